This is an optimization exercise on Yosys and OpenROAD, whose aim is a short achievable clock period and few clock cycles, not a production implementation. The RTL was checked by simulation tests, not by an equivalence proof against the original design. The runs stand in the order in which they began. Some may have run side by side, so a run need not build on the results above it, and the first need not be the original design. Not every run is shown, and edits may drop behaviour that the tests do not exercise.

File: flow/design.v
module dot_product_unit #(
   parameter int LENGTH    = 96,
   parameter int A_WIDTH   = 5,
   parameter int B_WIDTH   = 5,
   parameter int OUT_WIDTH = 16
) (
   input  logic [LENGTH*A_WIDTH-1:0] feature,
   input  logic [LENGTH*B_WIDTH-1:0] weight,
   output logic [OUT_WIDTH-1:0]      result
);
   localparam int RAW_W = A_WIDTH + B_WIDTH + $clog2(LENGTH);
   localparam int ACC_W = (RAW_W > OUT_WIDTH) ? RAW_W : OUT_WIDTH;
   logic [ACC_W-1:0] acc;
   always_comb begin
      acc = '0;
      for (int k = 0; k < LENGTH; k++) begin
         acc = acc + ACC_W'(feature[k*A_WIDTH +: A_WIDTH]) * ACC_W'(weight[k*B_WIDTH +: B_WIDTH]);
      end
   end
   assign result = acc[OUT_WIDTH-1:0];
endmodule
module transformation_block #(
   parameter int FEATURE_COLS      = 96,
   parameter int WEIGHT_ROWS       = 96,
   parameter int FEATURE_ROWS      = 6,
   parameter int WEIGHT_COLS       = 3,
   parameter int FEATURE_WIDTH     = 5,
   parameter int WEIGHT_WIDTH      = 5,
   parameter int DOT_PROD_WIDTH    = 16,
   parameter int ADDRESS_WIDTH     = 13,
   parameter int FEATURE_BASE_ADDR = 512
) (
   input  logic                                             clk,
   input  logic                                             reset,
   input  logic                                             start,
   input  logic [WEIGHT_ROWS*WEIGHT_WIDTH-1:0]              data_in,
   output logic [ADDRESS_WIDTH-1:0]                         read_address,
   output logic                                             enable_read,
   output logic [FEATURE_ROWS*WEIGHT_COLS*DOT_PROD_WIDTH-1:0] fm_row_out,
   output logic                                             done
);
   localparam logic [1:0] IDLE   = 2'd0;
   localparam logic [1:0] READ_W = 2'd1;
   localparam logic [1:0] READ_F = 2'd2;
   localparam logic [1:0] DONE   = 2'd3;
   localparam int ROW_W = (FEATURE_ROWS > 1) ? $clog2(FEATURE_ROWS) : 1;
   localparam int COL_W = (WEIGHT_COLS > 1) ? $clog2(WEIGHT_COLS) : 1;
   localparam logic [ROW_W-1:0] LAST_ROW = ROW_W'(FEATURE_ROWS - 1);
   localparam logic [COL_W-1:0] LAST_COL = COL_W'(WEIGHT_COLS - 1);
   localparam logic [ADDRESS_WIDTH-1:0] BASE_ADDR = ADDRESS_WIDTH'(FEATURE_BASE_ADDR);
   logic [1:0]                             state;
   logic [1:0]                             next_state;
   logic [ROW_W-1:0]                       row_idx;
   logic [COL_W-1:0]                       col_idx;
   logic [WEIGHT_ROWS*WEIGHT_WIDTH-1:0]    weight_buf;
   logic [FEATURE_COLS*FEATURE_WIDTH-1:0]  feature_vec;
   logic [DOT_PROD_WIDTH-1:0]              dot_result;
   always_comb begin
      for (int k = 0; k < FEATURE_COLS; k++) begin
         feature_vec[k*FEATURE_WIDTH +: FEATURE_WIDTH] =
            FEATURE_WIDTH'(data_in[k*WEIGHT_WIDTH +: WEIGHT_WIDTH]);
      end
   end
   dot_product_unit #(
      .LENGTH   (FEATURE_COLS),
      .A_WIDTH  (FEATURE_WIDTH),
      .B_WIDTH  (WEIGHT_WIDTH),
      .OUT_WIDTH(DOT_PROD_WIDTH)
   ) u_dot (
      .feature(feature_vec),
      .weight (weight_buf),
      .result (dot_result)
   );
   always_ff @(posedge clk or posedge reset) begin
      if (reset) begin
         state <= IDLE;
      end else begin
         state <= next_state;
      end
   end
   always_comb begin
      next_state   = state;
      enable_read  = 1'b0;
      read_address = '0;
      done         = 1'b0;
      case (state)
         IDLE: begin
            if (start) next_state = READ_W;
         end
         READ_W: begin
            enable_read  = 1'b1;
            read_address = ADDRESS_WIDTH'(col_idx);
            next_state   = READ_F;
         end
         READ_F: begin
            enable_read  = 1'b1;
            read_address = BASE_ADDR + ADDRESS_WIDTH'(row_idx);
            if (row_idx == LAST_ROW) begin
               next_state = (col_idx == LAST_COL) ? DONE : READ_W;
            end
         end
         DONE: begin
            done = 1'b1;
            if (!start) next_state = IDLE;
         end
         default: next_state = IDLE;
      endcase
   end
   always_ff @(posedge clk or posedge reset) begin
      if (reset) begin
         row_idx    <= '0;
         col_idx    <= '0;
         weight_buf <= '0;
         fm_row_out <= '0;
      end else begin
         case (state)
            IDLE: begin
               if (start) begin
                  row_idx <= '0;
                  col_idx <= '0;
               end
            end
            READ_W: begin
               weight_buf <= data_in;
               row_idx    <= '0;
            end
            READ_F: begin
               fm_row_out[(row_idx*WEIGHT_COLS + col_idx)*DOT_PROD_WIDTH +: DOT_PROD_WIDTH] <= dot_result;
               if (row_idx != LAST_ROW) begin
                  row_idx <= row_idx + 1'b1;
               end else if (col_idx != LAST_COL) begin
                  col_idx <= col_idx + 1'b1;
               end
            end
            default: ;
         endcase
      end
   end
endmodule
File: flow/run.sh
#!/bin/bash
# synth_recipe.tcl (not shown) runs the flow's synth.tcl, then flattens the netlist and writes it again
# the make line also repeats each setting of config.mk as NAME=value (left out here)
make -C /OpenROAD-flow-scripts/flow DESIGN_CONFIG=/design/flow/config.mk WORK_HOME=/design/flow/orfs CLKGATE_MAP_FILE= SYNTH_SCRIPT=/design/flow/synth_recipe.tcl finish
File: flow/config.mk
export PLATFORM = sky130hd
export DESIGN_NAME = transformation_block
export DESIGN_NICKNAME = transformation_block
export VERILOG_FILES = /design/flow/design.v
export SDC_FILE = /design/flow/constraint.sdc
export NUM_CORES = 4
export LEC_CHECK = 0
export CAP_MARGIN = 20
export CORE_MARGIN = 2
export CORE_UTILIZATION = 35
export SLEW_MARGIN = 20
File: flow/constraint.sdc
create_clock -name core_clock -period 15.0 [get_ports {clk}]
set_input_delay 3.0000 -clock core_clock [delete_from_list [all_inputs] [get_ports {clk}]]
set_output_delay 3.0000 -clock core_clock [all_outputs]
set_load 0.01 [all_outputs]
==> results of run 1 <==
[cell usage in the layout (no fill, tap or decap), types with 18 or more instances in the layout]
cell type / instances
nand2b_1: 33
fa_1: 1795
buf_4: 59
o21ai_1: 39
xnor2_1: 359
nor2_1: 316
diode_2: 46
o21ai_0: 253
o41ai_1: 96
clkdlybuf4s50_1: 776
a21o_1: 196
clkbuf_16: 113
ha_1: 1839
inv_1: 2113
nand2_1: 1415
a21oi_1: 281
nor3_1: 101
nor2b_1: 34
o21bai_1: 65
xor2_1: 229
and2_1: 1412
mux2_2: 571
dfrtp_1: 775
clkbuf_8: 18
[how the worst max path moves through the flow]
stage	endpoint	slack (ns)	depth (start not counted)
finish	fm_row_out[186]$_DFFE_PP0P_	1.07	34
global placement	fm_row_out[250]$_DFFE_PP0P_	0.29	34
floorplan	col_idx[0]$_DFFE_PP0P_	1.37	1
CTS	fm_row_out[186]$_DFFE_PP0P_	1.17	34
detailed placement	fm_row_out[12]$_DFFE_PP0P_	0.24	33
global route	fm_row_out[207]$_DFFE_PP0P_	0.76	34
[layer usage]
layer	wire length, um	up-vias	share of wire	GRT usage
li1	-	40000	-	-
met1	159000	42100	0.44	0.274
met2	168000	1517	0.47	0.342
met3	22800	447	0.063	0.0479
met4	9960	96	0.028	0.0562
met5	575	-	0.0016	0
[logic make-up after synthesis]
| kind of cell | after synthesis |
|---|---|
| xor+xnor | 602 |
| compound gates | 966 |
| fa+ha+maj | 3635 |
| mux | 583 |
| other cells | 1 |
| flops | 775 |
| buf+inv | 2241 |
| simple gates | 3337 |
[worst min-delay path, delay by kind of cell, from the launching register on]
| family | cells | cell delay [ns] |
|---|---|---|
| DFF | 1 | 0.34 |
| AOI/OAI and AO/OA | 1 | 0.06 |
| and+or+nand+nor | 1 | 0.05 |
[flip-flops by register name (all words and copies together), names as in the netlist]
signal      cells
fm_row_out    288
state           2
col_idx         2
row_idx         3
weight_buf    480
[area by class of cell]
cell class / instances / area (um^2)
Antenna cell: 46 / 115
Clock buffer: 145 / 3130
Clock inverter: 58 / 701
Fill cell: 34100 / 206000
Inverter: 2114 / 7940
Multi-Input combinational cell: 9132 / 93500
Sequential cell: 775 / 19400
Tap cell: 4578 / 5730
Timing Repair Buffer: 845 / 8410
[stage by stage]
step / utilization / instance area (um^2)
3_5_place_dp: 0.391 / 135000
5_1_grt: 0.402 / 139000
3_3_place_gp: 0.391 / 135000
6_report: 0.402 / 139000
2_1_floorplan: - / 121000
4_1_cts: 0.402 / 139000
==> notes.md, run 1 <==
- Status: no timing/DRC/antenna violations
- Worst Tran Pin Value: 1.12 ns
- Max Cap Viol: 0
- Inserted Clock Buffers: between 100 and 150
- Drt drc: 0
- # hold bufs at CTS: 0
- Reg2Reg Depth: 33
- Placed insts: 17400
- XOR/XNOR Fraction of Synth Area: 0.0437
- Drt wl/cell: 20.4 um
- Post-synth EDFFs: 0
- Yosys warning total: 2
- Critical path's largest stage delay: 0.76 ns
- Area delta synth->final: 14.6%
- Antenna violations before repair: 119
- Post-DP HPWL: around 310 mm
- Largest net degree at the start of global routing: between 100 and 150
- Critical Path AT: 14.65 ns
- Max_slew headroom: 0.250
- Most common cell in the synthesized netlist: inv_1
- Period minus WS final: roughly 14 ns
- Final Non-Filler Cells: 17700
- CTS Buffer Depth: 4
- CORE AREA: 345000 um^2
- Number of global-route vias before repair: 88000
- ANT nets after route: 0
- Internal reg-to-reg setup slack: 3.40 ns
- Hold Path Stages: 2
- RSZ-0062 raised after global routing: no
- Buf/Inv on CP: 8
- Total grt overflow: 0
- Crit path from: data_in[172]
- Final setup fails: 0
- H-tree depth: 3
- Post-CTS Resized: 0
- Clock sink count: 775
- TritonRoute pass-1 iters: 5
- CP Data Required Time: 15.72 ns
- Vias per Instance: 4.76
- RR Endpoint: fm_row_out[186]$_DFFE_PP0P_
- Root buffer selected by CTS: clkbuf_16
- Post-CTS Setup Inserts: 0
- Std cell rows: 216
- Iteration-0 DRC count of the detailed router: 4165
- Crit-path max FO: 12
- Die Wd: 593 um
- Sequential share of the synthesized area: 0.160
- Via count: 84100
- Total Wirelength: 361 mm
- Final slew viol count: 0
- CP top delay family: adder cells
- Critical path startpoint category: input port
- # port buffers: 776
- Area share of and/or/nand/nor cells after synthesis: 0.136
- Post-synthesis mux area share: 0.0543
- I/O pin total: approximately 790
- Final WS setup: around 1.1 ns
- Final hold vios: 0
- Top cells by count, synth: 2114 x inv_1, 1840 x ha_1, 1795 x fa_1
- Fmax: 71.8 MHz
- Synthesized area: 121000 um^2
- Setup Slack @ Placement: 0.238 ns
- Hold WC Path Type: reg -> reg
- Count of cell types in the netlist: 62
- Largest family of logic cells by synthesized area: adder cells
- Top_reg_cell synth: dfrtp_1
- Setup CP Type: in -> reg
- Die height: 593 um
- CP endpoint kind: flop
- Setup Skew: roughly 0.13 ns
- Nets: 17100
- Gate Count Post-Synth: 12100
- Period utilization: 0.929
- Die Footprint: roughly 350000 um^2
- Adder-Cell Fraction of Synth Area: 0.486
- Initial Util: 0.351
- Routability cong.: 0.908
- Slowest cell on crit path: xnor2_4
- Clock-pin slew on the worst setup and hold paths: 0.06 ns
- #FFs+latches synth: 775
- First-pass GRT wire length: approximately 550 mm
- Share of cells above drive strength 1: 0.0672
- TritonCTS clock tree: done
- Synth area leader: fa_1
- Synth top area share: 0.296
- RR Startpoint: weight_buf[172]$_DFFE_PP0N_
- Clock latency on the worst-skew pair: 0.93 ns
- Critical Path Most Common Cell: fa_1
- Avg Inst Size Synth: 9.99 um^2
- Worst hold slack: 0.478 ns
- Post-synth ARST share: 1.00
- Total track usage: 0.208
- Setup TNS: 0 ns
- Synth top area cells: fa_1 30%, ha_1 19%, dfrtp_1 16%
- Compound-cell area share of the yosys netlist: 0.0495
- Hold wc startpoint: fm_row_out[187]$_DFFE_PP0P_
- Hold path endpoint: fm_row_out[187]$_DFFE_PP0P_
Testbench counts, summed over its fixed seeds: cycles 23,552.
Power of run 1 is left out: the tool's default activity adds up to more than one toggle a clock period on the data nets, which glitch-free logic cannot reach.
--- run 2: outline of the changes from run 1 ---
flow/design.v: 139 -> 8620 lines; modules unchanged: 0
  dot_product_unit: edited, 21 -> 8545 lines, shown in part
  transformation_block: edited, 118 -> 75 lines
==> module dot_product_unit, changes in run 2, first 33 of 8564 lines <==
@@ -1,21 +1,8545 @@
-module dot_product_unit #(
-   parameter int LENGTH    = 96,
-   parameter int A_WIDTH   = 5,
-   parameter int B_WIDTH   = 5,
-   parameter int OUT_WIDTH = 16
-) (
-   input  logic [LENGTH*A_WIDTH-1:0] feature,
-   input  logic [LENGTH*B_WIDTH-1:0] weight,
-   output logic [OUT_WIDTH-1:0]      result
+module dot_product_unit (
+   input  logic          clk,
+   input  logic [479:0] feature,
+   input  logic [479:0] weight,
+   output logic [15:0]  result
 );
-   localparam int RAW_W = A_WIDTH + B_WIDTH + $clog2(LENGTH);
-   localparam int ACC_W = (RAW_W > OUT_WIDTH) ? RAW_W : OUT_WIDTH;
-   logic [ACC_W-1:0] acc;
-   always_comb begin
-      acc = '0;
-      for (int k = 0; k < LENGTH; k++) begin
-         acc = acc + ACC_W'(feature[k*A_WIDTH +: A_WIDTH]) * ACC_W'(weight[k*B_WIDTH +: B_WIDTH]);
-      end
+   logic [716:0] s1_d, s1_q;
+   logic [157:0] s2_d, s2_q;
+   logic n2401, n2402, n2403, n2404, n2405, n2406, n2407, n2408, n2409, n2410, n2411, n2412, n2413, n2414, n2415, n2416;
+   logic n2417, n2418, n2419, n2420, n2421, n2422, n2423, n2424, n2425, n2426, n2427, n2428, n2429, n2430, n2431, n2432;
+   logic n2433, n2434, n2435, n2436, n2437, n2438, n2439, n2440, n2441, n2442, n2443, n2444, n2445, n2446, n2447, n2448;
+   logic n2449, n2450, n2451, n2452, n2453, n2454, n2455, n2456, n2457, n2458, n2459, n2460, n2461, n2462, n2463, n2464;
+   logic n2465, n2466, n2467, n2468, n2469, n2470, n2471, n2472, n2473, n2474, n2475, n2476, n2477, n2478, n2479, n2480;
+   logic n2481, n2482, n2483, n2484, n2485, n2486, n2487, n2488, n2489, n2490, n2491, n2492, n2493, n2494, n2495, n2496;
+   logic n2497, n2498, n2499, n2500, n2501, n2502, n2503, n2504, n2505, n2506, n2507, n2508, n2509, n2510, n2511, n2512;
==> module transformation_block as of run 2 <==
module transformation_block #(
   parameter int FEATURE_COLS      = 96,
   parameter int WEIGHT_ROWS       = 96,
   parameter int FEATURE_ROWS      = 6,
   parameter int WEIGHT_COLS       = 3,
   parameter int FEATURE_WIDTH     = 5,
   parameter int WEIGHT_WIDTH      = 5,
   parameter int DOT_PROD_WIDTH    = 16,
   parameter int ADDRESS_WIDTH     = 13,
   parameter int FEATURE_BASE_ADDR = 512
) (
   input  logic                                             clk,
   input  logic                                             reset,
   input  logic                                             start,
   input  logic [WEIGHT_ROWS*WEIGHT_WIDTH-1:0]              data_in,
   output logic [ADDRESS_WIDTH-1:0]                         read_address,
   output logic                                             enable_read,
   output logic [FEATURE_ROWS*WEIGHT_COLS*DOT_PROD_WIDTH-1:0] fm_row_out,
   output logic                                             done
);
   localparam int VW = WEIGHT_ROWS * WEIGHT_WIDTH;
   localparam logic [3:0] C_IDLE = 4'd0;
   localparam logic [3:0] C_F0   = 4'd3;
   localparam logic [3:0] C_WB0  = 4'd5;     
   localparam logic [3:0] C_LAST = 4'd10;
   localparam logic [3:0] C_DONE = 4'd11;
   logic [3:0]  cnt, cnt_nx;
   logic [ADDRESS_WIDTH-1:0] addr_nx;
   logic [VW-1:0] w0, w1, w2;
   logic [DOT_PROD_WIDTH-1:0] res [WEIGHT_COLS];
   always_comb begin
      cnt_nx = cnt;
      case (cnt)
         C_IDLE:  if (start) cnt_nx = 4'd1;
         C_DONE:  if (!start) cnt_nx = C_IDLE;
         default: cnt_nx = cnt + 4'd1;
      endcase
   end
   always_comb begin
      if (cnt_nx >= C_F0 && cnt_nx < C_F0 + 4'(FEATURE_ROWS))
         addr_nx = ADDRESS_WIDTH'(FEATURE_BASE_ADDR) + ADDRESS_WIDTH'(cnt_nx - C_F0);
      else if (cnt_nx < C_F0)
         addr_nx = ADDRESS_WIDTH'(cnt_nx);
      else
         addr_nx = '0;
   end
   always_ff @(posedge clk or posedge reset) begin
      if (reset) begin
         cnt          <= C_IDLE;
         done         <= 1'b0;
         read_address <= '0;
      end else begin
         cnt          <= cnt_nx;
         done         <= (cnt_nx == C_DONE);
         read_address <= addr_nx;
      end
   end
   assign enable_read = 1'b1;
   always_ff @(posedge clk) begin
      if (cnt == 4'd0) w0 <= data_in;
      if (cnt == 4'd1) w1 <= data_in;
      if (cnt == 4'd2) w2 <= data_in;
   end
   dot_product_unit u_dot0 (.clk(clk), .feature(data_in), .weight(w0), .result(res[0]));
   dot_product_unit u_dot1 (.clk(clk), .feature(data_in), .weight(w1), .result(res[1]));
   dot_product_unit u_dot2 (.clk(clk), .feature(data_in), .weight(w2), .result(res[2]));
   always_ff @(posedge clk) begin
      for (int i = 0; i < FEATURE_ROWS; i++) begin
         if (cnt == C_WB0 + 4'(i)) begin
            for (int j = 0; j < WEIGHT_COLS; j++)
               fm_row_out[(i*WEIGHT_COLS + j)*DOT_PROD_WIDTH +: DOT_PROD_WIDTH] <= res[j];
         end
      end
   end
endmodule
==> run 2 against run 1 <==
Net effect: the layout now fails its checks (antenna rules); clock skew fell by 0.012 ns; via count rose to 2.5 times the previous value; die area rose to 2.6 times the previous value; synthesized cell count rose by 120%; sequential cell count rose by 3589; setup slack improved by 7.4 ns; count of clock-buffer cells in the layout rose by 618.
==> notes.md, run 2 <==
- Largest regs: u_dot0.s1_q x717, u_dot1.s1_q x717, u_dot2.s1_q x717
- First-pass GRT wire length: 2340 mm (+330%)
- Clock sink count: 4364 (+460%)
- Commonest non-fill, non-tap cell in the layout: fa_1
- Period utilization: 0.436 (-0.493)
- Layout check failures: antenna rules
- Drt wl/cell: 45.7 um (+120%)
- RSZ-0062 raised after global routing: no
- Avg Inst Size Synth: 12.0 um^2 (+20%)
- Gate Count Post-Synth: 26600 (+120%)
- TritonCTS clock tree: done
- Post-DP HPWL: 1640 mm (+430%)
- Crit-path max FO: 6 (-6)
- TritonRoute pass-1 iters: 8 (+3)
- Yosys warning total: 3 (+1)
- Area delta synth->final: 13.3%
- H-tree depth: 6 (+3)
- Critical path startpoint category: flop
- Hold WC Path Type: reg -> reg
- Final slew viol count: 0 (unchanged)
- Internal reg-to-reg setup slack: 8.46 ns (+5.06 ns)
- Period minus WS final: 6.54 ns (-7.39 ns)
- Die Wd: 960 um (+62%)
- Root buffer selected by CTS: clkbuf_16
- Number of global-route vias before repair: 215000 (+140%)
- Initial Util: 0.351 (-0.000444)
- Total grt overflow: 0 (unchanged)
- Final setup fails: 0 (unchanged)
- Critical path's largest stage delay: 0.94 ns (+0.18 ns)
- Post-synth ARST share: 0.00252 (-0.997)
- Synth top area cells: fa_1 45%, dfxtp_1 16%, edfxtp_1 16%
- Std cell rows: 351 (+63%)
- Die Footprint: 921000 um^2 (+160%)
- Max_slew headroom: 0.128 (-0.123)
- Synthesized area: 320000 um^2 (+160%)
- Setup CP Type: reg -> reg
- Via count: 210000 (+150%)
- Post-CTS Setup Inserts: 0 (unchanged)
- CTS Buffer Depth: 5 (+1)
- Total Wirelength: 1850 mm (+410%)
- Fmax: 153 MHz (+110%)
- Clock latency on the worst-skew pair: 1.15 ns (+0.22 ns)
- Setup Skew: 0.114 ns (-0.0123 ns)
- Count of cell types in the netlist: 72 (+16%)
- #FFs+latches synth: 4364 (+460%)
- Final hold vios: 0 (unchanged)
- # hold bufs at CTS: 0 (unchanged)
- Worst Tran Pin Value: 1.31 ns (+0.184 ns)
- Crit-path cells: fa_1 > fa_1 > inv_1 > fa_1 > fa_1 > fa_1 > inv_1 > ha_1 > a21o_1 > a21oi_1 > a21oi_1 > o21ai_1 > mux2i_1 > nor3_1
- Setup TNS: 0 ns (unchanged)
- Nets: 35400 (+110%)
- Sequential share of the synthesized area: 0.327 (+0.168)
- Synth top area share: 0.445 (+0.149)
- Top_reg_cell synth: dfxtp_1
- Most common cell in the synthesized netlist: fa_1
- CP Data Required Time: 15.73 ns (about the same)
- Max Cap Viol: 0 (unchanged)
- ANT nets after route: 1 (+1)
- Die height: 960 um (+62%)
- Post-CTS Resized: 0 (unchanged)
- CP endpoint kind: flop
- Slowest cell on crit path: nor3_1
- Iteration-0 DRC count of the detailed router: 31000 (+640%)
- Synth area leader: fa_1
- CORE AREA: 912000 um^2 (+160%)
- Status: failed layout checks
- Most frequent cells in the layout: 7110 x fa_1, 7014 x inv_1, 5528 x and2_1, 2617 x dfxtp_1, 1728 x edfxtp_1
- I/O pin total: 786 (unchanged)
- Clock-pin slew on the worst setup and hold paths: 0.06 ns (about the same)
- Inserted Clock Buffers: 572 (+410%)
- Post-synth EDFFs: 1728 (+1728)
- Top cells by count, synth: 7110 x fa_1, 7015 x inv_1, 5533 x and2_1
- # port buffers: 781 (+0.64%)
- Antenna violations before repair: 357 (+200%)
- Critical Path Most Common Cell: fa_1
- Share of cells above drive strength 1: 0.0417 (-0.0255)
- Drt drc: 0 (unchanged)
- Routability cong.: 1.15 (+26%)
- Largest net degree at the start of global routing: 111 (-11%)
- Vias per Instance: 5.18 (+9.0%)
- Total track usage: 0.400 (+0.192)
- Critical Path AT: 7.27 ns (-7.38 ns)
run 2: cells by family (layout without fill, tap and decap cells):
logic type / after synthesis / count (layout) / share of synthesized area
xor gates and xnor gates: 34 / 34 / 0.000931
adders and majority gates: 7257 / 7257 / 0.451
AOI/OAI and AO/OA: 122 / 122 / 0.00268
buffers and inverters: 7510 / 9033 / 0.0883
and+or+nand+nor: 7306 / 7306 / 0.130
other: 2 / 292 / 0.0000235
muxes: 4 / 4 / 0.000168
DFF: 4364 / 4364 / 0.327
run 2: worst max-delay path: cells and delay by family, from the launching register on:
| kind | cells | cell delay [ns] |
|---|---|---|
| compound gates | 4 | 0.89 |
| fa+ha+maj | 6 | 3.05 |
| buf+inv | 2 | 0.17 |
| flops | 1 | 0.92 |
| mux | 1 | 0.13 |
| simple gates | 1 | 0.94 |
run 2: final cells by class:
class,instances,area (um^2)
flip-flops and latches,4364,105000
fillers,88100,550000
well taps,12200,15200
inverters,7019,26400
clock buffers,763,16200
diodes,288,721
multi-input cells,14700,187000
clock inverters,256,2750
repair buffers,995,9410
run 2: metrics by stage:
step	worst slack, ns	instances	hold WS [ns]	area, um^2	utilization
finish	8.46	40600	0.317	362000	0.397
floorplan	2.55	26600	0.310	320000	-
global route	8.63	40400	0.315	362000	0.397
CTS	8.71	40300	0.303	362000	0.396
detailed placement	8.25	39300	0.312	343000	0.376
global placement	8.22	39300	0.312	343000	0.376
run 2: path summary, 6_finish.rpt:
kind	from	to	cells after the start
worst max-delay path	u_dot1.s2_q[23]$_DFF_P_	fm_row_out[267]$_DFFE_PN_	14
worst min-delay path	u_dot2.s1_q[137]$_DFF_P_	u_dot2.s2_q[42]$_DFF_P_	0
worst max register to register	u_dot1.s2_q[23]$_DFF_P_	fm_row_out[267]$_DFFE_PN_	14
worst min register to register	u_dot2.s1_q[137]$_DFF_P_	u_dot2.s2_q[42]$_DFF_P_	0
max in group asynchronous	reset	read_address[2]$_DFF_PP0_	2
min in group asynchronous	reset	cnt[1]$_DFF_PP0_	2
run 2: layer usage:
metal / up-vias / global-route usage / wire [um]
li1: 77600 / - / -
met1: 115000 / 0.521 / 719000
met2: 14200 / 0.561 / 760000
met3: 3146 / 0.128 / 204000
met4: 142 / 0.289 / 171000
met5: - / 0.00195 / 998
Testbench counts for the RTL of run 2, summed over its fixed seeds: cycles 12,288.
Power of run 2 is left out for the same reason.
## Run 3: large edit since run 2, in outline
flow/design.v: 8620 -> 8334 lines; modules unchanged: 0
  dot_product_unit: edited, 8545 -> 8250 lines, shown in part
  transformation_block: edited, 75 -> 84 lines
==> module dot_product_unit, changes in run 3, first 20 of 4614 lines <==
@@ -6,4 +6,4 @@
 );
-   logic [716:0] s1_d, s1_q;
-   logic [157:0] s2_d, s2_q;
+   logic [480:0] s1_d, s1_q;
+   logic [111:0] s2_d, s2_q;
    logic n2401, n2402, n2403, n2404, n2405, n2406, n2407, n2408, n2409, n2410, n2411, n2412, n2413, n2414, n2415, n2416;
@@ -307,154 +307,153 @@
    logic n7169, n7170, n7171, n7172, n7173, n7174, n7175, n7176, n7177, n7178, n7179, n7180, n7181, n7182, n7183, n7184;
-   logic n7185, n7186, n7187, n7188, n7189, n7190, n7191, n7192, n7193, n7194, n7195, n7196, n7197, n7198, n7199, n7200;
-   logic n7201, n7202, p1, p10, p100, p1000, p1001, p1002, p1003, p1004, p1005, p1006, p1007, p1008, p1009, p101;
-   logic p1010, p1011, p1012, p1013, p1014, p1015, p1016, p1017, p1018, p1019, p102, p1020, p1021, p1022, p1023, p1024;
-   logic p1025, p1026, p1027, p1028, p1029, p103, p1030, p1031, p1032, p1033, p1034, p1035, p1036, p1037, p1038, p1039;
-   logic p104, p1040, p1041, p1042, p1043, p1044, p1045, p1046, p1047, p1048, p1049, p105, p1050, p1051, p1052, p1053;
-   logic p1054, p1055, p1056, p1057, p1058, p1059, p106, p1060, p1061, p1062, p1063, p1064, p1065, p1066, p1067, p1068;
-   logic p1069, p107, p1070, p1071, p1072, p1073, p1074, p1075, p1076, p1077, p1078, p1079, p108, p1080, p1081, p1082;
-   logic p1083, p1084, p1085, p1086, p1087, p1088, p1089, p109, p1090, p1091, p1092, p1093, p1094, p1095, p1096, p1097;
-   logic p1098, p1099, p11, p110, p1100, p1101, p1102, p1103, p1104, p1105, p1106, p1107, p1108, p1109, p111, p1110;
-   logic p1111, p1112, p1113, p1114, p1115, p1116, p1117, p1118, p1119, p112, p1120, p1121, p1122, p1123, p1124, p1125;
-   logic p1126, p1127, p1128, p1129, p113, p1130, p1131, p1132, p1133, p1134, p1135, p1136, p1137, p1138, p1139, p114;
==> module transformation_block, changes in run 3 <==
@@ -28,2 +28,4 @@
    logic [ADDRESS_WIDTH-1:0] addr_nx;
+   logic [2:0]  addr_lo;       
+   logic        addr_f;        
    logic [VW-1:0] w0, w1, w2;
@@ -48,10 +50,17 @@
       if (reset) begin
-         cnt          <= C_IDLE;
-         done         <= 1'b0;
-         read_address <= '0;
+         cnt     <= C_IDLE;
+         done    <= 1'b0;
+         addr_lo <= '0;
+         addr_f  <= 1'b0;
       end else begin
-         cnt          <= cnt_nx;
-         done         <= (cnt_nx == C_DONE);
-         read_address <= addr_nx;
+         cnt     <= cnt_nx;
+         done    <= (cnt_nx == C_DONE);
+         addr_lo <= addr_nx[2:0];
+         addr_f  <= addr_nx[9];
       end
+   end
+   always_comb begin
+      read_address    = '0;
+      read_address[2:0] = addr_lo;
+      read_address[9] = addr_f;
    end
removed: flow/run.sh
==> flow/flow/run.sh (new file) <==
#!/bin/bash
set -o pipefail
echo "export SETUP_SLACK_MARGIN = 10.5" >> config.mk
bash standard.sh > standard_run.log 2>&1
==> flow/standard.sh (new file) <==
#!/bin/bash
# synth_recipe.tcl (not shown) runs the flow's synth.tcl, then flattens the netlist and writes it again
# the make line also repeats each setting of config.mk as NAME=value (left out here)
make -C /OpenROAD-flow-scripts/flow DESIGN_CONFIG=/design/flow/config.mk WORK_HOME=/design/flow/orfs CLKGATE_MAP_FILE= SYNTH_SCRIPT=/design/flow/synth_recipe.tcl "${@:-finish}"
--- a/flow/config.mk
+++ b/flow/config.mk
@@ -9,3 +9,5 @@
 export CORE_MARGIN = 2
-export CORE_UTILIZATION = 35
+export CORE_UTILIZATION = 38
+export PLACE_DENSITY = 0.43
 export SLEW_MARGIN = 20
+export SETUP_SLACK_MARGIN = 10.5
==> run 3 against run 2 <==
Net effect: synthesized area down 4.4%; first-iteration DRC count down 12%; fmax up 22%; critical path depth shrank 6; via count shrank 1.4%; the run now finishes clean; count of clock-buffer cells in the layout down 165; routed wire length shrank 2.4%; clock skew fell by 0.0054 ns; sequential cell count decreased by 848; largest cell class unchanged; setup slack improved by 1.2 ns; register-to-register slack improved by 1.9 ns.
==> notes.md, run 3 <==
- Status: no timing/DRC/antenna violations
- Die height: 901 um (-6.1%)
- CORE AREA: 802000 um^2 (-12%)
- Largest regs: u_dot0.s1_q x481, u_dot1.s1_q x481, u_dot2.s1_q x481
- Sequential share of the synthesized area: 0.287 (-0.0405)
- Area share of and/or/nand/nor cells after synthesis: 0.138 (+0.00850)
- Period minus WS final: 5.35 ns (-1.19 ns)
- Clock latency on the worst-skew pair: 1.20 ns (+0.05 ns)
- Crit-path max FO: 18 (+12)
- CTS Buffer Depth: 4 (-1)
- Top_reg_cell synth: dfxtp_1
- Root buffer selected by CTS: clkbuf_16
- # port buffers: 775 (-0.77%)
- Inserted Clock Buffers: 451 (-21%)
- Max_slew headroom: 0.189 (+0.0619)
- Yosys warning total: 3 (unchanged)
- Count of cell types in the netlist: 50 (-31%)
- Slowest cell on crit path: fa_2
- Largest family of logic cells by synthesized area: adder cells
- TritonCTS clock tree: done
- H-tree depth: 5 (-1)
- #FFs+latches synth: 3516 (-19%)
- Drt drc: 0 (unchanged)
- Via count: 207000 (-1.4%)
- Routability cong.: 1.14 (-0.39%)
- Worst Tran Pin Value: 1.21 ns (-0.0945 ns)
- Total track usage: 0.444 (+0.0442)
- I/O pin total: 786 (unchanged)
- Std cell rows: 329 (-6.3%)
- Top cells by count, synth: 7646 x inv_1, 7110 x fa_1, 5867 x and2_1
- Critical path startpoint category: input port
- Vias per Instance: 5.23 (+0.87%)
- Max Cap Viol: 0 (unchanged)
- Total grt overflow: 0 (unchanged)
- TritonRoute pass-1 iters: 6 (-2)
- Clock-pin slew on the worst setup and hold paths: 0.06 ns (about the same)
- ANT nets after route: 0 (-1)
- Setup CP Type: in -> reg
- Most frequent cells in the layout: 5041 x inv_1, 4127 x fa_2, 3885 x and2_1, 2983 x fa_1, 2133 x inv_2
- Share of cells above drive strength 1: 0.420 (+0.379)
- Setup Slack @ Placement: 7.45 ns (-0.796 ns)
- Die Footprint: 812000 um^2 (-12%)
- Worst hold slack: 0.326 ns (+0.00937 ns)
- Antenna violations before repair: 203 (-43%)
- Final cell area excluding filler cells: 378000 um^2 (+4.3%)
- Final hold vios: 0 (unchanged)
- Initial Util: 0.381 (+0.0304)
- CP top delay family: adder cells
- Total Wirelength: 1810 mm (-2.4%)
- Area delta synth->final: 23.7%
- Setup TNS: 0 ns (unchanged)
- Post-synth EDFFs: 1728 (unchanged)
- Drt wl/cell: 45.6 um (-0.12%)
- Dpl cell area: 339000 um^2 (-1.1%)
- Synthesized area: 306000 um^2 (-4.4%)
- Post-synth ARST share: 0.00256 (+0.0000391)
- Buf/Inv on CP: 3 (+1)
- First-pass GRT wire length: 2280 mm (-2.3%)
- Commonest non-fill, non-tap cell in the layout: inv_1
- Final slew viol count: 0 (unchanged)
- Critical path's largest stage delay: 0.71 ns (-0.23 ns)
- Most common cell in the synthesized netlist: inv_1
- RSZ-0062 raised after global routing: yes
- Final WS setup: 9.65 ns (+1.19 ns)
- Die Wd: 901 um (-6.1%)
- Nets: 36200 (+2.1%)
- CP endpoint kind: flop
- Post-synthesis mux area share: 0.000131 (-0.0000373)
- Hold WC Path Type: reg -> reg
- Gate Count Post-Synth: 26400 (-0.89%)
- Final setup fails: 0 (unchanged)
- Post-DP HPWL: 1560 mm (-4.6%)
- Fmax: 187 MHz (+22%)
- Synth area leader: fa_1
- CP Data Required Time: 16.06 ns (+0.33 ns)
- Crit-path cells: buf_8 > and2_1 > fa_2 > inv_4 > fa_2 > fa_2 > clkinvlp_4 > fa_2
- Synth top area cells: fa_1 47%, edfxtp_1 17%, and2_1 12%
- Setup Skew: 0.109 ns (-0.00540 ns)
- Number of global-route vias before repair: 214000 (-0.27%)
- Adder-Cell Fraction of Synth Area: 0.471 (+0.0201)
- Avg Inst Size Synth: 11.6 um^2 (-3.5%)
- Compound-cell area share of the yosys netlist: 0.00264 (-0.0000403)
- Period utilization: 0.357 (-0.0794)
- XOR/XNOR Fraction of Synth Area: 0.00109 (+0.000158)
- Largest net degree at the start of global routing: 96 (-14%)
- Critical Path AT: 6.41 ns (-0.86 ns)
- Synth top area share: 0.466 (+0.0205)
- Critical Path Most Common Cell: fa_2
- Iteration-0 DRC count of the detailed router: 27200 (-12%)
- Clock sink count: 3516 (-19%)
## run 3: cell count changes after synthesis, sizes merged, moves of 14 or more
cell / previous run / this run
and2: 5534 / 5867
nand2: 1689 / 1370
nor2: 33 / 19
dfxtp: 2625 / 1779
ha: 147 / 129
inv: 7018 / 7646
## run 3: layout make-up
cell class | instances | area (um^2)
multi-input cells | 14700 | 205000
clock buffers | 598 | 12700
diodes | 251 | 628
well taps | 10600 | 13300
clock inverters | 251 | 3230
inverters | 7646 | 30200
flip-flops and latches | 3516 | 87800
fillers | 74200 | 424000
repair buffers | 2101 | 24800
## run 3: repair_timing
item,4_1_cts,5_1_grt
pin swaps,2398,1270
gates resized for setup,8826,1065
hold buffers,0,0
cloned,85,2
setup buffers,896,112
endpoints found under the setup margin,1929,1664
## run 3: cell families after synthesis
group,count (synthesis)
flip-flops,3516
buffers and inverters,8141
AND/OR/NAND/NOR,7299
adder cells (fa/ha/maj),7239
AO/OA/AOI/OAI,122
XOR/XNOR,38
other,2
multiplexers,4
## run 3: per-layer routing
| metal | global-route usage | up-vias | part of all wire |
|---|---|---|---|
| li1 | - | 78200 | - |
| met1 | 0.583 | 115000 | 0.39 |
| met2 | 0.629 | 11900 | 0.41 |
| met3 | 0.129 | 2769 | 0.10 |
| met4 | 0.319 | 50 | 0.095 |
| met5 | 0 | - | 0.00031 |
## run 3: stage by stage
step                utilization  std cells
finish                    0.471      39700
global route              0.471      39500
CTS                       0.466      39300
detailed placement        0.422      37500
global placement          0.422      37500
floorplan                     -      26400
## run 3: path summary, 6_finish.rpt
| path | from | to | slack [ns] | cells past startpoint |
|---|---|---|---|---|
| max reg2reg | u_dot1.s2_q[100]$_DFF_P_ | fm_row_out[223]$_DFFE_PN_ | 10.33 | 13 |
| max | data_in[340] | u_dot1.s1_q[0]$_DFF_P_ | 9.65 | 8 |
| max in group asynchronous | reset | cnt[0]$_DFF_PP0_ | 12.64 | 2 |
| min in group asynchronous | reset | done$_DFF_PP0_ | 2.09 | 2 |
| min | u_dot0.s1_q[471]$_DFF_P_ | u_dot0.s2_q[90]$_DFF_P_ | 0.33 | 0 |
| min reg2reg | u_dot0.s1_q[471]$_DFF_P_ | u_dot0.s2_q[90]$_DFF_P_ | 0.33 | 0 |
Testbench counts for the RTL of run 3, summed over its fixed seeds: cycles 12,288.
Power of run 3 is left out for the same reason.
## Run 4: large edit since run 3, in outline
flow/design.v: 8334 -> 8597 lines; modules unchanged: 0
  dot_product_unit: edited, 8250 -> 8502 lines, shown in part
  transformation_block: edited, 84 -> 95 lines
==> module dot_product_unit, changes in run 4, first 20 of 4571 lines <==
@@ -6,4 +6,4 @@
 );
-   logic [480:0] s1_d, s1_q;
-   logic [111:0] s2_d, s2_q;
+   logic [716:0] s1_d, s1_q;
+   logic [114:0] s2_d, s2_q;
    logic n2401, n2402, n2403, n2404, n2405, n2406, n2407, n2408, n2409, n2410, n2411, n2412, n2413, n2414, n2415, n2416;
@@ -307,153 +307,154 @@
    logic n7169, n7170, n7171, n7172, n7173, n7174, n7175, n7176, n7177, n7178, n7179, n7180, n7181, n7182, n7183, n7184;
-   logic n7185, n7186, n7187, n7188, n7189, n7190, p1, p10, p100, p1000, p1001, p1002, p1003, p1004, p1005, p1006;
-   logic p1007, p1008, p1009, p101, p1010, p1011, p1012, p1013, p1014, p1015, p1016, p1017, p1018, p1019, p102, p1020;
-   logic p1021, p1022, p1023, p1024, p1025, p1026, p1027, p1028, p1029, p103, p1030, p1031, p1032, p1033, p1034, p1035;
-   logic p1036, p1037, p1038, p1039, p104, p1040, p1041, p1042, p1043, p1044, p1045, p1046, p1047, p1048, p1049, p105;
-   logic p1050, p1051, p1052, p1053, p1054, p1055, p1056, p1057, p1058, p1059, p106, p1060, p1061, p1062, p1063, p1064;
-   logic p1065, p1066, p1067, p1068, p1069, p107, p1070, p1071, p1072, p1073, p1074, p1075, p1076, p1077, p1078, p1079;
-   logic p108, p1080, p1081, p1082, p1083, p1084, p1085, p1086, p1087, p1088, p1089, p109, p1090, p1091, p1092, p1093;
-   logic p1094, p1095, p1096, p1097, p1098, p1099, p11, p110, p1100, p1101, p1102, p1103, p1104, p1105, p1106, p1107;
-   logic p1108, p1109, p111, p1110, p1111, p1112, p1113, p1114, p1115, p1116, p1117, p1118, p1119, p112, p1120, p1121;
-   logic p1122, p1123, p1124, p1125, p1126, p1127, p1128, p1129, p113, p1130, p1131, p1132, p1133, p1134, p1135, p1136;
-   logic p1137, p1138, p1139, p114, p1140, p1141, p1142, p1143, p1144, p1145, p1146, p1147, p1148, p1149, p115, p1150;
==> module transformation_block, changes in run 4 <==
@@ -75,8 +75,19 @@
    dot_product_unit u_dot2 (.clk(clk), .feature(data_in), .weight(w2), .result(res[2]));
+   localparam int RW = WEIGHT_COLS * DOT_PROD_WIDTH;
+   localparam int FW = FEATURE_ROWS * RW;
+   logic [FW-1:0] fm_dup;
+   logic [RW-1:0] res_row;
+   logic          wr;
+   always_comb begin
+      for (int j = 0; j < WEIGHT_COLS; j++)
+         res_row[j*DOT_PROD_WIDTH +: DOT_PROD_WIDTH] = res[j];
+   end
+   assign wr = (cnt >= C_WB0) && (cnt <= C_LAST);
    always_ff @(posedge clk) begin
-      for (int i = 0; i < FEATURE_ROWS; i++) begin
-         if (cnt == C_WB0 + 4'(i)) begin
-            for (int j = 0; j < WEIGHT_COLS; j++)
-               fm_row_out[(i*WEIGHT_COLS + j)*DOT_PROD_WIDTH +: DOT_PROD_WIDTH] <= res[j];
-         end
+      if (wr) begin
+         fm_row_out <= {res_row, fm_row_out[FW-1:RW]};
+         fm_dup     <= {res_row, fm_dup[FW-1:RW]};
+      end else begin
+         fm_row_out <= fm_dup;
+         fm_dup     <= fm_row_out;
       end
==> flow/flow/run.sh (replaced) <==
#!/bin/bash
# The standard ORFS layout (standard.sh, standard synthesis unchanged),
# with these changes:
#  - cells may be resized to other footprints (sky130hd's default forbids it);
#  - after detailed routing, remaining antenna violations get more diode
#    repair and re-routing (flow/antenna.tcl).
set -o pipefail
cat >> config.mk <<EOC
export SETUP_SLACK_MARGIN = 10.6
export POST_DETAIL_ROUTE_TCL = $PWD/flow/antenna.tcl
EOC
bash standard.sh finish MATCH_CELL_FOOTPRINT=0 > standard_run.log 2>&1
==> flow/flow/antenna.tcl (new file) <==
# Run after ORFS's own post-route antenna repair: if any antenna violation
# is left, insert diodes with a margin and re-route, a few times.
set extra_iters 0
while { [check_antennas] && $extra_iters < 4 } {
  repair_antennas -ratio_margin [expr { 20 + 10 * $extra_iters }]
  detailed_route {*}$::all_args
  incr extra_iters
}
--- a/flow/config.mk
+++ b/flow/config.mk
@@ -12,2 +12,3 @@
 export SLEW_MARGIN = 20
-export SETUP_SLACK_MARGIN = 10.5
+export SETUP_SLACK_MARGIN = 10.6
+export POST_DETAIL_ROUTE_TCL = /design/flow/flow/antenna.tcl
==> run 4 against run 3 <==
Net effect: still clean; sequential share of layout area increased by 3.4 points; synthesized cell count increased by 7.9%; clock skew fell by 0.0051 ns; via count grew 7.0%; global-route usage grew 0.67 points; critical path depth increased by 5; cell area grew 5.1%; fmax increased by 4.4%; synthesized area rose by 6.9%; count of clock-buffer cells in the layout grew 223; final cell count grew 7.1%; first-iteration DRC count grew 7.7%.
==> notes.md, run 4 <==
- Status: no timing/DRC/antenna violations
- Crit-path max FO: 1 (-17)
- # port buffers: 775 (unchanged)
- Die height: 931 um (+3.4%)
- CORE AREA: 857000 um^2 (+6.8%)
- Routability cong.: 1.12 (-1.6%)
- Final setup fails: 0 (unchanged)
- Period minus WS final: 5.12 ns (-0.225 ns)
- Count of cell types in the netlist: 57 (+14%)
- Gate Count Post-Synth: 28400 (+7.9%)
- Synth top area cells: fa_1 44%, dfxtp_1 19%, edfxtp_1 13%
- Std cell rows: 340 (+3.3%)
- Top_reg_cell synth: dfxtp_1
- #FFs+latches synth: 4521 (+29%)
- Inserted Clock Buffers: 589 (+31%)
- Critical path startpoint category: flop
- Post-synth ARST share: 0.00199 (-0.000569)
- Worst Tran Pin Value: 1.35 ns (+0.135 ns)
- Critical Path AT: 6.13 ns (-0.28 ns)
- Die Footprint: 867000 um^2 (+6.8%)
- Largest regs: u_dot0.s1_q x717, u_dot1.s1_q x717, u_dot2.s1_q x717
- First-pass GRT wire length: 2470 mm (+8.1%)
- Top cells by count, synth: 7110 x fa_1, 6926 x inv_1, 5532 x and2_1
- Total Wirelength: 1970 mm (+8.6%)
- Nets: 37900 (+4.8%)
- Die Wd: 931 um (+3.4%)
- Clock latency on the worst-skew pair: 1.23 ns (+0.03 ns)
- I/O pin total: 786 (unchanged)
- Drt wl/cell: 46.3 um (+1.4%)
- Initial Util: 0.381 (about the same)
- Total track usage: 0.451 (+0.00675)
- TritonRoute pass-1 iters: 5 (-1)
- Vias per Instance: 5.22 (-0.11%)
- Drt drc: 0 (unchanged)
- Antenna violations before repair: 320 (+58%)
- Total grt overflow: 0 (unchanged)
- Iteration-0 DRC count of the detailed router: 29300 (+7.7%)
- CP endpoint kind: flop
- Setup Skew: 0.103 ns (-0.00513 ns)
- Avg Inst Size Synth: 11.5 um^2 (-0.92%)
- Max Cap Viol: 0 (unchanged)
- Most common cell in the synthesized netlist: fa_1
- Fmax: 195 MHz (+4.4%)
- ANT nets after route: 0 (unchanged)
- Largest net degree at the start of global routing: 184 (+92%)
- Synth top area share: 0.436 (-0.0299)
- Final slew viol count: 0 (unchanged)
- Area delta synth->final: 21.6%
- Sequential share of the synthesized area: 0.321 (+0.0344)
- Number of global-route vias before repair: 229000 (+6.6%)
- Hold WC Path Type: reg -> reg
- Post-DP HPWL: 1690 mm (+8.2%)
- Share of cells above drive strength 1: 0.344 (-0.0765)
- CTS Buffer Depth: 4 (unchanged)
- Max_slew headroom: 0.0994 (-0.0901)
- Setup TNS: 0 ns (unchanged)
- Internal reg-to-reg setup slack: 9.88 ns (-0.45 ns)
- Most frequent cells in the layout: 6057 x inv_1, 4042 x fa_2, 3565 x and2_1, 3068 x fa_1, 2691 x dfxtp_1
- Commonest non-fill, non-tap cell in the layout: inv_1
- Root buffer selected by CTS: clkbuf_16
- Synth area leader: fa_1
- Final hold vios: 0 (unchanged)
- Post-synth EDFFs: 1440 (-17%)
- TritonCTS clock tree: done
- Yosys warning total: 3 (unchanged)
- CP Data Required Time: 16.01 ns (-0.05 ns)
- Setup CP Type: reg -> reg
- Synthesized area: 327000 um^2 (+6.9%)
- Via count: 222000 (+7.0%)
- Clock sink count: 4521 (+29%)
- Clock-pin slew on the worst setup and hold paths: 0.07 ns (about the same)
- RSZ-0062 raised after global routing: yes
- H-tree depth: 6 (+1)
- Period utilization: 0.342 (-0.0150)
## run 4: changes by cell type in the layout (fill, tap and decap cells not counted), sizes merged, moves of 30 or more
| cell | previous run | this run |
|---|---|---|
| dfxtp | 1779 | 3072 |
| nor2 | 19 | 49 |
| nand2 | 1370 | 3216 |
| dlymetal6s2s | 0 | 109 |
| inv | 7429 | 6916 |
| buf | 2072 | 1304 |
| clkinvlp | 260 | 80 |
| diode | 251 | 385 |
| edfxtp | 1728 | 1440 |
| clkbuf | 607 | 1149 |
| and2 | 5867 | 5534 |
## run 4: worst max-delay path, stage by stage (launching register included)
cell,delay (ns)
dfxtp_1,0.31
inv_1,0.21
fa_1,0.60
inv_1,0.30
fa_1,0.67
inv_1,0.06
fa_1,0.53
inv_1,0.05
fa_1,0.49
inv_1,0.09
fa_1,0.53
fa_1,0.54
inv_1,0.07
fa_1,0.48
## run 4: stage by stage
stage	cells	instance area [um^2]	setup slack [ns]	hold slack, ns	util
after floorplan	28400	349000	6.53	0.310	-
after global placement	40300	364000	8.30	0.316	0.425
after detailed placement	40300	364000	8.33	0.312	0.425
after CTS	42100	395000	9.92	0.315	0.461
after global routing	42300	397000	9.82	0.322	0.463
final	42500	397000	9.88	0.313	0.464
## run 4: final timing paths
path | cells past startpoint | startpoint | to
worst max register to register | 13 | u_dot1.s1_q[413]$_DFF_P_ | u_dot1.s2_q[56]$_DFF_P_
worst max-delay path | 13 | u_dot1.s1_q[413]$_DFF_P_ | u_dot1.s2_q[56]$_DFF_P_
max in group asynchronous | 2 | reset | addr_f$_DFF_PP0_
min in group asynchronous | 2 | reset | addr_lo[0]$_DFF_PP0_
worst min register to register | 0 | u_dot1.s1_q[16]$_DFF_P_ | u_dot1.s2_q[6]$_DFF_P_
worst min-delay path | 0 | u_dot1.s1_q[16]$_DFF_P_ | u_dot1.s2_q[6]$_DFF_P_
## run 4: cells by family after synthesis
kind of cell	after synthesis	synth area share
DFF	4521	0.321
muxes	13	0.000398
other	2	0.0000230
buffers and inverters	7546	0.0873
AOI/OAI and AO/OA	203	0.00406
and+or+nand+nor	8868	0.145
xor gates and xnor gates	21	0.000563
adders and majority gates	7257	0.441
## run 4: timing repair
item,4_1_cts,5_1_grt
hold buffers,0,0
pin swaps,366,149
setup buffers,643,41
gates resized for setup,3691,396
gates cloned,63,12
endpoints found under the setup margin,3017,1251
## run 4: area by class of cell
class,count,area [um^2]
inverter,6926,26200
timing repair buffer,1743,18100
tap,11500,14300
timing repair inverter,1,5.00
fill,79900,459000
sequential,4521,106000
multi-input combinational,16400,212000
clock inverter,270,3220
clock buffer,821,17200
antenna,385,963
## run 4: metal layers
| metal | up-vias | GRT usage | share of wire |
|---|---|---|---|
| li1 | 84400 | - | - |
| met1 | 122000 | 0.585 | 0.39 |
| met2 | 12500 | 0.646 | 0.42 |
| met3 | 2735 | 0.138 | 0.10 |
| met4 | 92 | 0.314 | 0.089 |
| met5 | - | 0 | 0.00031 |
Testbench counts for the RTL of run 4, summed over its fixed seeds: cycles 12,288.
Power of run 4 is left out for the same reason.
==> run 5: changes to the inputs <==
--- a/flow/design.v
+++ b/flow/design.v
@@ -7,3 +7,3 @@
    logic [716:0] s1_d, s1_q;
-   logic [114:0] s2_d, s2_q;
+   logic [157:0] s2_d, s2_q;
    logic n2401, n2402, n2403, n2404, n2405, n2406, n2407, n2408, n2409, n2410, n2411, n2412, n2413, n2414, n2415, n2416;
@@ -8112,90 +8112,2 @@
    assign n6936 = (s1_q[713] & s1_q[714]) | (s1_q[713] & s1_q[715]) | (s1_q[714] & s1_q[715]);
-   assign n6937 = n6813 ^ n6815 ^ n6817;
-   assign n6938 = (n6813 & n6815) | (n6813 & n6817) | (n6815 & n6817);
-   assign n6939 = s1_q[13] ^ s1_q[14] ^ s1_q[15];
-   assign n6940 = (s1_q[13] & s1_q[14]) | (s1_q[13] & s1_q[15]) | (s1_q[14] & s1_q[15]);
-   assign n6941 = n6814 ^ n6816 ^ n6818;
-   assign n6942 = (n6814 & n6816) | (n6814 & n6818) | (n6816 & n6818);
-   assign n6943 = n6819 ^ n6821 ^ n6823;
-   assign n6944 = (n6819 & n6821) | (n6819 & n6823) | (n6821 & n6823);
-   assign n6945 = n6825 ^ n6827 ^ s1_q[61];
-   assign n6946 = (n6825 & n6827) | (n6825 & s1_q[61]) | (n6827 & s1_q[61]);
-   assign n6947 = n6820 ^ n6822 ^ n6824;
-   assign n6948 = (n6820 & n6822) | (n6820 & n6824) | (n6822 & n6824);
-   assign n6949 = n6826 ^ n6828 ^ n6829;
-   assign n6950 = (n6826 & n6828) | (n6826 & n6829) | (n6828 & n6829);
-   assign n6951 = n6831 ^ n6833 ^ n6835;
-   assign n6952 = (n6831 & n6833) | (n6831 & n6835) | (n6833 & n6835);
-   assign n6953 = n6837 ^ n6839;
-   assign n6954 = n6837 & n6839;
-   assign n6955 = n6830 ^ n6832 ^ n6834;
-   assign n6956 = (n6830 & n6832) | (n6830 & n6834) | (n6832 & n6834);
-   assign n6957 = n6836 ^ n6838 ^ n6840;
-   assign n6958 = (n6836 & n6838) | (n6836 & n6840) | (n6838 & n6840);
-   assign n6959 = n6841 ^ n6843 ^ n6845;
-   assign n6960 = (n6841 & n6843) | (n6841 & n6845) | (n6843 & n6845);
-   assign n6961 = n6847 ^ n6849 ^ n6851;
-   assign n6962 = (n6847 & n6849) | (n6847 & n6851) | (n6849 & n6851);
-   assign n6963 = n6842 ^ n6844 ^ n6846;
-   assign n6964 = (n6842 & n6844) | (n6842 & n6846) | (n6844 & n6846);
-   assign n6965 = n6848 ^ n6850 ^ n6852;
-   assign n6966 = (n6848 & n6850) | (n6848 & n6852) | (n6850 & n6852);
-   assign n6967 = n6853 ^ n6855 ^ n6857;
-   assign n6968 = (n6853 & n6855) | (n6853 & n6857) | (n6855 & n6857);
-   assign n6969 = n6859 ^ n6861 ^ n6863;
-   assign n6970 = (n6859 & n6861) | (n6859 & n6863) | (n6861 & n6863);
-   assign n6971 = n6854 ^ n6856 ^ n6858;
-   assign n6972 = (n6854 & n6856) | (n6854 & n6858) | (n6856 & n6858);
-   assign n6973 = n6860 ^ n6862 ^ n6864;
-   assign n6974 = (n6860 & n6862) | (n6860 & n6864) | (n6862 & n6864);
-   assign n6975 = n6865 ^ n6867 ^ n6869;
-   assign n6976 = (n6865 & n6867) | (n6865 & n6869) | (n6867 & n6869);
-   assign n6977 = n6871 ^ n6873 ^ n6875;
-   assign n6978 = (n6871 & n6873) | (n6871 & n6875) | (n6873 & n6875);
-   assign n6979 = n6866 ^ n6868 ^ n6870;
-   assign n6980 = (n6866 & n6868) | (n6866 & n6870) | (n6868 & n6870);
-   assign n6981 = n6872 ^ n6874 ^ n6876;
-   assign n6982 = (n6872 & n6874) | (n6872 & n6876) | (n6874 & n6876);
-   assign n6983 = n6877 ^ n6879 ^ n6881;
-   assign n6984 = (n6877 & n6879) | (n6877 & n6881) | (n6879 & n6881);
-   assign n6985 = n6883 ^ n6885 ^ n6887;
-   assign n6986 = (n6883 & n6885) | (n6883 & n6887) | (n6885 & n6887);
-   assign n6987 = n6878 ^ n6880 ^ n6882;
-   assign n6988 = (n6878 & n6880) | (n6878 & n6882) | (n6880 & n6882);
-   assign n6989 = n6884 ^ n6886 ^ n6888;
-   assign n6990 = (n6884 & n6886) | (n6884 & n6888) | (n6886 & n6888);
-   assign n6991 = n6889 ^ n6891 ^ n6893;
-   assign n6992 = (n6889 & n6891) | (n6889 & n6893) | (n6891 & n6893);
-   assign n6993 = n6895 ^ n6897 ^ n6899;
-   assign n6994 = (n6895 & n6897) | (n6895 & n6899) | (n6897 & n6899);
-   assign n6995 = n6890 ^ n6892 ^ n6894;
-   assign n6996 = (n6890 & n6892) | (n6890 & n6894) | (n6892 & n6894);
-   assign n6997 = n6896 ^ n6898 ^ n6900;
-   assign n6998 = (n6896 & n6898) | (n6896 & n6900) | (n6898 & n6900);
-   assign n6999 = n6901 ^ n6903 ^ n6905;
-   assign n7000 = (n6901 & n6903) | (n6901 & n6905) | (n6903 & n6905);
-   assign n7001 = n6907 ^ n6909 ^ n6911;
-   assign n7002 = (n6907 & n6909) | (n6907 & n6911) | (n6909 & n6911);
-   assign n7003 = n6902 ^ n6904 ^ n6906;
-   assign n7004 = (n6902 & n6904) | (n6902 & n6906) | (n6904 & n6906);
-   assign n7005 = n6908 ^ n6910 ^ n6912;
-   assign n7006 = (n6908 & n6910) | (n6908 & n6912) | (n6910 & n6912);
-   assign n7007 = n6913 ^ n6915 ^ n6917;
-   assign n7008 = (n6913 & n6915) | (n6913 & n6917) | (n6915 & n6917);
-   assign n7009 = n6919 ^ n6921 ^ n6923;
-   assign n7010 = (n6919 & n6921) | (n6919 & n6923) | (n6921 & n6923);
-   assign n7011 = n6914 ^ n6916 ^ n6918;
-   assign n7012 = (n6914 & n6916) | (n6914 & n6918) | (n6916 & n6918);
-   assign n7013 = n6920 ^ n6922 ^ n6924;
-   assign n7014 = (n6920 & n6922) | (n6920 & n6924) | (n6922 & n6924);
-   assign n7015 = n6925 ^ n6927 ^ n6929;
-   assign n7016 = (n6925 & n6927) | (n6925 & n6929) | (n6927 & n6929);
-   assign n7017 = n6931 ^ n6933 ^ n6935;
-   assign n7018 = (n6931 & n6933) | (n6931 & n6935) | (n6933 & n6935);
-   assign n7019 = n6926 ^ n6928 ^ n6930;
-   assign n7020 = (n6926 & n6928) | (n6926 & n6930) | (n6928 & n6930);
-   assign n7021 = n6932 ^ n6934 ^ n6936;
-   assign n7022 = (n6932 & n6934) | (n6932 & n6936) | (n6934 & n6936);
-   assign n7023 = n6804 ^ n6806 ^ n6808;
-   assign n7024 = (n6804 & n6806) | (n6804 & n6808) | (n6806 & n6808);
    assign s2_d[0] = s1_q[0];
@@ -8204,185 +8116,316 @@
    assign s2_d[3] = s1_q[3];
-   assign s2_d[4] = n6937;
-   assign s2_d[5] = n6939;
-   assign s2_d[6] = s1_q[16];
-   assign s2_d[7] = s1_q[17];
-   assign s2_d[8] = s1_q[18];
-   assign s2_d[9] = s1_q[19];
-   assign s2_d[10] = s1_q[20];
-   assign s2_d[11] = s1_q[21];
-   assign s2_d[12] = s1_q[22];
-   assign s2_d[13] = n6938;
-   assign s2_d[14] = n6940;
-   assign s2_d[15] = n6941;
-   assign s2_d[16] = n6943;
-   assign s2_d[17] = n6945;
-   assign s2_d[18] = s1_q[62];
-   assign s2_d[19] = s1_q[63];
-   assign s2_d[20] = s1_q[64];
-   assign s2_d[21] = s1_q[65];
-   assign s2_d[22] = n6942;
-   assign s2_d[23] = n6944;
-   assign s2_d[24] = n6946;
-   assign s2_d[25] = n6947;
-   assign s2_d[26] = n6949;
-   assign s2_d[27] = n6951;
-   assign s2_d[28] = n6953;
-   assign s2_d[29] = s1_q[136];
-   assign s2_d[30] = s1_q[137];
-   assign s2_d[31] = n6948;
-   assign s2_d[32] = n6950;
-   assign s2_d[33] = n6952;
-   assign s2_d[34] = n6954;
-   assign s2_d[35] = n6955;
-   assign s2_d[36] = n6957;
-   assign s2_d[37] = n6959;
-   assign s2_d[38] = n6961;
-   assign s2_d[39] = s1_q[237];
-   assign s2_d[40] = n6956;
-   assign s2_d[41] = n6958;
-   assign s2_d[42] = n6960;
-   assign s2_d[43] = n6962;
-   assign s2_d[44] = n6963;
-   assign s2_d[45] = n6965;
-   assign s2_d[46] = n6967;
-   assign s2_d[47] = n6969;
-   assign s2_d[48] = s1_q[358];
-   assign s2_d[49] = n6964;
-   assign s2_d[50] = n6966;
-   assign s2_d[51] = n6968;
-   assign s2_d[52] = n6970;
-   assign s2_d[53] = n6971;
-   assign s2_d[54] = n6973;
-   assign s2_d[55] = n6975;
-   assign s2_d[56] = n6977;
-   assign s2_d[57] = n6541;
-   assign s2_d[58] = n6972;
-   assign s2_d[59] = n6974;
-   assign s2_d[60] = n6976;
-   assign s2_d[61] = n6978;
-   assign s2_d[62] = n6979;
-   assign s2_d[63] = n6981;
-   assign s2_d[64] = n6983;
-   assign s2_d[65] = n6985;
-   assign s2_d[66] = n6569;
-   assign s2_d[67] = n6980;
-   assign s2_d[68] = n6982;
-   assign s2_d[69] = n6984;
-   assign s2_d[70] = n6986;
-   assign s2_d[71] = n6987;
-   assign s2_d[72] = n6989;
-   assign s2_d[73] = n6991;
-   assign s2_d[74] = n6993;
-   assign s2_d[75] = n6597;
-   assign s2_d[76] = n6988;
-   assign s2_d[77] = n6990;
-   assign s2_d[78] = n6992;
-   assign s2_d[79] = n6994;
-   assign s2_d[80] = n6995;
-   assign s2_d[81] = n6997;
-   assign s2_d[82] = n6999;
-   assign s2_d[83] = n7001;
-   assign s2_d[84] = n6625;
-   assign s2_d[85] = n6996;
-   assign s2_d[86] = n6998;
-   assign s2_d[87] = n7000;
-   assign s2_d[88] = n7002;
-   assign s2_d[89] = n7003;
-   assign s2_d[90] = n7005;
-   assign s2_d[91] = n7007;
-   assign s2_d[92] = n7009;
-   assign s2_d[93] = n6653;
-   assign s2_d[94] = n7004;
-   assign s2_d[95] = n7006;
-   assign s2_d[96] = n7008;
-   assign s2_d[97] = n7010;
-   assign s2_d[98] = n7011;
-   assign s2_d[99] = n7013;
-   assign s2_d[100] = n7015;
-   assign s2_d[101] = n7017;
-   assign s2_d[102] = s1_q[716];
-   assign s2_d[103] = n7012;
-   assign s2_d[104] = n7014;
-   assign s2_d[105] = n7016;
-   assign s2_d[106] = n7018;
-   assign s2_d[107] = n7019;
-   assign s2_d[108] = n7021;
-   assign s2_d[109] = n7023;
-   assign s2_d[110] = n6810;
-   assign s2_d[111] = n6812;
-   assign s2_d[112] = n7020;
-   assign s2_d[113] = n7022;
-   assign s2_d[114] = n7024;
-   assign n7025 = s2_q[4] ^ s2_q[5] ^ s2_q[6];
-   assign n7026 = (s2_q[4] & s2_q[5]) | (s2_q[4] & s2_q[6]) | (s2_q[5] & s2_q[6]);
-   assign n7027 = s2_q[7] ^ s2_q[8];
-   assign n7028 = s2_q[7] & s2_q[8];
-   assign n7029 = s2_q[13] ^ s2_q[14] ^ s2_q[15];
-   assign n7030 = (s2_q[13] & s2_q[14]) | (s2_q[13] & s2_q[15]) | (s2_q[14] & s2_q[15]);
-   assign n7031 = s2_q[16] ^ s2_q[17] ^ s2_q[18];
-   assign n7032 = (s2_q[16] & s2_q[17]) | (s2_q[16] & s2_q[18]) | (s2_q[17] & s2_q[18]);
-   assign n7033 = s2_q[19] ^ s2_q[20];
-   assign n7034 = s2_q[19] & s2_q[20];
-   assign n7035 = s2_q[22] ^ s2_q[23] ^ s2_q[24];
-   assign n7036 = (s2_q[22] & s2_q[23]) | (s2_q[22] & s2_q[24]) | (s2_q[23] & s2_q[24]);
-   assign n7037 = s2_q[25] ^ s2_q[26] ^ s2_q[27];
-   assign n7038 = (s2_q[25] & s2_q[26]) | (s2_q[25] & s2_q[27]) | (s2_q[26] & s2_q[27]);
-   assign n7039 = s2_q[28] ^ s2_q[29] ^ s2_q[30];
-   assign n7040 = (s2_q[28] & s2_q[29]) | (s2_q[28] & s2_q[30]) | (s2_q[29] & s2_q[30]);
-   assign n7041 = s2_q[31] ^ s2_q[32] ^ s2_q[33];
-   assign n7042 = (s2_q[31] & s2_q[32]) | (s2_q[31] & s2_q[33]) | (s2_q[32] & s2_q[33]);
-   assign n7043 = s2_q[34] ^ s2_q[35] ^ s2_q[36];
-   assign n7044 = (s2_q[34] & s2_q[35]) | (s2_q[34] & s2_q[36]) | (s2_q[35] & s2_q[36]);
-   assign n7045 = s2_q[37] ^ s2_q[38] ^ s2_q[39];
-   assign n7046 = (s2_q[37] & s2_q[38]) | (s2_q[37] & s2_q[39]) | (s2_q[38] & s2_q[39]);
-   assign n7047 = s2_q[40] ^ s2_q[41] ^ s2_q[42];
-   assign n7048 = (s2_q[40] & s2_q[41]) | (s2_q[40] & s2_q[42]) | (s2_q[41] & s2_q[42]);
-   assign n7049 = s2_q[43] ^ s2_q[44] ^ s2_q[45];
-   assign n7050 = (s2_q[43] & s2_q[44]) | (s2_q[43] & s2_q[45]) | (s2_q[44] & s2_q[45]);
-   assign n7051 = s2_q[46] ^ s2_q[47] ^ s2_q[48];
-   assign n7052 = (s2_q[46] & s2_q[47]) | (s2_q[46] & s2_q[48]) | (s2_q[47] & s2_q[48]);
-   assign n7053 = s2_q[49] ^ s2_q[50] ^ s2_q[51];
-   assign n7054 = (s2_q[49] & s2_q[50]) | (s2_q[49] & s2_q[51]) | (s2_q[50] & s2_q[51]);
-   assign n7055 = s2_q[52] ^ s2_q[53] ^ s2_q[54];
-   assign n7056 = (s2_q[52] & s2_q[53]) | (s2_q[52] & s2_q[54]) | (s2_q[53] & s2_q[54]);
-   assign n7057 = s2_q[55] ^ s2_q[56] ^ s2_q[57];
-   assign n7058 = (s2_q[55] & s2_q[56]) | (s2_q[55] & s2_q[57]) | (s2_q[56] & s2_q[57]);
-   assign n7059 = s2_q[58] ^ s2_q[59] ^ s2_q[60];
-   assign n7060 = (s2_q[58] & s2_q[59]) | (s2_q[58] & s2_q[60]) | (s2_q[59] & s2_q[60]);
-   assign n7061 = s2_q[61] ^ s2_q[62] ^ s2_q[63];
-   assign n7062 = (s2_q[61] & s2_q[62]) | (s2_q[61] & s2_q[63]) | (s2_q[62] & s2_q[63]);
-   assign n7063 = s2_q[64] ^ s2_q[65] ^ s2_q[66];
-   assign n7064 = (s2_q[64] & s2_q[65]) | (s2_q[64] & s2_q[66]) | (s2_q[65] & s2_q[66]);
-   assign n7065 = s2_q[67] ^ s2_q[68] ^ s2_q[69];
-   assign n7066 = (s2_q[67] & s2_q[68]) | (s2_q[67] & s2_q[69]) | (s2_q[68] & s2_q[69]);
-   assign n7067 = s2_q[70] ^ s2_q[71] ^ s2_q[72];
-   assign n7068 = (s2_q[70] & s2_q[71]) | (s2_q[70] & s2_q[72]) | (s2_q[71] & s2_q[72]);
-   assign n7069 = s2_q[73] ^ s2_q[74] ^ s2_q[75];
-   assign n7070 = (s2_q[73] & s2_q[74]) | (s2_q[73] & s2_q[75]) | (s2_q[74] & s2_q[75]);
-   assign n7071 = s2_q[76] ^ s2_q[77] ^ s2_q[78];
-   assign n7072 = (s2_q[76] & s2_q[77]) | (s2_q[76] & s2_q[78]) | (s2_q[77] & s2_q[78]);
-   assign n7073 = s2_q[79] ^ s2_q[80] ^ s2_q[81];
-   assign n7074 = (s2_q[79] & s2_q[80]) | (s2_q[79] & s2_q[81]) | (s2_q[80] & s2_q[81]);
-   assign n7075 = s2_q[82] ^ s2_q[83] ^ s2_q[84];
-   assign n7076 = (s2_q[82] & s2_q[83]) | (s2_q[82] & s2_q[84]) | (s2_q[83] & s2_q[84]);
-   assign n7077 = s2_q[85] ^ s2_q[86] ^ s2_q[87];
-   assign n7078 = (s2_q[85] & s2_q[86]) | (s2_q[85] & s2_q[87]) | (s2_q[86] & s2_q[87]);
-   assign n7079 = s2_q[88] ^ s2_q[89] ^ s2_q[90];
-   assign n7080 = (s2_q[88] & s2_q[89]) | (s2_q[88] & s2_q[90]) | (s2_q[89] & s2_q[90]);
-   assign n7081 = s2_q[91] ^ s2_q[92] ^ s2_q[93];
-   assign n7082 = (s2_q[91] & s2_q[92]) | (s2_q[91] & s2_q[93]) | (s2_q[92] & s2_q[93]);
-   assign n7083 = s2_q[94] ^ s2_q[95] ^ s2_q[96];
-   assign n7084 = (s2_q[94] & s2_q[95]) | (s2_q[94] & s2_q[96]) | (s2_q[95] & s2_q[96]);
-   assign n7085 = s2_q[97] ^ s2_q[98] ^ s2_q[99];
-   assign n7086 = (s2_q[97] & s2_q[98]) | (s2_q[97] & s2_q[99]) | (s2_q[98] & s2_q[99]);
-   assign n7087 = s2_q[100] ^ s2_q[101] ^ s2_q[102];
-   assign n7088 = (s2_q[100] & s2_q[101]) | (s2_q[100] & s2_q[102]) | (s2_q[101] & s2_q[102]);
-   assign n7089 = s2_q[103] ^ s2_q[104] ^ s2_q[105];
-   assign n7090 = (s2_q[103] & s2_q[104]) | (s2_q[103] & s2_q[105]) | (s2_q[104] & s2_q[105]);
-   assign n7091 = s2_q[106] ^ s2_q[107] ^ s2_q[108];
-   assign n7092 = (s2_q[106] & s2_q[107]) | (s2_q[106] & s2_q[108]) | (s2_q[107] & s2_q[108]);
-   assign n7093 = s2_q[109] ^ s2_q[110] ^ s2_q[111];
-   assign n7094 = (s2_q[109] & s2_q[110]) | (s2_q[109] & s2_q[111]) | (s2_q[110] & s2_q[111]);
-   assign n7095 = n7025 ^ n7027 ^ s2_q[9];
-   assign n7096 = (n7025 & n7027) | (n7025 & s2_q[9]) | (n7027 & s2_q[9]);
+   assign s2_d[4] = n6813;
+   assign s2_d[5] = n6815;
+   assign s2_d[6] = n6817;
+   assign s2_d[7] = s1_q[13];
+   assign s2_d[8] = s1_q[14];
+   assign s2_d[9] = s1_q[15];
+   assign s2_d[10] = s1_q[16];
+   assign s2_d[11] = s1_q[17];
+   assign s2_d[12] = s1_q[18];
+   assign s2_d[13] = s1_q[19];
+   assign s2_d[14] = s1_q[20];
+   assign s2_d[15] = s1_q[21];
+   assign s2_d[16] = s1_q[22];
+   assign s2_d[17] = n6814;
+   assign s2_d[18] = n6816;
+   assign s2_d[19] = n6818;
+   assign s2_d[20] = n6819;
+   assign s2_d[21] = n6821;
+   assign s2_d[22] = n6823;
+   assign s2_d[23] = n6825;
+   assign s2_d[24] = n6827;
+   assign s2_d[25] = s1_q[61];
+   assign s2_d[26] = s1_q[62];
+   assign s2_d[27] = s1_q[63];
+   assign s2_d[28] = s1_q[64];
+   assign s2_d[29] = s1_q[65];
+   assign s2_d[30] = n6820;
+   assign s2_d[31] = n6822;
+   assign s2_d[32] = n6824;
+   assign s2_d[33] = n6826;
+   assign s2_d[34] = n6828;
+   assign s2_d[35] = n6829;
+   assign s2_d[36] = n6831;
+   assign s2_d[37] = n6833;
+   assign s2_d[38] = n6835;
+   assign s2_d[39] = n6837;
+   assign s2_d[40] = n6839;
+   assign s2_d[41] = s1_q[136];
+   assign s2_d[42] = s1_q[137];
+   assign s2_d[43] = n6830;
+   assign s2_d[44] = n6832;
+   assign s2_d[45] = n6834;
+   assign s2_d[46] = n6836;
+   assign s2_d[47] = n6838;
+   assign s2_d[48] = n6840;
+   assign s2_d[49] = n6841;
+   assign s2_d[50] = n6843;
+   assign s2_d[51] = n6845;
+   assign s2_d[52] = n6847;
+   assign s2_d[53] = n6849;
+   assign s2_d[54] = n6851;
+   assign s2_d[55] = s1_q[237];
+   assign s2_d[56] = n6842;
+   assign s2_d[57] = n6844;
+   assign s2_d[58] = n6846;
+   assign s2_d[59] = n6848;
+   assign s2_d[60] = n6850;
+   assign s2_d[61] = n6852;
+   assign s2_d[62] = n6853;
+   assign s2_d[63] = n6855;
+   assign s2_d[64] = n6857;
+   assign s2_d[65] = n6859;
+   assign s2_d[66] = n6861;
+   assign s2_d[67] = n6863;
+   assign s2_d[68] = s1_q[358];
+   assign s2_d[69] = n6854;
+   assign s2_d[70] = n6856;
+   assign s2_d[71] = n6858;
+   assign s2_d[72] = n6860;
+   assign s2_d[73] = n6862;
+   assign s2_d[74] = n6864;
+   assign s2_d[75] = n6865;
+   assign s2_d[76] = n6867;
+   assign s2_d[77] = n6869;
+   assign s2_d[78] = n6871;
+   assign s2_d[79] = n6873;
+   assign s2_d[80] = n6875;
+   assign s2_d[81] = n6541;
+   assign s2_d[82] = n6866;
+   assign s2_d[83] = n6868;
+   assign s2_d[84] = n6870;
+   assign s2_d[85] = n6872;
+   assign s2_d[86] = n6874;
+   assign s2_d[87] = n6876;
+   assign s2_d[88] = n6877;
+   assign s2_d[89] = n6879;
+   assign s2_d[90] = n6881;
+   assign s2_d[91] = n6883;
+   assign s2_d[92] = n6885;
+   assign s2_d[93] = n6887;
+   assign s2_d[94] = n6569;
+   assign s2_d[95] = n6878;
+   assign s2_d[96] = n6880;
+   assign s2_d[97] = n6882;
+   assign s2_d[98] = n6884;
+   assign s2_d[99] = n6886;
+   assign s2_d[100] = n6888;
+   assign s2_d[101] = n6889;
+   assign s2_d[102] = n6891;
+   assign s2_d[103] = n6893;
+   assign s2_d[104] = n6895;
+   assign s2_d[105] = n6897;
+   assign s2_d[106] = n6899;
+   assign s2_d[107] = n6597;
+   assign s2_d[108] = n6890;
+   assign s2_d[109] = n6892;
+   assign s2_d[110] = n6894;
+   assign s2_d[111] = n6896;
+   assign s2_d[112] = n6898;
+   assign s2_d[113] = n6900;
+   assign s2_d[114] = n6901;
+   assign s2_d[115] = n6903;
+   assign s2_d[116] = n6905;
+   assign s2_d[117] = n6907;
+   assign s2_d[118] = n6909;
+   assign s2_d[119] = n6911;
+   assign s2_d[120] = n6625;
+   assign s2_d[121] = n6902;
+   assign s2_d[122] = n6904;
+   assign s2_d[123] = n6906;
+   assign s2_d[124] = n6908;
+   assign s2_d[125] = n6910;
+   assign s2_d[126] = n6912;
+   assign s2_d[127] = n6913;
+   assign s2_d[128] = n6915;
+   assign s2_d[129] = n6917;
+   assign s2_d[130] = n6919;
+   assign s2_d[131] = n6921;
+   assign s2_d[132] = n6923;
+   assign s2_d[133] = n6653;
+   assign s2_d[134] = n6914;
+   assign s2_d[135] = n6916;
+   assign s2_d[136] = n6918;
+   assign s2_d[137] = n6920;
+   assign s2_d[138] = n6922;
+   assign s2_d[139] = n6924;
+   assign s2_d[140] = n6925;
+   assign s2_d[141] = n6927;
+   assign s2_d[142] = n6929;
+   assign s2_d[143] = n6931;
+   assign s2_d[144] = n6933;
+   assign s2_d[145] = n6935;
+   assign s2_d[146] = s1_q[716];
+   assign s2_d[147] = n6926;
+   assign s2_d[148] = n6928;
+   assign s2_d[149] = n6930;
+   assign s2_d[150] = n6932;
+   assign s2_d[151] = n6934;
+   assign s2_d[152] = n6936;
+   assign s2_d[153] = n6804;
+   assign s2_d[154] = n6806;
+   assign s2_d[155] = n6808;
+   assign s2_d[156] = n6810;
+   assign s2_d[157] = n6812;
+   assign n6937 = s2_q[4] ^ s2_q[5] ^ s2_q[6];
+   assign n6938 = (s2_q[4] & s2_q[5]) | (s2_q[4] & s2_q[6]) | (s2_q[5] & s2_q[6]);
+   assign n6939 = s2_q[7] ^ s2_q[8] ^ s2_q[9];
+   assign n6940 = (s2_q[7] & s2_q[8]) | (s2_q[7] & s2_q[9]) | (s2_q[8] & s2_q[9]);
+   assign n6941 = s2_q[17] ^ s2_q[18] ^ s2_q[19];
+   assign n6942 = (s2_q[17] & s2_q[18]) | (s2_q[17] & s2_q[19]) | (s2_q[18] & s2_q[19]);
+   assign n6943 = s2_q[20] ^ s2_q[21] ^ s2_q[22];
+   assign n6944 = (s2_q[20] & s2_q[21]) | (s2_q[20] & s2_q[22]) | (s2_q[21] & s2_q[22]);
+   assign n6945 = s2_q[23] ^ s2_q[24] ^ s2_q[25];
+   assign n6946 = (s2_q[23] & s2_q[24]) | (s2_q[23] & s2_q[25]) | (s2_q[24] & s2_q[25]);
+   assign n6947 = s2_q[30] ^ s2_q[31] ^ s2_q[32];
+   assign n6948 = (s2_q[30] & s2_q[31]) | (s2_q[30] & s2_q[32]) | (s2_q[31] & s2_q[32]);
+   assign n6949 = s2_q[33] ^ s2_q[34] ^ s2_q[35];
+   assign n6950 = (s2_q[33] & s2_q[34]) | (s2_q[33] & s2_q[35]) | (s2_q[34] & s2_q[35]);
+   assign n6951 = s2_q[36] ^ s2_q[37] ^ s2_q[38];
+   assign n6952 = (s2_q[36] & s2_q[37]) | (s2_q[36] & s2_q[38]) | (s2_q[37] & s2_q[38]);
+   assign n6953 = s2_q[39] ^ s2_q[40];
+   assign n6954 = s2_q[39] & s2_q[40];
+   assign n6955 = s2_q[43] ^ s2_q[44] ^ s2_q[45];
+   assign n6956 = (s2_q[43] & s2_q[44]) | (s2_q[43] & s2_q[45]) | (s2_q[44] & s2_q[45]);
+   assign n6957 = s2_q[46] ^ s2_q[47] ^ s2_q[48];
+   assign n6958 = (s2_q[46] & s2_q[47]) | (s2_q[46] & s2_q[48]) | (s2_q[47] & s2_q[48]);
+   assign n6959 = s2_q[49] ^ s2_q[50] ^ s2_q[51];
+   assign n6960 = (s2_q[49] & s2_q[50]) | (s2_q[49] & s2_q[51]) | (s2_q[50] & s2_q[51]);
+   assign n6961 = s2_q[52] ^ s2_q[53] ^ s2_q[54];
+   assign n6962 = (s2_q[52] & s2_q[53]) | (s2_q[52] & s2_q[54]) | (s2_q[53] & s2_q[54]);
+   assign n6963 = s2_q[56] ^ s2_q[57] ^ s2_q[58];
+   assign n6964 = (s2_q[56] & s2_q[57]) | (s2_q[56] & s2_q[58]) | (s2_q[57] & s2_q[58]);
+   assign n6965 = s2_q[59] ^ s2_q[60] ^ s2_q[61];
+   assign n6966 = (s2_q[59] & s2_q[60]) | (s2_q[59] & s2_q[61]) | (s2_q[60] & s2_q[61]);
+   assign n6967 = s2_q[62] ^ s2_q[63] ^ s2_q[64];
+   assign n6968 = (s2_q[62] & s2_q[63]) | (s2_q[62] & s2_q[64]) | (s2_q[63] & s2_q[64]);
+   assign n6969 = s2_q[65] ^ s2_q[66] ^ s2_q[67];
+   assign n6970 = (s2_q[65] & s2_q[66]) | (s2_q[65] & s2_q[67]) | (s2_q[66] & s2_q[67]);
+   assign n6971 = s2_q[69] ^ s2_q[70] ^ s2_q[71];
+   assign n6972 = (s2_q[69] & s2_q[70]) | (s2_q[69] & s2_q[71]) | (s2_q[70] & s2_q[71]);
+   assign n6973 = s2_q[72] ^ s2_q[73] ^ s2_q[74];
+   assign n6974 = (s2_q[72] & s2_q[73]) | (s2_q[72] & s2_q[74]) | (s2_q[73] & s2_q[74]);
+   assign n6975 = s2_q[75] ^ s2_q[76] ^ s2_q[77];
+   assign n6976 = (s2_q[75] & s2_q[76]) | (s2_q[75] & s2_q[77]) | (s2_q[76] & s2_q[77]);
+   assign n6977 = s2_q[78] ^ s2_q[79] ^ s2_q[80];
+   assign n6978 = (s2_q[78] & s2_q[79]) | (s2_q[78] & s2_q[80]) | (s2_q[79] & s2_q[80]);
+   assign n6979 = s2_q[82] ^ s2_q[83] ^ s2_q[84];
+   assign n6980 = (s2_q[82] & s2_q[83]) | (s2_q[82] & s2_q[84]) | (s2_q[83] & s2_q[84]);
+   assign n6981 = s2_q[85] ^ s2_q[86] ^ s2_q[87];
+   assign n6982 = (s2_q[85] & s2_q[86]) | (s2_q[85] & s2_q[87]) | (s2_q[86] & s2_q[87]);
+   assign n6983 = s2_q[88] ^ s2_q[89] ^ s2_q[90];
+   assign n6984 = (s2_q[88] & s2_q[89]) | (s2_q[88] & s2_q[90]) | (s2_q[89] & s2_q[90]);
+   assign n6985 = s2_q[91] ^ s2_q[92] ^ s2_q[93];
+   assign n6986 = (s2_q[91] & s2_q[92]) | (s2_q[91] & s2_q[93]) | (s2_q[92] & s2_q[93]);
+   assign n6987 = s2_q[95] ^ s2_q[96] ^ s2_q[97];
+   assign n6988 = (s2_q[95] & s2_q[96]) | (s2_q[95] & s2_q[97]) | (s2_q[96] & s2_q[97]);
+   assign n6989 = s2_q[98] ^ s2_q[99] ^ s2_q[100];
+   assign n6990 = (s2_q[98] & s2_q[99]) | (s2_q[98] & s2_q[100]) | (s2_q[99] & s2_q[100]);
+   assign n6991 = s2_q[101] ^ s2_q[102] ^ s2_q[103];
+   assign n6992 = (s2_q[101] & s2_q[102]) | (s2_q[101] & s2_q[103]) | (s2_q[102] & s2_q[103]);
+   assign n6993 = s2_q[104] ^ s2_q[105] ^ s2_q[106];
+   assign n6994 = (s2_q[104] & s2_q[105]) | (s2_q[104] & s2_q[106]) | (s2_q[105] & s2_q[106]);
+   assign n6995 = s2_q[108] ^ s2_q[109] ^ s2_q[110];
+   assign n6996 = (s2_q[108] & s2_q[109]) | (s2_q[108] & s2_q[110]) | (s2_q[109] & s2_q[110]);
+   assign n6997 = s2_q[111] ^ s2_q[112] ^ s2_q[113];
+   assign n6998 = (s2_q[111] & s2_q[112]) | (s2_q[111] & s2_q[113]) | (s2_q[112] & s2_q[113]);
+   assign n6999 = s2_q[114] ^ s2_q[115] ^ s2_q[116];
+   assign n7000 = (s2_q[114] & s2_q[115]) | (s2_q[114] & s2_q[116]) | (s2_q[115] & s2_q[116]);
+   assign n7001 = s2_q[117] ^ s2_q[118] ^ s2_q[119];
+   assign n7002 = (s2_q[117] & s2_q[118]) | (s2_q[117] & s2_q[119]) | (s2_q[118] & s2_q[119]);
+   assign n7003 = s2_q[121] ^ s2_q[122] ^ s2_q[123];
+   assign n7004 = (s2_q[121] & s2_q[122]) | (s2_q[121] & s2_q[123]) | (s2_q[122] & s2_q[123]);
+   assign n7005 = s2_q[124] ^ s2_q[125] ^ s2_q[126];
+   assign n7006 = (s2_q[124] & s2_q[125]) | (s2_q[124] & s2_q[126]) | (s2_q[125] & s2_q[126]);
+   assign n7007 = s2_q[127] ^ s2_q[128] ^ s2_q[129];
+   assign n7008 = (s2_q[127] & s2_q[128]) | (s2_q[127] & s2_q[129]) | (s2_q[128] & s2_q[129]);
+   assign n7009 = s2_q[130] ^ s2_q[131] ^ s2_q[132];
+   assign n7010 = (s2_q[130] & s2_q[131]) | (s2_q[130] & s2_q[132]) | (s2_q[131] & s2_q[132]);
+   assign n7011 = s2_q[134] ^ s2_q[135] ^ s2_q[136];
+   assign n7012 = (s2_q[134] & s2_q[135]) | (s2_q[134] & s2_q[136]) | (s2_q[135] & s2_q[136]);
+   assign n7013 = s2_q[137] ^ s2_q[138] ^ s2_q[139];
+   assign n7014 = (s2_q[137] & s2_q[138]) | (s2_q[137] & s2_q[139]) | (s2_q[138] & s2_q[139]);
+   assign n7015 = s2_q[140] ^ s2_q[141] ^ s2_q[142];
+   assign n7016 = (s2_q[140] & s2_q[141]) | (s2_q[140] & s2_q[142]) | (s2_q[141] & s2_q[142]);
+   assign n7017 = s2_q[143] ^ s2_q[144] ^ s2_q[145];
+   assign n7018 = (s2_q[143] & s2_q[144]) | (s2_q[143] & s2_q[145]) | (s2_q[144] & s2_q[145]);
+   assign n7019 = s2_q[147] ^ s2_q[148] ^ s2_q[149];
+   assign n7020 = (s2_q[147] & s2_q[148]) | (s2_q[147] & s2_q[149]) | (s2_q[148] & s2_q[149]);
+   assign n7021 = s2_q[150] ^ s2_q[151] ^ s2_q[152];
+   assign n7022 = (s2_q[150] & s2_q[151]) | (s2_q[150] & s2_q[152]) | (s2_q[151] & s2_q[152]);
+   assign n7023 = s2_q[153] ^ s2_q[154] ^ s2_q[155];
+   assign n7024 = (s2_q[153] & s2_q[154]) | (s2_q[153] & s2_q[155]) | (s2_q[154] & s2_q[155]);
+   assign n7025 = n6937 ^ n6939 ^ s2_q[10];
+   assign n7026 = (n6937 & n6939) | (n6937 & s2_q[10]) | (n6939 & s2_q[10]);
+   assign n7027 = s2_q[11] ^ s2_q[12];
+   assign n7028 = s2_q[11] & s2_q[12];
+   assign n7029 = n6938 ^ n6940 ^ n6941;
+   assign n7030 = (n6938 & n6940) | (n6938 & n6941) | (n6940 & n6941);
+   assign n7031 = n6943 ^ n6945 ^ s2_q[26];
+   assign n7032 = (n6943 & n6945) | (n6943 & s2_q[26]) | (n6945 & s2_q[26]);
+   assign n7033 = s2_q[27] ^ s2_q[28];
+   assign n7034 = s2_q[27] & s2_q[28];
+   assign n7035 = n6942 ^ n6944 ^ n6946;
+   assign n7036 = (n6942 & n6944) | (n6942 & n6946) | (n6944 & n6946);
+   assign n7037 = n6947 ^ n6949 ^ n6951;
+   assign n7038 = (n6947 & n6949) | (n6947 & n6951) | (n6949 & n6951);
+   assign n7039 = n6953 ^ s2_q[41] ^ s2_q[42];
+   assign n7040 = (n6953 & s2_q[41]) | (n6953 & s2_q[42]) | (s2_q[41] & s2_q[42]);
+   assign n7041 = n6948 ^ n6950 ^ n6952;
+   assign n7042 = (n6948 & n6950) | (n6948 & n6952) | (n6950 & n6952);
+   assign n7043 = n6954 ^ n6955 ^ n6957;
+   assign n7044 = (n6954 & n6955) | (n6954 & n6957) | (n6955 & n6957);
+   assign n7045 = n6959 ^ n6961 ^ s2_q[55];
+   assign n7046 = (n6959 & n6961) | (n6959 & s2_q[55]) | (n6961 & s2_q[55]);
+   assign n7047 = n6956 ^ n6958 ^ n6960;
+   assign n7048 = (n6956 & n6958) | (n6956 & n6960) | (n6958 & n6960);
+   assign n7049 = n6962 ^ n6963 ^ n6965;
+   assign n7050 = (n6962 & n6963) | (n6962 & n6965) | (n6963 & n6965);
+   assign n7051 = n6967 ^ n6969 ^ s2_q[68];
+   assign n7052 = (n6967 & n6969) | (n6967 & s2_q[68]) | (n6969 & s2_q[68]);
+   assign n7053 = n6964 ^ n6966 ^ n6968;
+   assign n7054 = (n6964 & n6966) | (n6964 & n6968) | (n6966 & n6968);
+   assign n7055 = n6970 ^ n6971 ^ n6973;
+   assign n7056 = (n6970 & n6971) | (n6970 & n6973) | (n6971 & n6973);
+   assign n7057 = n6975 ^ n6977 ^ s2_q[81];
+   assign n7058 = (n6975 & n6977) | (n6975 & s2_q[81]) | (n6977 & s2_q[81]);
+   assign n7059 = n6972 ^ n6974 ^ n6976;
+   assign n7060 = (n6972 & n6974) | (n6972 & n6976) | (n6974 & n6976);
+   assign n7061 = n6978 ^ n6979 ^ n6981;
+   assign n7062 = (n6978 & n6979) | (n6978 & n6981) | (n6979 & n6981);
+   assign n7063 = n6983 ^ n6985 ^ s2_q[94];
+   assign n7064 = (n6983 & n6985) | (n6983 & s2_q[94]) | (n6985 & s2_q[94]);
+   assign n7065 = n6980 ^ n6982 ^ n6984;
+   assign n7066 = (n6980 & n6982) | (n6980 & n6984) | (n6982 & n6984);
+   assign n7067 = n6986 ^ n6987 ^ n6989;
+   assign n7068 = (n6986 & n6987) | (n6986 & n6989) | (n6987 & n6989);
+   assign n7069 = n6991 ^ n6993 ^ s2_q[107];
+   assign n7070 = (n6991 & n6993) | (n6991 & s2_q[107]) | (n6993 & s2_q[107]);
+   assign n7071 = n6988 ^ n6990 ^ n6992;
+   assign n7072 = (n6988 & n6990) | (n6988 & n6992) | (n6990 & n6992);
+   assign n7073 = n6994 ^ n6995 ^ n6997;
+   assign n7074 = (n6994 & n6995) | (n6994 & n6997) | (n6995 & n6997);
+   assign n7075 = n6999 ^ n7001 ^ s2_q[120];
+   assign n7076 = (n6999 & n7001) | (n6999 & s2_q[120]) | (n7001 & s2_q[120]);
+   assign n7077 = n6996 ^ n6998 ^ n7000;
+   assign n7078 = (n6996 & n6998) | (n6996 & n7000) | (n6998 & n7000);
+   assign n7079 = n7002 ^ n7003 ^ n7005;
+   assign n7080 = (n7002 & n7003) | (n7002 & n7005) | (n7003 & n7005);
+   assign n7081 = n7007 ^ n7009 ^ s2_q[133];
+   assign n7082 = (n7007 & n7009) | (n7007 & s2_q[133]) | (n7009 & s2_q[133]);
+   assign n7083 = n7004 ^ n7006 ^ n7008;
+   assign n7084 = (n7004 & n7006) | (n7004 & n7008) | (n7006 & n7008);
+   assign n7085 = n7010 ^ n7011 ^ n7013;
+   assign n7086 = (n7010 & n7011) | (n7010 & n7013) | (n7011 & n7013);
+   assign n7087 = n7015 ^ n7017 ^ s2_q[146];
+   assign n7088 = (n7015 & n7017) | (n7015 & s2_q[146]) | (n7017 & s2_q[146]);
+   assign n7089 = n7012 ^ n7014 ^ n7016;
+   assign n7090 = (n7012 & n7014) | (n7012 & n7016) | (n7014 & n7016);
+   assign n7091 = n7018 ^ n7019 ^ n7021;
+   assign n7092 = (n7018 & n7019) | (n7018 & n7021) | (n7019 & n7021);
+   assign n7093 = n7023 ^ s2_q[156] ^ s2_q[157];
+   assign n7094 = (n7023 & s2_q[156]) | (n7023 & s2_q[157]) | (s2_q[156] & s2_q[157]);
+   assign n7095 = n7025 ^ n7027 ^ s2_q[13];
+   assign n7096 = (n7025 & n7027) | (n7025 & s2_q[13]) | (n7027 & s2_q[13]);
    assign n7097 = n7026 ^ n7028 ^ n7029;
@@ -8433,8 +8476,8 @@
    assign n7142 = (n7090 & n7092) | (n7090 & n7094) | (n7092 & n7094);
-   assign n7143 = s2_q[112] ^ s2_q[113] ^ s2_q[114];
-   assign n7144 = (s2_q[112] & s2_q[113]) | (s2_q[112] & s2_q[114]) | (s2_q[113] & s2_q[114]);
+   assign n7143 = n7020 ^ n7022 ^ n7024;
+   assign n7144 = (n7020 & n7022) | (n7020 & n7024) | (n7022 & n7024);
    assign n7145 = s2_q[0] ^ s2_q[1];
    assign n7146 = s2_q[0] & s2_q[1];
-   assign n7147 = n7095 ^ s2_q[10] ^ s2_q[11];
-   assign n7148 = (n7095 & s2_q[10]) | (n7095 & s2_q[11]) | (s2_q[10] & s2_q[11]);
+   assign n7147 = n7095 ^ s2_q[14] ^ s2_q[15];
+   assign n7148 = (n7095 & s2_q[14]) | (n7095 & s2_q[15]) | (s2_q[14] & s2_q[15]);
    assign n7149 = n7096 ^ n7097 ^ n7099;
@@ -8465,6 +8508,6 @@
    assign n7174 = n7145 & s2_q[2];
-   assign n7175 = n7146 ^ n7147 ^ s2_q[12];
-   assign n7176 = (n7146 & n7147) | (n7146 & s2_q[12]) | (n7147 & s2_q[12]);
-   assign n7177 = n7148 ^ n7149 ^ s2_q[21];
-   assign n7178 = (n7148 & n7149) | (n7148 & s2_q[21]) | (n7149 & s2_q[21]);
+   assign n7175 = n7146 ^ n7147 ^ s2_q[16];
+   assign n7176 = (n7146 & n7147) | (n7146 & s2_q[16]) | (n7147 & s2_q[16]);
+   assign n7177 = n7148 ^ n7149 ^ s2_q[29];
+   assign n7178 = (n7148 & n7149) | (n7148 & s2_q[29]) | (n7149 & s2_q[29]);
    assign n7179 = n7150 ^ n7151 ^ n7103;
--- a/flow/config.mk
+++ b/flow/config.mk
@@ -9,4 +9,3 @@
 export CORE_MARGIN = 2
-export CORE_UTILIZATION = 38
-export PLACE_DENSITY = 0.43
+export CORE_UTILIZATION = 40
 export SLEW_MARGIN = 20
==> run 5 against run 4 <==
Net effect: still clean; first-iteration DRC count is 8.6% higher; sequential cell count is 129 higher; synthesized area is 0.95% higher; largest cell class unchanged.
==> notes.md, run 5 <==
- Die Wd: 912 um (-2.1%)
- TritonRoute pass-1 iters: 6 (+1)
- RSZ-0062 raised after global routing: yes
- Worst hold slack: 0.329 ns (+0.0153 ns)
- Setup CP Type: reg -> reg
- Avg Inst Size Synth: 11.5 um^2 (about the same)
- Synth top area share: 0.432 (-0.00408)
- Total track usage: 0.485 (+0.0342)
- Fmax: 194 MHz (-0.51%)
- Yosys warning total: 3 (unchanged)
- Most common cell in the synthesized netlist: fa_1
- Top cells by count, synth: 7110 x fa_1, 7017 x inv_1, 5530 x and2_1
- Routability cong.: 1.17 (+4.1%)
- Commonest non-fill, non-tap cell in the layout: inv_1
- Clock latency on the worst-skew pair: 1.24 ns (about the same)
- Drt wl/cell: 48.0 um (+3.7%)
- Clock-pin slew on the worst setup and hold paths: 0.07 ns (about the same)
- Crit path from: u_dot2.s2_q[130]$_DFF_P_
- Critical path startpoint category: flop
- Drt drc: 0 (unchanged)
- Reg2Reg Depth: 17 (+4)
- Share of cells above drive strength 1: 0.339 (-0.00509)
- Setup Skew: 0.0905 ns (-0.0130 ns)
- Max Cap Viol: 0 (unchanged)
- Total Wirelength: 2040 mm (+3.9%)
- ANT nets after route: 0 (unchanged)
- Post-synth EDFFs: 1440 (unchanged)
- Nets: 38500 (+1.6%)
- CP Data Required Time: 16.10 ns (+0.09 ns)
- Final setup fails: 0 (unchanged)
- Dpl cell area: 367000 um^2 (+0.66%)
- Final slew viol count: 0 (unchanged)
- Initial Util: 0.401 (+0.0199)
- Die height: 912 um (-2.1%)
- RR Startpoint: u_dot2.s2_q[130]$_DFF_P_
- Setup TNS: 0 ns (unchanged)
- Synth area leader: fa_1
- Post-DP HPWL: 1730 mm (+2.4%)
- Via count: 230000 (+3.6%)
- TritonCTS clock tree: done
- CP endpoint: fm_dup[286]$_DFF_P_
- CP endpoint kind: flop
- RR Endpoint: fm_dup[286]$_DFF_P_
- Largest net degree at the start of global routing: 195 (+6.0%)
- Final Non-Filler Cells: 42600 (+0.17%)
- CORE AREA: 822000 um^2 (-4.1%)
- Total grt overflow: 0 (unchanged)
- Worst Tran Pin Value: 1.28 ns (-0.0674 ns)
- Largest regs: u_dot0.s1_q x717, u_dot1.s1_q x717, u_dot2.s1_q x717
- Post-synth ARST share: 0.00194 (-0.0000552)
- Top_reg_cell synth: dfxtp_1
- Sequential share of the synthesized area: 0.326 (+0.00482)
- Internal reg-to-reg setup slack: 9.85 ns (-0.03 ns)
- Iteration-0 DRC count of the detailed router: 31800 (+8.6%)
- Crit-path max FO: 6 (+5)
- Final cell area excluding filler cells: 404000 um^2 (+1.8%)
- Hold Path Stages: 0 (unchanged)
- Hold WC Path Type: reg -> reg
- Die Footprint: 832000 um^2 (-4.1%)
- # hold bufs at CTS: 0 (unchanged)
- Count of cell types in the netlist: 57 (unchanged)
- I/O pin total: 786 (unchanged)
- Max_slew headroom: 0.146 (+0.0461)
- #FFs+latches synth: 4650 (+2.9%)
- Period utilization: 0.343 (+0.00175)
- Vias per Instance: 5.40 (+3.4%)
- Gate Count Post-Synth: 28700 (+0.95%)
- Number of global-route vias before repair: 231000 (+1.2%)
- Std cell rows: 333 (-2.1%)
- H-tree depth: 6 (unchanged)
- Status: no timing/DRC/antenna violations
- Area delta synth->final: 22.6%
- Period minus WS final: 5.15 ns (+0.0263 ns)
- Antenna violations before repair: 416 (+30%)
- Inserted Clock Buffers: 591 (+0.34%)
- Final hold vios: 0 (unchanged)
- Clock sink count: 4650 (+2.9%)
- Synthesized area: 330000 um^2 (+0.95%)
- Critical Path AT: 6.25 ns (+0.12 ns)
- Synth top area cells: fa_1 43%, dfxtp_1 19%, edfxtp_1 13%
- Most frequent cells in the layout: 6207 x inv_1, 3899 x fa_2, 3588 x and2_1, 3211 x fa_1, 2837 x dfxtp_1
- CTS Buffer Depth: 4 (unchanged)
- First-pass GRT wire length: 2540 mm (+3.0%)
- Root buffer selected by CTS: clkbuf_16
- # port buffers: 775 (unchanged)
- Placed insts: 40000 (-0.60%)
-- run 5: cell families after synthesis --
group / synth area share
XOR/XNOR: 0.000558
adder cells (fa/ha/maj): 0.437
AND/OR/NAND/NOR: 0.144
other: 0.0000228
buffers and inverters: 0.0876
flip-flops: 0.326
AO/OA/AOI/OAI: 0.00376
multiplexers: 0.000698
-- run 5: timing repair --
action	4_1_cts	5_1_grt
gates cloned	99	19
pin swaps	326	227
setup buffers	820	84
resized for setup	3655	563
setup endpoints to repair	2658	966
-- run 5: worst max-delay path: stages, from the launching register on --
cell	delay, ns
dfxtp_1	0.36
inv_1	0.07
fa_1	0.53
inv_1	0.06
fa_1	0.45
inv_1	0.09
fa_1	0.16
inv_1	0.05
fa_1	0.49
inv_1	0.06
fa_1	0.82
inv_1	0.35
ha_1	0.51
nand2_1	0.16
or3_1	0.40
mux2i_2	0.21
a21oi_4	0.09
o21a_1	0.15
-- run 5: metal layers --
layer	wire, um	vias up	global-route usage
met3	239000	3486	0.170
met1	772000	125000	0.622
met2	826000	15200	0.668
met5	1390	-	0.00222
li1	-	85800	-
met4	203000	168	0.377
-- run 5: worst min-delay path by stage --
stage	startpoint	to	slack (ns)
finish	u_dot2.s1_q[17]$_DFF_P_	u_dot2.s2_q[11]$_DFF_P_	0.33
global route	u_dot2.s1_q[17]$_DFF_P_	u_dot2.s2_q[11]$_DFF_P_	0.34
CTS	u_dot2.s1_q[21]$_DFF_P_	u_dot2.s2_q[15]$_DFF_P_	0.33
detailed placement	u_dot2.s1_q[17]$_DFF_P_	u_dot2.s2_q[11]$_DFF_P_	0.31
global placement	u_dot0.s1_q[20]$_DFF_P_	u_dot0.s2_q[14]$_DFF_P_	0.32
floorplan	u_dot0.s1_q[0]$_DFF_P_	u_dot0.s2_q[0]$_DFF_P_	0.31
-- run 5: metrics by stage --
stage	util	worst slack, ns
finish	0.492	9.85
global route	0.491	9.85
CTS	0.488	10.0
detailed placement	0.446	7.87
global placement	0.446	7.78
floorplan	-	6.66
-- run 5: final cells by class --
type	count	area, um^2
fillers	74300	418000
multi-input cells	16400	211000
flip-flops and latches	4650	108000
inverters	7017	26500
repair buffers	2074	22900
clock buffers	828	17200
well taps	10900	13600
clock inverters	261	3380
diodes	441	1100
Testbench counts for the RTL of run 5, summed over its fixed seeds: cycles 12,288.
Power of run 5 is left out for the same reason.

## static timing again, ports no longer ideal
Ports are ideal in the flow. The routed layouts listed here were re-timed in OpenROAD.
Step 1: set_driving_cell puts a clkbuf_16 on clk and a buf_2 on each other input, an assumption about the parent block.
Step 2, shift: input delay + t, output delay - t, t = (earliest + latest rising clock arrival at the registers) / 2. This alone moves slack from input paths to output paths.
a / b / c = no drivers / after step 1 / after step 2; a / b = the first two.
| run | shift t [ns] | slack for setup (ns) | worst slew at a driven data input, ns |
|---|---|---|---|
| run 1 | 0.970 | 1.067 / 1.148 / 0.179 | 0.28 |
| run 2 | 1.236 | 8.462 / 8.462 / 8.096 | 0.42 |
| run 3 | 1.313 | 9.652 / 9.772 / 8.458 | 0.28 |
| run 4 | 1.334 | 9.877 / 9.877 / 9.048 | 0.42 |
| run 5 | 1.369 | 9.851 / 9.851 / 9.130 | 0.37 |
For run 3, which loses most, drivers alone change the setup slack by +0.120 ns; drivers and shift together by -1.194 ns.
